This is an optimization exercise on Yosys and OpenROAD, whose aim is small area, not a production implementation.
In this exercise RTL edits were held to simulation tests only and were not proved equivalent to the original.
Order is by start time. A run may have started before the one above it ended, and the first run may already hold edits.
The series may have gaps, and a smaller design here may also do less where the tests do not look.
Power and IR drop assume default switching activity.

===== flow/design.v =====
`timescale 1ns/10ps
package CorePkg;
	typedef logic [31:0] word_t;
	typedef logic [4:0] regIdx_t;
	typedef logic [5:0] opcode_t;
	typedef logic [3:0] aluOp_t;
	typedef logic [5:0] memAddr_t;
	localparam opcode_t OP_RTYPE = 6'h03;
	localparam opcode_t OP_JUMP = 6'h02;
	localparam opcode_t OP_JAL = 6'h07;
	localparam opcode_t OP_BNE = 6'h04;
	localparam opcode_t OP_BEQ = 6'h05;
	localparam opcode_t OP_ADDI = 6'h09;
	localparam opcode_t OP_ANDI = 6'h0c;
	localparam opcode_t OP_ORI = 6'h0e;
	localparam opcode_t OP_LUI = 6'h0f;
	localparam opcode_t OP_LW = 6'h12;
	localparam opcode_t OP_LBU = 6'h22;
	localparam opcode_t OP_SB = 6'h28;
	localparam opcode_t OP_SW = 6'h2b;
	localparam aluOp_t ALU_NONE = 4'h0;
	localparam aluOp_t ALU_FUNCT = 4'h2;
	localparam aluOp_t ALU_OR = 4'h3;
	localparam aluOp_t ALU_ADD = 4'h4;
	localparam aluOp_t ALU_AND = 4'h5;
	localparam aluOp_t ALU_SUB = 4'h7;
	localparam aluOp_t ALU_LUI = 4'hb;
	localparam logic [5:0] FN_SLL = 6'h00;
	localparam logic [5:0] FN_ADD = 6'h20;
	localparam logic [5:0] FN_SUB = 6'h22;
	localparam logic [5:0] FN_AND = 6'h24;
	localparam logic [5:0] FN_OR = 6'h25;
	localparam logic [5:0] FN_SLT = 6'h2a;
	localparam regIdx_t LINK_REG = 5'd31;
	localparam int MEM_WORDS = 64;
	typedef struct packed {
		logic regDst;
		logic regWrite;
		logic memToReg;
		logic jump;
		logic jumpLink;
		logic memRead;
		logic memWrite;
		logic branchEq;
		logic branchNe;
		logic aluSrc;
		logic isSigned;
		logic byteOp;
		aluOp_t aluOp;
	} ctrl_t;
	typedef enum logic {RS_CLEAR, RS_RUN} resetState_e;
endpackage
`timescale 1ns/10ps
module RegisterFile
(
	input logic clk,
	input logic reset,
	input CorePkg::regIdx_t rdAddrA,
	input CorePkg::regIdx_t rdAddrB,
	input logic wrEnable,
	input CorePkg::regIdx_t wrAddr,
	input CorePkg::word_t wrData,
	output CorePkg::word_t rdDataA,
	output CorePkg::word_t rdDataB,
	output logic ready
);
	CorePkg::word_t regs [32];
	CorePkg::resetState_e state;
	CorePkg::regIdx_t clearIdx;
	always_ff @(posedge clk)
	begin
		if (reset)
		begin
			state <= CorePkg::RS_CLEAR;
			clearIdx <= '0;
		end
		else if (state == CorePkg::RS_CLEAR)
		begin
			clearIdx <= clearIdx + 5'd1;
			if (clearIdx == 5'd31)
				state <= CorePkg::RS_RUN;
		end
	end
	always_ff @(posedge clk)
	begin
		if (state == CorePkg::RS_CLEAR)
			regs[clearIdx] <= '0;
		else if (wrEnable && wrAddr != '0)
			regs[wrAddr] <= wrData;
	end
	assign ready = (state == CorePkg::RS_RUN);
	assign rdDataA = (rdAddrA == '0) ? '0 : regs[rdAddrA];
	assign rdDataB = (rdAddrB == '0) ? '0 : regs[rdAddrB];
endmodule
`timescale 1ns/10ps
module InstrDecode
(
	input logic clk,
	input logic reset,
	input logic instrValid,
	input CorePkg::word_t instr,
	input CorePkg::word_t pc,
	input logic ready,
	input logic fwd_exFwdValid,
	input CorePkg::regIdx_t fwd_exFwdDest,
	input CorePkg::word_t fwd_exFwdData,
	input logic fwd_resFwdValid,
	input CorePkg::regIdx_t fwd_resFwdDest,
	input CorePkg::word_t fwd_resFwdData,
	output logic dop_valid,
	output CorePkg::ctrl_t dop_ctrl,
	output CorePkg::word_t dop_pc,
	output CorePkg::word_t dop_opA,
	output CorePkg::word_t dop_opB,
	output CorePkg::word_t dop_storeData,
	output CorePkg::word_t dop_imm,
	output logic [4:0] dop_shamt,
	output logic [5:0] dop_funct,
	output CorePkg::regIdx_t dop_dest,
	output CorePkg::regIdx_t rdAddrA,
	output CorePkg::regIdx_t rdAddrB,
	input CorePkg::word_t rdDataA,
	input CorePkg::word_t rdDataB
);
	logic strobe;
	CorePkg::opcode_t opcode;
	CorePkg::regIdx_t rs;
	CorePkg::regIdx_t rt;
	CorePkg::regIdx_t rd;
	CorePkg::ctrl_t ctrl;
	CorePkg::word_t immExt;
	CorePkg::word_t rsVal;
	CorePkg::word_t rtVal;
	CorePkg::regIdx_t dest;
	assign strobe = instrValid && ready;
	assign opcode = instr[31:26];
	assign rs = instr[25:21];
	assign rt = instr[20:16];
	assign rd = instr[15:11];
	assign rdAddrA = rs;
	assign rdAddrB = rt;
	always_comb
	begin
		ctrl = '0;
		if (strobe)
		begin
			case (opcode)
				CorePkg::OP_LW: ctrl = {12'b0110_0100_0110, CorePkg::ALU_ADD};
				CorePkg::OP_LUI: ctrl = {12'b0100_0000_0110, CorePkg::ALU_LUI};
				CorePkg::OP_LBU: ctrl = {12'b0110_0100_0111, CorePkg::ALU_ADD};
				CorePkg::OP_SB: ctrl = {12'b0000_0010_0111, CorePkg::ALU_ADD};
				CorePkg::OP_SW: ctrl = {12'b0000_0010_0110, CorePkg::ALU_ADD};
				CorePkg::OP_RTYPE: ctrl = {12'b1100_0000_0000, CorePkg::ALU_FUNCT};
				CorePkg::OP_ADDI: ctrl = {12'b0100_0000_0100, CorePkg::ALU_ADD};
				CorePkg::OP_ANDI: ctrl = {12'b0100_0000_0100, CorePkg::ALU_AND};
				CorePkg::OP_BEQ: ctrl = {12'b0000_0001_0010, CorePkg::ALU_SUB};
				CorePkg::OP_BNE: ctrl = {12'b0000_0000_1010, CorePkg::ALU_SUB};
				CorePkg::OP_JAL: ctrl = {12'b0100_1000_0000, CorePkg::ALU_ADD};
				CorePkg::OP_JUMP: ctrl = {12'b0001_0000_0000, CorePkg::ALU_NONE};
				CorePkg::OP_ORI: ctrl = {12'b0100_0000_0100, CorePkg::ALU_OR};
				default: ctrl = '0;
			endcase
		end
	end
	always_comb
	begin
		if (ctrl.jump || ctrl.jumpLink)
			immExt = {6'b0, instr[25:0]};
		else if (ctrl.isSigned)
			immExt = {{16{instr[15]}}, instr[15:0]};
		else
			immExt = {16'b0, instr[15:0]};
	end
	always_comb
	begin
		if (rs == '0)
			rsVal = '0;
		else if (fwd_exFwdValid && fwd_exFwdDest == rs)
			rsVal = fwd_exFwdData;
		else if (fwd_resFwdValid && fwd_resFwdDest == rs)
			rsVal = fwd_resFwdData;
		else
			rsVal = rdDataA;
	end
	always_comb
	begin
		if (rt == '0)
			rtVal = '0;
		else if (fwd_exFwdValid && fwd_exFwdDest == rt)
			rtVal = fwd_exFwdData;
		else if (fwd_resFwdValid && fwd_resFwdDest == rt)
			rtVal = fwd_resFwdData;
		else
			rtVal = rdDataB;
	end
	always_comb
	begin
		if (ctrl.regDst)
			dest = rd;
		else if (ctrl.jumpLink)
			dest = CorePkg::LINK_REG;
		else
			dest = rt;
	end
	always_ff @(posedge clk)
	begin
		if (reset)
		begin
			dop_valid <= 1'b0;
			dop_ctrl <= '0;
		end
		else
		begin
			dop_valid <= strobe;
			dop_ctrl <= ctrl;
		end
	end
	always_ff @(posedge clk)
	begin
		dop_pc <= pc;
		dop_opA <= rsVal;
		dop_opB <= ctrl.aluSrc ? immExt : rtVal;
		dop_storeData <= rtVal;
		dop_imm <= immExt;
		dop_shamt <= instr[10:6];
		dop_funct <= instr[5:0];
		dop_dest <= dest;
	end
endmodule
`timescale 1ns/10ps
module AluExecute
(
	input logic clk,
	input logic reset,
	input logic dop_valid,
	input CorePkg::ctrl_t dop_ctrl,
	input CorePkg::word_t dop_pc,
	input CorePkg::word_t dop_opA,
	input CorePkg::word_t dop_opB,
	input CorePkg::word_t dop_storeData,
	input CorePkg::word_t dop_imm,
	input logic [4:0] dop_shamt,
	input logic [5:0] dop_funct,
	input CorePkg::regIdx_t dop_dest,
	output logic fwd_exFwdValid,
	output CorePkg::regIdx_t fwd_exFwdDest,
	output CorePkg::word_t fwd_exFwdData,
	output logic exValid,
	output CorePkg::ctrl_t exCtrl,
	output CorePkg::regIdx_t exDest,
	output CorePkg::word_t exAlu,
	output CorePkg::word_t exStore,
	output CorePkg::word_t exPc,
	output logic exTaken,
	output CorePkg::word_t exTarget
);
	CorePkg::word_t aluOut;
	CorePkg::word_t pcNext;
	logic zero;
	logic taken;
	CorePkg::word_t target;
	always_comb
	begin
		case (dop_ctrl.aluOp)
			CorePkg::ALU_ADD: aluOut = dop_opA + dop_opB;
			CorePkg::ALU_AND: aluOut = dop_opA & dop_opB;
			CorePkg::ALU_OR: aluOut = dop_opA | dop_opB;
			CorePkg::ALU_SUB: aluOut = dop_opA - dop_opB;
			CorePkg::ALU_LUI: aluOut = dop_opB << 16;
			CorePkg::ALU_FUNCT:
			begin
				case (dop_funct)
					CorePkg::FN_ADD: aluOut = dop_opA + dop_opB;
					CorePkg::FN_SUB: aluOut = dop_opA - dop_opB;
					CorePkg::FN_AND: aluOut = dop_opA & dop_opB;
					CorePkg::FN_OR: aluOut = dop_opA | dop_opB;
					CorePkg::FN_SLT: aluOut = {31'b0, $signed(dop_opA) < $signed(dop_opB)};
					CorePkg::FN_SLL: aluOut = dop_opB << dop_shamt;
					default: aluOut = '0;
				endcase
			end
			default: aluOut = '0;
		endcase
	end
	assign zero = (aluOut == '0);
	assign pcNext = dop_pc + 32'd1;
	always_comb
	begin
		taken = (dop_ctrl.branchEq && zero) || (dop_ctrl.branchNe && !zero);
		taken = taken || dop_ctrl.jump || dop_ctrl.jumpLink;
		if (dop_ctrl.jump || dop_ctrl.jumpLink)
			target = dop_imm;
		else
			target = pcNext + dop_imm;
	end
	assign fwd_exFwdValid = dop_valid && dop_ctrl.regWrite && !dop_ctrl.memRead;
	assign fwd_exFwdDest = dop_dest;
	assign fwd_exFwdData = dop_ctrl.jumpLink ? pcNext : aluOut;
	always_ff @(posedge clk)
	begin
		if (reset)
		begin
			exValid <= 1'b0;
			exCtrl <= '0;
			exTaken <= 1'b0;
		end
		else
		begin
			exValid <= dop_valid;
			exCtrl <= dop_ctrl;
			exTaken <= taken;
		end
	end
	always_ff @(posedge clk)
	begin
		exDest <= dop_dest;
		exAlu <= aluOut;
		exStore <= dop_storeData;
		exPc <= dop_pc;
		exTarget <= target;
	end
endmodule
`timescale 1ns/10ps
module ResultStage
(
	input logic clk,
	input logic reset,
	input logic exValid,
	input CorePkg::ctrl_t exCtrl,
	input CorePkg::regIdx_t exDest,
	input CorePkg::word_t exAlu,
	input CorePkg::word_t exStore,
	input CorePkg::word_t exPc,
	input logic exTaken,
	input CorePkg::word_t exTarget,
	output logic fwd_resFwdValid,
	output CorePkg::regIdx_t fwd_resFwdDest,
	output CorePkg::word_t fwd_resFwdData,
	output logic resultValid,
	output logic wbEnable,
	output CorePkg::regIdx_t wbReg,
	output CorePkg::word_t wbData,
	output logic redirectValid,
	output CorePkg::word_t redirectTarget,
	output logic wrEnable,
	output CorePkg::regIdx_t wrAddr,
	output CorePkg::word_t wrData
);
	CorePkg::word_t dataMem [CorePkg::MEM_WORDS];
	CorePkg::memAddr_t memIdx;
	logic [1:0] lane;
	CorePkg::word_t memWord;
	CorePkg::word_t loadData;
	CorePkg::word_t wbValue;
	assign memIdx = exAlu[7:2];
	assign lane = exAlu[1:0];
	assign memWord = dataMem[memIdx];
	always_ff @(posedge clk)
	begin
		if (reset)
		begin
			for (int i = 0; i < CorePkg::MEM_WORDS; i++)
				dataMem[i] <= '0;
		end
		else if (exValid && exCtrl.memWrite)
		begin
			if (exCtrl.byteOp)
				dataMem[memIdx][{lane, 3'b000} +: 8] <= exStore[7:0];
			else
				dataMem[memIdx] <= exStore;
		end
	end
	always_comb
	begin
		if (exCtrl.byteOp)
			loadData = {24'b0, memWord[{lane, 3'b000} +: 8]};
		else
			loadData = memWord;
		if (exCtrl.memToReg)
			wbValue = loadData;
		else if (exCtrl.jumpLink)
			wbValue = exPc + 32'd1;
		else
			wbValue = exAlu;
	end
	assign wrEnable = exValid && exCtrl.regWrite;
	assign wrAddr = exDest;
	assign wrData = wbValue;
	assign fwd_resFwdValid = wrEnable;
	assign fwd_resFwdDest = exDest;
	assign fwd_resFwdData = wbValue;
	always_ff @(posedge clk)
	begin
		if (reset)
		begin
			resultValid <= 1'b0;
			wbEnable <= 1'b0;
			redirectValid <= 1'b0;
		end
		else
		begin
			resultValid <= exValid;
			wbEnable <= wrEnable;
			redirectValid <= exValid && exTaken;
		end
	end
	always_ff @(posedge clk)
	begin
		wbReg <= exDest;
		wbData <= wbValue;
		redirectTarget <= exTarget;
	end
endmodule
`timescale 1ns/10ps
module CoreTop
(
	input logic clk,
	input logic reset,
	input logic instrValid,
	input CorePkg::word_t instr,
	input CorePkg::word_t pc,
	output logic ready,
	output logic resultValid,
	output logic wbEnable,
	output CorePkg::regIdx_t wbReg,
	output CorePkg::word_t wbData,
	output logic redirectValid,
	output CorePkg::word_t redirectTarget
);
	CorePkg::regIdx_t rdAddrA;
	CorePkg::regIdx_t rdAddrB;
	CorePkg::word_t rdDataA;
	CorePkg::word_t rdDataB;
	logic wrEnable;
	CorePkg::regIdx_t wrAddr;
	CorePkg::word_t wrData;
	logic exValid;
	CorePkg::ctrl_t exCtrl;
	CorePkg::regIdx_t exDest;
	CorePkg::word_t exAlu;
	CorePkg::word_t exStore;
	CorePkg::word_t exPc;
	logic exTaken;
	CorePkg::word_t exTarget;
	logic dop_valid;
	CorePkg::ctrl_t dop_ctrl;
	CorePkg::word_t dop_pc;
	CorePkg::word_t dop_opA;
	CorePkg::word_t dop_opB;
	CorePkg::word_t dop_storeData;
	CorePkg::word_t dop_imm;
	logic [4:0] dop_shamt;
	logic [5:0] dop_funct;
	CorePkg::regIdx_t dop_dest;
	logic fwd_exFwdValid;
	CorePkg::regIdx_t fwd_exFwdDest;
	CorePkg::word_t fwd_exFwdData;
	logic fwd_resFwdValid;
	CorePkg::regIdx_t fwd_resFwdDest;
	CorePkg::word_t fwd_resFwdData;
	InstrDecode i_decode (
		.clk(clk),
		.reset(reset),
		.instrValid(instrValid),
		.instr(instr),
		.pc(pc),
		.ready(ready),
		.fwd_exFwdValid(fwd_exFwdValid),
		.fwd_exFwdDest(fwd_exFwdDest),
		.fwd_exFwdData(fwd_exFwdData),
		.fwd_resFwdValid(fwd_resFwdValid),
		.fwd_resFwdDest(fwd_resFwdDest),
		.fwd_resFwdData(fwd_resFwdData),
		.dop_valid(dop_valid),
		.dop_ctrl(dop_ctrl),
		.dop_pc(dop_pc),
		.dop_opA(dop_opA),
		.dop_opB(dop_opB),
		.dop_storeData(dop_storeData),
		.dop_imm(dop_imm),
		.dop_shamt(dop_shamt),
		.dop_funct(dop_funct),
		.dop_dest(dop_dest),
		.rdAddrA(rdAddrA),
		.rdAddrB(rdAddrB),
		.rdDataA(rdDataA),
		.rdDataB(rdDataB)
	);
	RegisterFile i_regFile (
		.clk(clk),
		.reset(reset),
		.rdAddrA(rdAddrA),
		.rdAddrB(rdAddrB),
		.wrEnable(wrEnable),
		.wrAddr(wrAddr),
		.wrData(wrData),
		.rdDataA(rdDataA),
		.rdDataB(rdDataB),
		.ready(ready)
	);
	AluExecute i_execute (
		.clk(clk),
		.reset(reset),
		.dop_valid(dop_valid),
		.dop_ctrl(dop_ctrl),
		.dop_pc(dop_pc),
		.dop_opA(dop_opA),
		.dop_opB(dop_opB),
		.dop_storeData(dop_storeData),
		.dop_imm(dop_imm),
		.dop_shamt(dop_shamt),
		.dop_funct(dop_funct),
		.dop_dest(dop_dest),
		.fwd_exFwdValid(fwd_exFwdValid),
		.fwd_exFwdDest(fwd_exFwdDest),
		.fwd_exFwdData(fwd_exFwdData),
		.exValid(exValid),
		.exCtrl(exCtrl),
		.exDest(exDest),
		.exAlu(exAlu),
		.exStore(exStore),
		.exPc(exPc),
		.exTaken(exTaken),
		.exTarget(exTarget)
	);
	ResultStage i_result (
		.clk(clk),
		.reset(reset),
		.exValid(exValid),
		.exCtrl(exCtrl),
		.exDest(exDest),
		.exAlu(exAlu),
		.exStore(exStore),
		.exPc(exPc),
		.exTaken(exTaken),
		.exTarget(exTarget),
		.fwd_resFwdValid(fwd_resFwdValid),
		.fwd_resFwdDest(fwd_resFwdDest),
		.fwd_resFwdData(fwd_resFwdData),
		.resultValid(resultValid),
		.wbEnable(wbEnable),
		.wbReg(wbReg),
		.wbData(wbData),
		.redirectValid(redirectValid),
		.redirectTarget(redirectTarget),
		.wrEnable(wrEnable),
		.wrAddr(wrAddr),
		.wrData(wrData)
	);
endmodule

===== flow/run.sh =====
#!/bin/bash
# synth_recipe.tcl (not shown) runs the flow's synth.tcl, then flattens the netlist and writes it again
# the make line also repeats each setting of config.mk as NAME=value (left out here)
make -C /OpenROAD-flow-scripts/flow DESIGN_CONFIG=/design/flow/config.mk WORK_HOME=/design/flow/orfs CLKGATE_MAP_FILE= SYNTH_SCRIPT=/design/flow/synth_recipe.tcl finish

===== flow/config.mk =====
export PLATFORM = sky130hd
export DESIGN_NAME = CoreTop
export DESIGN_NICKNAME = CoreTop
export VERILOG_FILES = /design/flow/design.v
export SDC_FILE = /design/flow/constraint.sdc
export NUM_CORES = 4
export LEC_CHECK = 0
export CAP_MARGIN = 20
export CORE_MARGIN = 2
export CORE_UTILIZATION = 30
export PLACE_DENSITY = 0.45
export SLEW_MARGIN = 20

===== flow/constraint.sdc =====
create_clock -name core_clock -period 6.5 [get_ports {clk}]
set_input_delay 1.3000 -clock core_clock [delete_from_list [all_inputs] [get_ports {clk}]]
set_output_delay 1.3000 -clock core_clock [all_outputs]
set_load 0.01 [all_outputs]

==> results of run 1 <==
[through the flow]
| stage | hold slack [ns] | instance area (µm²) | power, W |
|---|---|---|---|
| after global routing | 0.323 | 184000 | 0.0554 |
| after floorplan | 0.310 | 158000 | 0.0288 |
| after global placement | 0.316 | 171000 | 0.0325 |
| after detailed placement | 0.313 | 171000 | 0.0325 |
| after CTS | 0.304 | 183000 | 0.0543 |
| final | 0.310 | 184000 | 0.0542 |
[kinds of logic after synthesis]
family	share of synthesized area, %
buffers and inverters	2.58
and+or+nand+nor	10.8
AOI/OAI and AO/OA	8.68
DFF	63.1
adders and majority gates	1.15
muxes	13.0
xor gates and xnor gates	0.641
[power breakdown]
| part | switching (W) | total (W) | internal, W |
|---|---|---|---|
| sequential | 0.000448 | 0.0252 | 0.0248 |
| combinational | 0.00494 | 0.00698 | 0.00204 |
| clock | 0.00956 | 0.0220 | 0.0124 |
| total | 0.0150 | 0.0542 | 0.0393 |
[layout make-up]
class | count | area (µm²)
Fill cell | 51000 | 342000
Sequential cell | 3463 | 100000
Multi-Input combinational cell | 7323 | 55500
Clock buffer | 497 | 10400
Tap cell | 6968 | 8720
Timing Repair Buffer | 665 | 6200
Clock inverter | 203 | 1990
Inverter | 167 | 632
Antenna cell | 36 | 90.1
[metal layers]
metal,vias up,track usage (%)
li1,45400,-
met1,59100,32.9
met2,6014,40.4
met3,1233,4.34
met4,32,11.9
met5,-,0
[flip-flops by register name (all words and copies together) (netlist names), 5 cells and up]
name and flops:
i_decode.dop_ctrl 12, i_decode.dop_dest 5, i_decode.dop_imm 27, i_decode.dop_opA 32, i_decode.dop_opB 32, i_decode.dop_pc 32, i_decode.dop_storeData 32, i_execute.exAlu 32
i_execute.exCtrl 5, i_execute.exDest 5, i_execute.exPc 32, i_execute.exStore 32, i_execute.exTarget 32, i_regFile.clearIdx 5, i_regFile.regs 1024, i_result.dataMem 2048
i_result.redirectTarget 32, i_result.wbData 32, i_result.wbReg 5
[worst max path at each step]
| stage | from | endpoint | slack [ns] | cells after the start |
|---|---|---|---|---|
| after floorplan | instr[16] | i_decode.dop_opB[18]$_DFF_P_ | 1.86 | 10 |
| after global placement | i_execute.exAlu[6]$_DFF_P_ | i_decode.dop_opB[9]$_DFF_P_ | 0.62 | 11 |
| after detailed placement | i_execute.exAlu[3]$_DFF_P_ | i_decode.dop_opB[4]$_DFF_P_ | 0.66 | 14 |
| after CTS | i_execute.exAlu[3]$_DFF_P_ | i_decode.dop_opB[4]$_DFF_P_ | 0.62 | 14 |
| after global routing | i_execute.exAlu[6]$_DFF_P_ | i_decode.dop_opB[9]$_DFF_P_ | 0.55 | 11 |
| final | i_execute.exAlu[5]$_DFF_P_ | i_decode.dop_opB[9]$_DFF_P_ | 0.45 | 11 |
[worst register-to-register path: stages, from the launching register on]
cell	delay, ns
dfxtp_2	0.51
clkinv_1	0.68
buf_4	0.47
nor2_2	0.79
buf_4	0.37
o21ai_0	0.30
and4_1	0.51
o22ai_1	0.77
nor2_1	0.09
a211oi_1	0.28
a21oi_1	0.24
o31ai_1	0.85
[cells in the final DEF (no fill, tap or decap), types with 219 or more instances in the layout]
cell,n
edfxtp_1,3072
nor2_1,2436
mux4_2,748
nand2_1,667
buf_4,461
clkbuf_16,393
dfxtp_1,380
a22oi_1,331
a21oi_1,326
nand2b_1,282
a221oi_1,220
o21ai_0,219
==> summary.txt, run 1 <==
STA
  – F_max: 165 MHz
  – Slew HR: 15.3%
  – Tmin final: 6.05 ns
  – Final Max Tran Viols: 0
  – Final setup skew: 0.0802 ns
  – Worst setup margin: 0.446 ns
  – Final period utilization: 93.1%
  – Endpoints failing setup: 0
  – Final hold viol count: 0
  – Slew @ Worst Pin: 1.27 ns
  – RSZ-0062 raised after global routing: no
  – TNS Setup: 0 ns

Run
  – Max_cap viols: 0

Drt
  – WL met3: 56.9 mm
  – Via density: 5.79
  – Initial DRC Count: 14,800
  – Max layer used: met5
  – Total wire length: 689 mm
  – WL met2: 320 mm
  – Remaining antenna violation count: 0
  – DR DRC count: 0
  – Via count: 112,000
  – DR pass1 iterations: 6
  – Average wire per standard cell: 35.6 µm
  – Metal-1 WL: 272 mm

Worst setup path
  – Arr. time, crit path: 6.90 ns
  – Crit-path leading delay family: compound AO/OA/AOI/OAI gates
  – Flop2flop setup slack: 0.45 ns
  – R2R Path End: i_decode.dop_opB[9]$_DFF_P_
  – Worst path most repeated cell: buf_4
  – Reg2Reg Depth: 11
  – Buf+Inv Stages, Crit Path: 3
  – Crit-path slowest cell: o31ai_1
  – CP max stage delay: 0.85 ns
  – Worst-path cell chain: clkinv_1, buf_4, nor2_2, buf_4, o21ai_0, and4_1, o22ai_1, nor2_1, a211oi_1, a21oi_1, o31ai_1
  – Worst Setup Path Type: reg -> reg
  – Crit Reg-Reg Startpoint: i_execute.exAlu[5]$_DFF_P_
  – Max FO, Critical Path: 10
  – Type of destination of the critical path: flop
  – Worst EP required: 7.34 ns
  – Crit start category: flop

Final layout
  – Finished Core Util: 34.9%
  – Syn-to-layout area delta: 15.8%
  – Final Non-Filler Cells: 19,300
  – Final #Nets: 12,200
  – Share of layout cells above drive strength 1: 18.3%

Synth
  – Yosys warning count: 4
  – Post-synth top area share: 58.2%
  – Top FF cell, synth: edfxtp_1
  – Post-synth ARST share: 0%
  – Unique masters post-synth: 104
  – Largest area contributor in the netlist: edfxtp_1
  – Post-Syn Area: 0.158 mm²
  – Most frequent cell after synthesis: edfxtp_1
  – Number of synthesized flops with an enable pin: 3,072
  – Synth Area per Inst: 13.4 µm²
  – Most area-consuming cells after synthesis: edfxtp_1 (58%), mux4_2 (11%), nor2_1 (6.0%)
  – Most frequent cells after synthesis: edfxtp_1 (3,072), nor2_1 (2,543), mux4_2 (748)
  – Sequential fraction of the synthesis area: 63.1%
  – Synth Instances: 11,800
  – Register bit total from synthesis: 3,463

Outcome
  – Status: no timing/DRC/antenna violations

Global route
  – Largest net degree at the start of global routing: 139
  – Initial antenna violation count: 46
  – Vias in the first global route: 111,000
  – Grt total ovfl: 0
  – GRT Util Overall: 25.1%
  – First-pass GRT wire length: 938 mm

Placed design
  – Buffers on Ports: 139
  – Routability congestion estimate: 0.961
  – Placed insts: 18,600
  – Worst slack, placed: 0.664 ns
  – Hpwl dp: 469 mm

Clock network
  – Clk sinks: 3,463
  – Post-cts sizing count: 0
  – CTS tree: built
  – Worst skew pair latency: 1.03 ns
  – Number of setup buffers added after CTS: 0
  – Clk pin slew, worst setup/hold paths: 0.07 ns
  – CTS root buf: clkbuf_16
  – Clock buffer depth: 4
  – Num CTS Buffers: 382
  – H-tree Lvls: 5
  – Post-CTS Hold Buffers: 0

Min path
  – Hold WC Path Type: reg -> reg
  – Worst Hold End: i_result.redirectTarget[21]$_DFF_P_
  – Worst hold path cell count: 0
  – Hold Crit Start: i_execute.exTarget[21]$_DFF_P_

Floorplan
  – Die width: 731 µm
  – Die height: 731 µm
  – Ports: 140
  – Die area: 0.534 mm²
  – Area of the core: 0.526 mm²
  – Starting Density: 30.2%
  – Rows: 266

Pwr
  – VDD IR max: 0.000217 V
  – Power per standard cell area: 295 mW/mm²
  – Pleak: 58.5 nW
==> run 2: changes to the inputs <==
==> flow/design.v (replaced) <==
`timescale 1ns/10ps
`timescale 1ns/10ps
`timescale 1ns/10ps
`timescale 1ns/10ps
`timescale 1ns/10ps
`timescale 1ns/10ps
module CoreTop
(
	input logic clk,
	input logic reset,
	input logic instrValid,
	input logic [31:0] instr,
	input logic [31:0] pc,
	output logic ready,
	output logic resultValid,
	output logic wbEnable,
	output logic [4:0] wbReg,
	output logic [31:0] wbData,
	output logic redirectValid,
	output logic [31:0] redirectTarget
);
	logic clearing;
	logic [4:0] clearIdx;
	always_ff @(posedge clk)
	begin
		if (reset)
		begin
			clearing <= 1'b1;
			clearIdx <= '0;
		end
		else if (clearing)
		begin
			clearIdx <= clearIdx + 5'd1;
			if (clearIdx == 5'd31)
				clearing <= 1'b0;
		end
	end
	assign ready = !clearing;
	logic s1Valid;
	logic [31:0] s1Instr;
	logic [31:0] s1Pc;
	always_ff @(posedge clk)
	begin
		if (reset)
			s1Valid <= 1'b0;
		else
			s1Valid <= instrValid && !clearing;
	end
	always_ff @(posedge clk)
	begin
		s1Instr <= instr;
		s1Pc <= pc;
	end
	logic [5:0] op;
	logic [4:0] rs, rt, rd, shamt;
	logic [5:0] funct;
	logic [15:0] imm;
	assign op = s1Instr[31:26];
	assign rs = s1Instr[25:21];
	assign rt = s1Instr[20:16];
	assign rd = s1Instr[15:11];
	assign shamt = s1Instr[10:6];
	assign funct = s1Instr[5:0];
	assign imm = s1Instr[15:0];
	logic isR, isAddi, isAndi, isOri, isLui, isLw, isLbu, isSw, isSb;
	logic isBeq, isBne, isJ, isJal;
	assign isR = (op == 6'h03);
	assign isAddi = (op == 6'h09);
	assign isAndi = (op == 6'h0c);
	assign isOri = (op == 6'h0e);
	assign isLui = (op == 6'h0f);
	assign isLw = (op == 6'h12);
	assign isLbu = (op == 6'h22);
	assign isSw = (op == 6'h2b);
	assign isSb = (op == 6'h28);
	assign isBeq = (op == 6'h05);
	assign isBne = (op == 6'h04);
	assign isJ = (op == 6'h02);
	assign isJal = (op == 6'h07);
	logic regWrite, isLoad, isStore;
	logic [4:0] dest;
	assign regWrite = isR || isAddi || isAndi || isOri || isLui || isLw || isLbu || isJal;
	assign isLoad = isLw || isLbu;
	assign isStore = isSw || isSb;
	assign dest = isR ? rd : (isJal ? 5'd31 : rt);
	logic [31:0] regs [1:31];
	logic s2Valid;
	logic s2RegWrite;
	logic s2Load;
	logic s2Byte;
	logic s2Store;
	logic s2Taken;
	logic [4:0] s2Dest;
	logic [31:0] s2A;
	logic [31:0] s2B;
	logic [7:0] s2MemLo;
	logic [7:0] s2MemHi;
	logic [31:1] selA, selB;
	logic fwdSelA, fwdSelB;
	logic [31:1] selANext, selBNext;
	logic fwdANext, fwdBNext;
	logic s1Fwdable;
	assign s1Fwdable = s1Valid && regWrite && !isLoad;
	assign fwdANext = s1Fwdable && (dest == instr[25:21]) && (instr[25:21] != 5'd0);
	assign fwdBNext = s1Fwdable && (dest == instr[20:16]) && (instr[20:16] != 5'd0);
	always_comb
	begin
		for (int r = 1; r < 32; r++)
		begin
			selANext[r] = (instr[25:21] == r[4:0]) && !fwdANext;
			selBNext[r] = (instr[20:16] == r[4:0]) && !fwdBNext;
		end
	end
	always_ff @(posedge clk)
	begin
		selA <= selANext;
		selB <= selBNext;
		fwdSelA <= fwdANext;
		fwdSelB <= fwdBNext;
	end
	logic [31:0] rsVal, rtVal;
	always_comb
	begin
		rsVal = s2A & {32{fwdSelA}};
		rtVal = s2A & {32{fwdSelB}};
		for (int r = 1; r < 32; r++)
		begin
			rsVal = rsVal | (regs[r] & {32{selA[r]}});
			rtVal = rtVal | (regs[r] & {32{selB[r]}});
		end
	end
	logic [31:0] opB;
	logic subtract;
	logic [31:0] sum;
	logic lessThan;
	logic [31:0] shifted;
	logic [31:0] aluOut;
	logic [31:0] linkOrTarget;
	logic taken;
	logic [31:0] bOut;
	assign opB = isR ? rtVal : {16'b0, imm};
	assign subtract = isR && (funct == 6'h22 || funct == 6'h2a);
	assign sum = rsVal + (subtract ? ~opB : opB) + {31'b0, subtract};
	assign lessThan = (rsVal[31] != rtVal[31]) ? rsVal[31] : sum[31];
	assign shifted = rtVal << shamt;
	assign linkOrTarget = s1Pc + (isJal ? 32'd0 : {{16{imm[15]}}, imm}) + 32'd1;
	always_comb
	begin
		aluOut = '0;
		if (isR)
		begin
			case (funct)
				6'h20, 6'h22: aluOut = sum;
				6'h24: aluOut = rsVal & rtVal;
				6'h25: aluOut = rsVal | rtVal;
				6'h2a: aluOut = {31'b0, lessThan};
				6'h00: aluOut = shifted;
				default: aluOut = '0;
			endcase
		end
		else if (isAndi)
			aluOut = rsVal & {16'b0, imm};
		else if (isOri)
			aluOut = rsVal | {16'b0, imm};
		else if (isLui)
			aluOut = {imm, 16'b0};
		else if (isJal)
			aluOut = linkOrTarget;
		else
			aluOut = sum;
	end
	assign taken = isJ || isJal || (isBeq && rsVal == rtVal) || (isBne && rsVal != rtVal);
	always_comb
	begin
		if (isJ || isJal)
			bOut = {6'b0, s1Instr[25:0]};
		else if (isBeq || isBne)
			bOut = linkOrTarget;
		else if (isSb)
			bOut = {4{rtVal[7:0]}};
		else
			bOut = rtVal;
	end
	always_ff @(posedge clk)
	begin
		if (reset)
			s2Valid <= 1'b0;
		else
			s2Valid <= s1Valid;
	end
	always_ff @(posedge clk)
	begin
		s2RegWrite <= regWrite;
		s2Load <= isLoad;
		s2Byte <= isSb || isLbu;
		s2Store <= isStore;
		s2Taken <= taken;
		s2Dest <= dest;
		s2A <= aluOut;
		s2B <= bOut;
		s2MemLo <= 8'b1 << sum[4:2];
		s2MemHi <= 8'b1 << sum[7:5];
	end
	logic [31:0] mem [64];
	logic [1:0] lane;
	logic [31:0] memWord;
	logic [7:0] loadByte;
	logic [31:0] wbValue;
	logic [31:0] storeWord;
	logic memWrite;
	assign lane = s2A[1:0];
	always_comb
	begin
		memWord = '0;
		for (int j = 0; j < 8; j++)
		begin
			logic [31:0] group;
			group = '0;
			for (int i = 0; i < 8; i++)
				group = group | (mem[8*j+i] & {32{s2MemLo[i]}});
			memWord = memWord | (group & {32{s2MemHi[j]}});
		end
	end
	always_comb
	begin
		case (lane)
			2'd0: loadByte = memWord[7:0];
			2'd1: loadByte = memWord[15:8];
			2'd2: loadByte = memWord[23:16];
			default: loadByte = memWord[31:24];
		endcase
	end
	always_comb
	begin
		if (!s2Load)
			wbValue = s2A;
		else if (s2Byte)
			wbValue = {24'b0, loadByte};
		else
			wbValue = memWord;
	end
	always_comb
	begin
		for (int l = 0; l < 4; l++)
		begin
			if (clearing)
				storeWord[8*l +: 8] = 8'b0;
			else if (!s2Byte || lane == l[1:0])
				storeWord[8*l +: 8] = s2B[8*l +: 8];
			else
				storeWord[8*l +: 8] = memWord[8*l +: 8];
		end
	end
	assign memWrite = s2Valid && s2Store;
	for (genvar w = 0; w < 64; w++)
	begin : g_mem
		always_ff @(posedge clk)
		begin
			if ((clearing && clearIdx == w / 2) || (memWrite && s2MemHi[w/8] && s2MemLo[w%8]))
				mem[w] <= storeWord;
		end
	end
	logic rfWrite;
	logic [4:0] rfAddr;
	logic [31:0] rfData;
	assign rfWrite = clearing || (s2Valid && s2RegWrite);
	assign rfAddr = clearing ? clearIdx : s2Dest;
	assign rfData = clearing ? 32'b0 : wbValue;
	for (genvar r = 1; r < 32; r++)
	begin : g_regs
		always_ff @(posedge clk)
		begin
			if (rfWrite && rfAddr == r)
				regs[r] <= rfData;
		end
	end
	always_ff @(posedge clk)
	begin
		if (reset)
		begin
			resultValid <= 1'b0;
			wbEnable <= 1'b0;
			redirectValid <= 1'b0;
		end
		else
		begin
			resultValid <= s2Valid;
			wbEnable <= s2Valid && s2RegWrite;
			redirectValid <= s2Valid && s2Taken;
		end
	end
	always_ff @(posedge clk)
	begin
		wbReg <= s2Dest;
		wbData <= wbValue;
		redirectTarget <= s2B;
	end
endmodule
==> flow/flow/run.sh (new file) <==
#!/bin/bash
# The standard layout (standard.sh) with area-oriented choices:
#  - yosys/abc buffers are removed at floorplan and rebuilt by the resizer
#  - ports are buffered with buf_1
#  - placement-stage repair_design may use buffers up to buf_6 only
#  - a lean clock tree: clkbuf_16 leaf clusters of up to 25 sinks, no
#    dummy loads
# make's output goes to standard.log; each ORFS step logs under orfs/logs.
set -euo pipefail
HERE=$(cd "$(dirname "${BASH_SOURCE[0]}")" && pwd)
CTS="-sink_clustering_enable -repair_clock_nets -dont_use_dummy_load"
CTS="$CTS -buf_list sky130_fd_sc_hd__clkbuf_16"
CTS="$CTS -sink_clustering_size 25 -sink_clustering_max_diameter 100"
bash standard.sh \
	"CTS_ARGS=$CTS" \
	"REMOVE_ABC_BUFFERS=1" \
	"BUFFER_PORTS_ARGS=-buffer_cell sky130_fd_sc_hd__buf_1" \
	"PRE_RESIZE_TCL=$HERE/pre_resize.tcl" \
	finish > standard.log 2>&1
==> flow/flow/pre_resize.tcl (new file) <==
# Sourced before repair_design (PRE_RESIZE_TCL): keep the large buffers out
# of the placement-stage buffering, which otherwise drives the wide
# enable, select and data nets with buf_12/buf_16 cells.
set_dont_use [get_lib_cells {sky130_fd_sc_hd__buf_8 sky130_fd_sc_hd__buf_12 sky130_fd_sc_hd__buf_16 sky130_fd_sc_hd__bufbuf_8 sky130_fd_sc_hd__bufbuf_16}]
==> flow/standard.sh (new file) <==
#!/bin/bash
# synth_recipe.tcl (not shown) runs the flow's synth.tcl, then flattens the netlist and writes it again
# the make line also repeats each setting of config.mk as NAME=value (left out here)
make -C /OpenROAD-flow-scripts/flow DESIGN_CONFIG=/design/flow/config.mk WORK_HOME=/design/flow/orfs CLKGATE_MAP_FILE= SYNTH_SCRIPT=/design/flow/synth_recipe.tcl "${@:-finish}"
--- a/flow/config.mk
+++ b/flow/config.mk
@@ -7,6 +7,8 @@
 export LEC_CHECK = 0
-export CAP_MARGIN = 20
+export CAP_MARGIN = 5
 export CORE_MARGIN = 2
-export CORE_UTILIZATION = 30
+export CORE_UTILIZATION = 35
+export GPL_TIMING_DRIVEN = 0
 export PLACE_DENSITY = 0.45
-export SLEW_MARGIN = 20
+export SETUP_SLACK_MARGIN = 0.1
+export SLEW_MARGIN = 5
removed: flow/run.sh
==> run 2 against run 1 <==
  * Largest power group unchanged
  * Count of clock-buffer cells in the layout is 333 lower
  * Clock power down 49%
  * Sequential power down 4%
  * Hold slack better by 0.13 ns
  * Power decreased by 22%
  * Global-route usage grew 4.7 points
  * First-iteration DRC count grew 3.7%
  * Final area is 20% lower
  * Utilization rose by 4.0 points
  * Setup slack lost 0.31 ns
==> summary.txt, run 2 <==
Final layout
  – Final #Nets: 8,849
  – Syn-to-layout area delta: 10.6%
  – Most frequent cells in the layout: edfxtp_1 (3,040), a22oi_1 (2,042), nand4_1 (464), buf_6 (314), nor2_1 (268)
  – Reg with most FFs: mem
  – Fin area: 0.146 mm²
  – Fillers: 34,700
  – Registers with the most flip-flops: mem: 2048 flops, regs: 992 flops
  – Number of flip-flops in the largest register: 2,048
  – Commonest non-fill, non-tap cell in the layout: edfxtp_1
  – Share of layout cells above drive strength 1: 9.78%

Floorplan
  – Starting Density: 35.2%
  – Die area: 0.383 mm²
  – Rows: 225
  – Die width: 619 µm
  – Ports: 140
  – Area of the core: 0.376 mm²
  – Die height: 619 µm

Drt
  – Average wire per standard cell: 42.9 µm
  – Via count: 91,400
  – DR DRC count: 0
  – Initial DRC Count: 15,300
  – DR pass1 iterations: 9
  – Total wire length: 587 mm
  – Via density: 6.68
  – Remaining antenna violation count: 0

Synth
  – Synth Area per Inst: 15.4 µm²
  – Yosys warning count: 3
  – Post-Syn Area: 0.132 mm²
  – Sequential fraction of the synthesis area: 73.5%
  – Most area-consuming cells after synthesis: edfxtp_1 (69%), a22oi_1 (12%), dfxtp_1 (4.5%)
  – Post-synth top area share: 69.0%
  – Top FF cell, synth: edfxtp_1
  – Unique masters post-synth: 86
  – Register bit total from synthesis: 3,338
  – Synth Instances: 8,605
  – Most frequent cell after synthesis: edfxtp_1
  – Number of synthesized flops with an enable pin: 3,040
  – Most frequent cells after synthesis: edfxtp_1 (3,040), a22oi_1 (2,042), nand4_1 (464)
  – Largest area contributor in the netlist: edfxtp_1
  – Post-synth ARST share: 0%

Clock network
  – CTS tree: built
  – CTS root buf: clkbuf_16
  – Num CTS Buffers: 164
  – Clk pin slew, worst setup/hold paths: 0.11 ns
  – Clock buffer depth: 4
  – Worst skew pair latency: 0.96 ns
  – Post-CTS Hold Buffers: 0
  – H-tree Lvls: 4
  – Clk sinks: 3,338

Global route
  – GRT Util Overall: 29.7%
  – Vias in the first global route: 85,700
  – First-pass GRT wire length: 779 mm
  – Largest net degree at the start of global routing: 50
  – Grt total ovfl: 0
  – Initial antenna violation count: 65

Worst setup path
  – Reg2Reg Depth: 17
  – Worst EP required: 7.26 ns
  – Max FO, Critical Path: 19
  – Crit start category: flop
  – Type of destination of the critical path: flop
  – Crit Reg-Reg Startpoint: selB[7]$_DFF_P_
  – R2R Path End: s2A[0]$_DFF_P_
  – Arr. time, crit path: 7.13 ns
  – Worst Setup Path Type: reg -> reg
  – Flop2flop setup slack: 0.14 ns

Min path
  – Hold WC Path Type: reg -> reg
  – Hold Crit Start: s1Instr[25]$_DFF_P_
  – Worst hold path cell count: 2
  – Worst Hold End: s2B[25]$_DFF_P_

STA
  – Slew HR: 6.06%
  – Slew @ Worst Pin: 1.41 ns
  – RSZ-0062 raised after global routing: no
  – F_max: 157 MHz
  – Endpoints failing setup: 0
  – Final hold viol count: 0
  – Final Max Tran Viols: 0
  – Final period utilization: 97.9%
  – Worst setup margin: 0.136 ns
  – Tmin final: 6.36 ns
  – Final setup skew: 0.129 ns

Run
  – Max_cap viols: 0

Placed design
  – Routability congestion estimate: 0.929
  – Buffers on Ports: 139
  – Worst slack, placed: -0.222 ns
  – Hpwl dp: 372 mm
  – Post-DP Area: 0.142 mm²

Pwr
  – Power per standard cell area: 290 mW/mm²
  – VDD IR max: 0.000186 V
  – Pleak: 42.3 nW

Outcome
  – Status: no timing/DRC/antenna violations
## run 2: changes by cell type after synthesis, sizes merged, moves of 212 or more
cell / previous run / this run
a21oi: 358 / 146
a22oi: 331 / 2042
mux4: 750 / 7
nand2: 682 / 172
nand2b: 283 / 26
nand4: 52 / 464
nor2: 2544 / 304
## run 2: layout make-up
type	count	area, µm²	share of cell area (%)
antenna	32	80.1	0.0547
clock buffer	164	4100	2.80
inverter	119	453	0.310
multi-input combinational	4547	33600	23.0
sequential	3338	97600	66.7
tap	4994	6250	4.27
timing repair buffer	479	4250	2.91
## run 2: where the power goes
part,internal [W],switching (W)
combinational,0.00194,0.00509
sequential,0.0235,0.000663
clock,0.00453,0.00676
total,0.0299,0.0125
## run 2: timing repair
action | in CTS | in global routing
cloned | 0 | 0
setup buffers | 1 | 0
setup endpoints to repair | 95 | 109
resized for setup | 4 | 10
pin swaps | 0 | 1
## run 2: per-layer routing
| metal | vias up | part of all wire [%] | track usage [%] |
|---|---|---|---|
| li1 | 35400 | - | - |
| met1 | 47600 | 41 | 41.3 |
| met2 | 6815 | 41 | 42.0 |
| met3 | 1476 | 13 | 10.2 |
| met4 | 18 | 5.3 | 12.8 |
| met5 | - | 0.020 | 0.0631 |
## run 2: metrics by stage
step / hold WS, ns / cells / util (%) / TNS [ns] / power [W]
finish: 0.440 / 13700 / 38.9 / 0 / 0.0424
floorplan: 0.331 / 8004 / - / -5025.65 / 0.0277
CTS: 0.432 / 13600 / 38.9 / 0 / 0.0423
global placement: 0.410 / 13100 / 36.4 / - / 0.0319
detailed placement: 0.403 / 13500 / 37.8 / -9.10 / 0.0313
global route: 0.441 / 13600 / 38.9 / 0 / 0.0434
## run 2: worst max-delay path, stage by stage, from the launching register on
cell      delay [ns]
dfxtp_4         0.49
buf_6           0.32
a22oi_1         0.27
nand4_1         0.18
nor4_4          0.88
xnor2_1         0.12
o21ai_0         0.55
ha_1            0.43
a21o_1          0.22
a21o_1          0.23
a211oi_1        0.26
o211ai_1        0.25
a211oi_1        0.67
nor2_2          0.16
a31oi_1         0.44
xnor2_1         0.22
o21ai_0         0.15
a41o_1          0.30
## run 2: logic make-up after synthesis
group                      Yosys count  share of synthesized area [%]
DFF                               3338                           73.5
adders and majority gates          133                           1.27
xor gates and xnor gates           104                          0.700
AOI/OAI and AO/OA                 2842                           15.8
and+or+nand+nor                   1347                           5.59
muxes                              121                           1.00
buffers and inverters              720                           2.11
## run 2: worst max path at each step
| stage | start | to | slack, ns | cells after the start |
|---|---|---|---|---|
| after floorplan | s2MemLo[5]$_SDFF_PP0_ | mem[0][6]$_DFFE_PP_ | -2.43 | 5 |
| after global placement | s2MemLo[2]$_SDFF_PN0_ | mem[42][27]$_DFFE_PP_ | -15.77 | 5 |
| after detailed placement | s2MemLo[1]$_SDFF_PN0_ | regs[1][3]$_DFFE_PP_ | -0.22 | 13 |
| after CTS | s2MemLo[1]$_SDFF_PN0_ | regs[22][1]$_DFFE_PP_ | 0.11 | 13 |
| after global routing | selB[10]$_DFF_P_ | s2A[30]$_DFF_P_ | 0.11 | 17 |
| final | selB[7]$_DFF_P_ | s2A[0]$_DFF_P_ | 0.14 | 17 |
==> run 3: changes to the inputs <==
--- a/flow/design.v
+++ b/flow/design.v
@@ -38,2 +38,4 @@
 	assign ready = !clearing;
+	logic clearNext;
+	assign clearNext = reset || (clearing && clearIdx != 5'd31);
 	logic s1Valid;
@@ -95,4 +97,4 @@
 	logic [31:0] s2B;
-	logic [7:0] s2MemLo;
-	logic [7:0] s2MemHi;
+	logic [15:0] s2MemLo;
+	logic [3:0] s2MemHi;
 	logic [31:1] selA, selB;
@@ -193,4 +195,4 @@
 		s2RegWrite <= regWrite;
-		s2Load <= isLoad;
-		s2Byte <= isSb || isLbu;
+		s2Load <= isLoad && !clearNext;
+		s2Byte <= (isSb || isLbu) && !clearNext;
 		s2Store <= isStore;
@@ -198,6 +200,6 @@
 		s2Dest <= dest;
-		s2A <= aluOut;
-		s2B <= bOut;
-		s2MemLo <= 8'b1 << sum[4:2];
-		s2MemHi <= 8'b1 << sum[7:5];
+		s2A <= clearNext ? 32'b0 : aluOut;
+		s2B <= clearNext ? 32'b0 : bOut;
+		s2MemLo <= 16'b1 << sum[5:2];
+		s2MemHi <= 4'b1 << sum[7:6];
 	end
@@ -214,3 +216,3 @@
 		memWord = '0;
-		for (int j = 0; j < 8; j++)
+		for (int j = 0; j < 4; j++)
 		begin
@@ -218,4 +220,4 @@
 			group = '0;
-			for (int i = 0; i < 8; i++)
-				group = group | (mem[8*j+i] & {32{s2MemLo[i]}});
+			for (int i = 0; i < 16; i++)
+				group = group | (mem[16*j+i] & {32{s2MemLo[i]}});
 			memWord = memWord | (group & {32{s2MemHi[j]}});
@@ -245,5 +247,3 @@
 		begin
-			if (clearing)
-				storeWord[8*l +: 8] = 8'b0;
-			else if (!s2Byte || lane == l[1:0])
+			if (!s2Byte || lane == l[1:0])
 				storeWord[8*l +: 8] = s2B[8*l +: 8];
@@ -258,3 +258,3 @@
 		begin
-			if ((clearing && clearIdx == w / 2) || (memWrite && s2MemHi[w/8] && s2MemLo[w%8]))
+			if ((clearing && clearIdx == w / 2) || (memWrite && s2MemHi[w/16] && s2MemLo[w%16]))
 				mem[w] <= storeWord;
@@ -267,3 +267,3 @@
 	assign rfAddr = clearing ? clearIdx : s2Dest;
-	assign rfData = clearing ? 32'b0 : wbValue;
+	assign rfData = wbValue;
 	for (genvar r = 1; r < 32; r++)
--- a/flow/flow/run.sh
+++ b/flow/flow/run.sh
@@ -5,2 +5,4 @@
 #  - placement-stage repair_design may use buffers up to buf_6 only
+#  - after global routing, gates off the critical paths are downsized
+#    (RECOVER_POWER)
 #  - a lean clock tree: clkbuf_16 leaf clusters of up to 25 sinks, no
@@ -16,2 +18,3 @@
 	"REMOVE_ABC_BUFFERS=1" \
+	"RECOVER_POWER=100" \
 	"BUFFER_PORTS_ARGS=-buffer_cell sky130_fd_sc_hd__buf_1" \
--- a/flow/config.mk
+++ b/flow/config.mk
@@ -12,3 +12,3 @@
 export PLACE_DENSITY = 0.45
-export SETUP_SLACK_MARGIN = 0.1
+export SETUP_SLACK_MARGIN = 0.3
 export SLEW_MARGIN = 5
==> run 3 against run 2 <==
  * The layout now fails its checks (capacitance limit, slew limit, setup timing)
  * Hold slack improved by 0.0039 ns
  * Sequential cell count rose by 4
  * Power rose by 3.7%
  * Final cell count fell by 0.59%
  * Global-route usage rose by 0.58 points
  * Sequential power barely moved
  * Die area rose by 0.12%
  * Fmax fell by 2.6%
  * Non-clock buffer count rose by 26
  * Setup slack got worse by 0.17 ns
==> summary.txt, run 3 <==
Outcome
  – Status: complete, but fails checks
  – Fail Reasons: capacitance limit, slew limit, setup timing

Drt
  – Total wire length: 599 mm
  – Average wire per standard cell: 44.1 µm
  – Via count: 91,400
  – Via density: 6.72
  – Initial DRC Count: 15,100
  – Remaining antenna violation count: 0
  – DR DRC count: 0
  – DR pass1 iterations: 9

Final layout
  – Reg with most FFs: mem
  – Commonest non-fill, non-tap cell in the layout: edfxtp_1
  – Fin area: 0.145 mm²
  – Fillers: 35,000
  – Share of layout cells above drive strength 1: 7.28%
  – Final Non-Filler Cells: 13,600
  – Number of flip-flops in the largest register: 2,048
  – Registers with the most flip-flops: mem: 2048 flops, regs: 992 flops
  – Final #Nets: 8,775
  – Most frequent cells in the layout: edfxtp_1 (3,040), a22oi_1 (1,131), a221oi_1 (493), a22o_1 (489), nand4_1 (335)
  – Syn-to-layout area delta: 9.15%

Worst setup path
  – Worst Setup Path Type: reg -> reg
  – CP max stage delay: 1.46 ns
  – Worst-path cell chain: inv_1, o22ai_1, nand2_1, nor2_1, clkbuf_1, clkbuf_2
  – Worst EP required: 7.05 ns
  – Max FO, Critical Path: 23
  – Type of destination of the critical path: flop
  – Arr. time, crit path: 7.08 ns
  – Buf+Inv Stages, Crit Path: 3
  – Crit start category: flop
  – Crit-path slowest cell: clkbuf_1
  – Crit-path leading delay family: buffers and inverters

Placed design
  – Buffers on Ports: 139
  – Placed insts: 13,400
  – Hpwl dp: 377 mm
  – Worst slack, placed: 0.0914 ns
  – Routability congestion estimate: 0.916
  – Post-DP Area: 0.143 mm²

STA
  – Slew HR: -89.2%
  – Slew @ Worst Pin: 2.81 ns
  – Tmin final: 6.54 ns
  – Final hold viol count: 0
  – Final hold slack: 0.444 ns
  – Final Max Tran Viols: 2,943
  – Final setup skew: 0.106 ns
  – RSZ-0062 raised after global routing: yes
  – F_max: 153 MHz
  – Final period utilization: 101%
  – Endpoints failing setup: 23
  – Worst setup margin: -0.0351 ns

Floorplan
  – Area of the core: 0.376 mm²
  – Rows: 225
  – Die width: 619 µm
  – Die height: 619 µm
  – Ports: 140
  – Starting Density: 35.2%
  – Die area: 0.384 mm²

Synth
  – Mux cell area share after synthesis: 1.18%
  – Post-synthesis simple-gate area fraction: 5.04%
  – Main combinational cell family by area after synthesis: compound AO/OA/AOI/OAI gates
  – Sequential fraction of the synthesis area: 73.5%
  – Post-synthesis xor/xnor area fraction: 0.568%
  – Largest area contributor in the netlist: edfxtp_1
  – Post-Syn Area: 0.133 mm²
  – Post-synth ARST share: 0%
  – Most frequent cell after synthesis: edfxtp_1
  – Post-synthesis compound-gate area fraction: 16.3%
  – Most frequent cells after synthesis: edfxtp_1 (3,040), a22oi_1 (1,131), a221oi_1 (494)
  – Post-synth top area share: 68.9%
  – Adder-cell share of the synthesized area: 1.27%
  – Unique masters post-synth: 94
  – Register bit total from synthesis: 3,342
  – Most area-consuming cells after synthesis: edfxtp_1 (69%), a22oi_1 (6.4%), dfxtp_1 (4.6%)
  – Yosys warning count: 3
  – Synth Area per Inst: 15.6 µm²
  – Top FF cell, synth: edfxtp_1
  – Synth Instances: 8,494
  – Number of synthesized flops with an enable pin: 3,040

Run
  – Max_cap viols: 145

Clock network
  – Number of setup buffers added after CTS: 0
  – Post-CTS Hold Buffers: 0
  – Num CTS Buffers: 160
  – Worst skew pair latency: 0.95 ns
  – Clk sinks: 3,342
  – H-tree Lvls: 4
  – Clk pin slew, worst setup/hold paths: 0.11 ns
  – CTS tree: built
  – CTS root buf: clkbuf_16
  – Clock buffer depth: 4

Min path
  – Hold WC Path Type: in -> reg

Pwr
  – Power, Total: 0.0440 W
  – Pleak: 44.9 nW
  – VDD IR max: 0.000200 V
  – Power per standard cell area: 304 mW/mm²

Global route
  – Largest net degree at the start of global routing: 65
  – First-pass GRT wire length: 788 mm
  – GRT Util Overall: 30.3%
  – Vias in the first global route: 84,600
  – Grt total ovfl: 0
  – Initial antenna violation count: 48
[run 3: cell types whose count changed in the layout (fill, tap and decap cells not counted), sizes merged, moves of 129 or more]
cell    before   now
a22oi     2042  1131
a221oi      69   496
a22o        80   489
clkbuf     164   335
buf        479   326
nand4      464   335
[run 3: path summary, 6_finish.rpt]
path                                  to           startpoint  slack [ns]  cells after the start
hold / removal          s1Pc[11]$_DFF_P_               pc[11]        0.44                      1
hold reg to reg       s2B[23]$_SDFF_PN0_  s1Instr[23]$_DFF_P_        0.47                      2
setup reg to reg  regs[15][21]$_DFFE_PP_  clearing$_SDFF_PP1_       -0.04                      6
setup / recovery  regs[15][21]$_DFFE_PP_  clearing$_SDFF_PP1_       -0.04                      6
[run 3: layout make-up]
type                       instances  area (µm²)  share of cell area [%]
multi-input combinational       4414       32700                    22.6
inverter                         152         576                   0.398
antenna                           26        65.1                  0.0450
timing repair buffer             505        3390                    2.34
clock buffer                     160        4000                    2.77
tap                             4994        6250                    4.32
sequential                      3342       97600                    67.5
[run 3: stage by stage]
stage	util [%]	TNS, ns
global route	38.4	0
finish	38.5	-0.480
global placement	36.4	-
floorplan	-	-48.51
CTS	39.0	0
detailed placement	37.9	0
[run 3: cell families (layout without fill, tap and decap cells)]
logic type,count (synthesis),after routing
and+or+nand+nor,1261,1262
adders and majority gates,133,133
xor gates and xnor gates,85,85
buffers and inverters,739,817
AOI/OAI and AO/OA,2811,2811
DFF,3342,3342
muxes,123,123
other,0,26
[run 3: routing by layer]
metal | part of all wire, % | global-route usage (%) | vias up
li1 | - | - | 35200
met1 | 40 | 42.2 | 47800
met2 | 42 | 44.0 | 6882
met3 | 13 | 9.35 | 1446
met4 | 5.3 | 12.1 | 22
met5 | 0.028 | 0 | -
[run 3: worst register-to-register path: cells and delay by family, from the launching register on]
| kind | cells | cell delay (ns) |
|---|---|---|
| AND/OR/NAND/NOR | 2 | 1.59 |
| flip-flops | 1 | 1.04 |
| AO/OA/AOI/OAI | 1 | 0.48 |
| buffers and inverters | 3 | 2.98 |
[run 3: repair_timing]
item                                    4_1_cts  5_1_grt
hold endpoints to repair                      0        0
endpoints found under the setup margin        2       21
gates cloned                                  1        0
resized for setup                             4        5
[run 3: report_power, final]
| part | internal [W] | switching, W | total, W |
|---|---|---|---|
| Clock | 0.00443 | 0.00678 | 0.0112 |
| Sequential | 0.0233 | 0.000523 | 0.0239 |
| Combinational | 0.00239 | 0.00654 | 0.00893 |
==> run 4: changes to the inputs <==
--- a/flow/flow/run.sh
+++ b/flow/flow/run.sh
@@ -4,5 +4,3 @@
 #  - ports are buffered with buf_1
-#  - placement-stage repair_design may use buffers up to buf_6 only
-#  - after global routing, gates off the critical paths are downsized
-#    (RECOVER_POWER)
+#  - placement-stage repair_design may use buffers up to buf_4 only
 #  - a lean clock tree: clkbuf_16 leaf clusters of up to 25 sinks, no
@@ -18,3 +16,2 @@
 	"REMOVE_ABC_BUFFERS=1" \
-	"RECOVER_POWER=100" \
 	"BUFFER_PORTS_ARGS=-buffer_cell sky130_fd_sc_hd__buf_1" \
==> flow/flow/pre_resize.tcl (replaced) <==
# Sourced before repair_design (PRE_RESIZE_TCL): keep buffers above buf_4
# out of the placement-stage buffering, which otherwise drives the wide
# enable, select and data nets with buf_6..buf_16 cells.
set_dont_use [get_lib_cells {sky130_fd_sc_hd__buf_6 sky130_fd_sc_hd__buf_8 sky130_fd_sc_hd__buf_12 sky130_fd_sc_hd__buf_16 sky130_fd_sc_hd__bufbuf_8 sky130_fd_sc_hd__bufbuf_16}]
--- a/flow/config.mk
+++ b/flow/config.mk
@@ -7,3 +7,3 @@
 export LEC_CHECK = 0
-export CAP_MARGIN = 5
+export CAP_MARGIN = 15
 export CORE_MARGIN = 2
@@ -13,2 +13,2 @@
 export SETUP_SLACK_MARGIN = 0.3
-export SLEW_MARGIN = 5
+export SLEW_MARGIN = 15
==> run 4 against run 3 <==
  * Setup slack better by 0.32 ns
  * Via count up 0.46%
  * Global-route usage fell by 0.076 points
  * Now clean on timing, DRC and antenna
  * Area after synthesis stayed put
  * Final cell count decreased by 0.18%
  * Wire length barely moved
  * Highest routed layer unchanged
  * Critical path type unchanged
==> summary.txt, run 4 <==
Placed design
  – Post-DP Area: 0.142 mm²
  – Routability congestion estimate: 0.916
  – Buffers on Ports: 139
  – Hpwl dp: 372 mm
  – Placed insts: 13,400

Final layout
  – Final #Nets: 8,755
  – Registers with the most flip-flops: mem: 2048 flops, regs: 992 flops
  – Share of layout cells above drive strength 1: 10.7%
  – Final Non-Filler Cells: 13,600
  – Fin area: 0.146 mm²
  – Fillers: 34,800
  – Most frequent cells in the layout: edfxtp_1 (3,040), a22oi_1 (1,131), a22o_1 (486), a221oi_1 (474), nand4_1 (335)
  – Reg with most FFs: mem
  – Number of flip-flops in the largest register: 2,048
  – Syn-to-layout area delta: 10.0%
  – Commonest non-fill, non-tap cell in the layout: edfxtp_1

Global route
  – Initial antenna violation count: 37
  – Grt total ovfl: 0
  – Vias in the first global route: 84,500
  – First-pass GRT wire length: 786 mm
  – GRT Util Overall: 30.2%
  – Largest net degree at the start of global routing: 65

Synth
  – Register bit total from synthesis: 3,342
  – Post-synth ARST share: 0%
  – Unique masters post-synth: 94
  – Top FF cell, synth: edfxtp_1
  – Most frequent cell after synthesis: edfxtp_1
  – Most frequent cells after synthesis: edfxtp_1 (3,040), a22oi_1 (1,131), a221oi_1 (494)
  – Most area-consuming cells after synthesis: edfxtp_1 (69%), a22oi_1 (6.4%), dfxtp_1 (4.6%)
  – Synth Area per Inst: 15.6 µm²
  – Synth Instances: 8,494
  – Number of synthesized flops with an enable pin: 3,040
  – Post-synth top area share: 68.9%
  – Yosys warning count: 3
  – Post-Syn Area: 0.133 mm²
  – Largest area contributor in the netlist: edfxtp_1
  – Sequential fraction of the synthesis area: 73.5%

Worst setup path
  – Worst Setup Path Type: reg -> reg
  – Worst EP required: 7.25 ns
  – Crit start category: flop
  – Arr. time, crit path: 6.96 ns
  – Max FO, Critical Path: 17
  – Reg2Reg Depth: 16
  – Type of destination of the critical path: flop
  – Flop2flop setup slack: 0.28 ns

Min path
  – Worst hold path cell count: 2
  – Hold WC Path Type: reg -> reg

Pwr
  – Pleak: 45.2 nW
  – Power per standard cell area: 304 mW/mm²
  – VDD IR max: 0.000193 V
  – Power, Total: 0.0443 W

STA
  – Slew @ Worst Pin: 1.33 ns
  – TNS Setup: 0 ns
  – Final setup skew: 0.113 ns
  – RSZ-0062 raised after global routing: yes
  – Final hold viol count: 0
  – Final Max Tran Viols: 0
  – Final period utilization: 95.7%
  – Slew HR: 11.1%
  – F_max: 161 MHz
  – Endpoints failing setup: 0
  – Final hold slack: 0.472 ns
  – Tmin final: 6.22 ns

Floorplan
  – Ports: 140
  – Die height: 619 µm
  – Die width: 619 µm
  – Area of the core: 0.376 mm²
  – Rows: 225
  – Starting Density: 35.2%
  – Die area: 0.384 mm²

Drt
  – Initial DRC Count: 15,700
  – Remaining antenna violation count: 0
  – DR DRC count: 0
  – Via density: 6.77
  – Average wire per standard cell: 44.1 µm
  – Via count: 91,800
  – DR pass1 iterations: 7
  – Total wire length: 599 mm

Clock network
  – H-tree Lvls: 4
  – Clock buffer depth: 4
  – CTS root buf: clkbuf_16
  – Post-CTS Hold Buffers: 0
  – Clk pin slew, worst setup/hold paths: 0.10 ns
  – Num CTS Buffers: 162
  – Number of setup buffers added after CTS: 0
  – CTS tree: built
  – Clk sinks: 3,342
  – Worst skew pair latency: 0.97 ns

Outcome
  – Status: no timing/DRC/antenna violations

Run
  – Max_cap viols: 0
[run 4: cell count changes in the layout (fill, tap and decap cells not counted), moves of 14 or more]
cell,before,now
buf_6,185,0
buf_1,123,139
o22ai_1,56,40
buf_4,12,331
a21o_4,0,60
o21ai_0,165,150
a21o_1,97,37
clkbuf_2,20,0
nor2_1,328,295
nor2_4,1,32
o21ai_4,4,18
a221oi_1,493,474
clkbuf_1,154,0
[run 4: layout make-up]
class	count	area (µm²)	area share [%]
Timing Repair Buffer	484	3080	2.11
Inverter	152	576	0.395
Clock buffer	162	4050	2.78
Sequential cell	3342	97700	67.0
Tap cell	4994	6250	4.29
Antenna cell	22	55.1	0.0378
Multi-Input combinational cell	4413	34100	23.4
[run 4: metrics by stage]
step | setup slack [ns] | util (%)
global route | 0.158 | 38.7
detailed placement | -0.00695 | 37.6
global placement | -11.35 | 36.4
floorplan | -0.0626 | -
CTS | 0.282 | 38.7
finish | 0.281 | 38.8
[run 4: per-layer routing]
layer	GRT usage, %	vias up	part of all wire, %
li1	-	35200	-
met4	11.8	26	4.9
met5	0.568	-	0.067
met1	42.1	48100	40
met2	43.8	7001	42
met3	9.52	1482	13
[run 4: critical path: stages, from the launching register on]
cell	delay, ns
dfxtp_4	0.53
buf_4	0.37
a22o_1	0.32
a221oi_1	0.24
nand3_1	0.12
or4_1	0.96
ha_1	0.59
o21ai_0	0.20
o21ai_0	0.13
a221o_1	0.36
a311o_1	0.35
a221oi_2	0.43
o21ai_1	0.20
o22ai_1	0.22
xor2_1	0.46
a221oi_1	0.15
a22o_1	0.34
[run 4: path summary, 6_finish.rpt]
kind,start,to
setup / recovery,selA[6]$_DFF_P_,s2A[28]$_SDFF_PN0_
hold / removal,s1Instr[23]$_DFF_P_,s2B[23]$_SDFF_PN0_
setup reg to reg,selA[6]$_DFF_P_,s2A[28]$_SDFF_PN0_
hold reg to reg,s1Instr[23]$_DFF_P_,s2B[23]$_SDFF_PN0_
[run 4: logic make-up after synthesis]
kind of cell    after synthesis  share of synthesized area (%)
flops                      3342                           73.5
compound gates             2811                           16.3
buf+inv                     739                           2.17
mux                         123                           1.18
fa+ha+maj                   133                           1.27
xor+xnor                     85                          0.568
simple gates               1261                           5.04
[run 4: power breakdown]
group,switching (W),internal [W],total (W)
registers,0.000546,0.0233,0.0239
logic,0.00668,0.00250,0.00918
clock network,0.00678,0.00448,0.0113
total,0.0140,0.0303,0.0443
[run 4: repair_timing]
action,4_1_cts,5_1_grt
pin swaps,0,1
gates resized for setup,3,4
endpoints found under the setup margin,5,8
==> run 5: changes to the inputs <==
--- a/flow/config.mk
+++ b/flow/config.mk
@@ -11,3 +11,3 @@
 export GPL_TIMING_DRIVEN = 0
-export PLACE_DENSITY = 0.45
+export PLACE_DENSITY = 0.6
 export SETUP_SLACK_MARGIN = 0.3
==> run 5 against run 4 <==
  * Hold slack worse by 0.054 ns
  * Count of clock-buffer cells in the layout is 2 lower
  * Global-route usage fell by 2.7 points
  * Non-clock buffer count shrank 29
  * Power fell by 1.8%
  * First-iteration DRC count increased by 9.8%
  * Setup slack gained 0.080 ns
  * Clock skew increased by 0.025 ns
  * Combinational power fell by 6.4%
  * Register-to-register slack improved by 0.08 ns
  * Critical path depth up 2
  * Via count down 0.12%
  * Critical path type unchanged
  * Largest power group unchanged
==> summary.txt, run 5 <==
Synth
  – Main combinational cell family by area after synthesis: compound AO/OA/AOI/OAI gates
  – Sequential fraction of the synthesis area: 73.5%
  – Number of synthesized flops with an enable pin: 3,040
  – Synth Instances: 8,494
  – Mux cell area share after synthesis: 1.18%
  – Adder-cell share of the synthesized area: 1.27%
  – Post-Syn Area: 0.133 mm²
  – Most area-consuming cells after synthesis: edfxtp_1 (69%), a22oi_1 (6.4%), dfxtp_1 (4.6%)
  – Post-synthesis simple-gate area fraction: 5.04%
  – Most frequent cells after synthesis: edfxtp_1 (3,040), a22oi_1 (1,131), a221oi_1 (494)
  – Top FF cell, synth: edfxtp_1
  – Yosys warning count: 3
  – Most frequent cell after synthesis: edfxtp_1
  – Post-synth ARST share: 0%
  – Register bit total from synthesis: 3,342
  – Unique masters post-synth: 94
  – Largest area contributor in the netlist: edfxtp_1
  – Post-synthesis xor/xnor area fraction: 0.568%
  – Post-synth top area share: 68.9%
  – Synth Area per Inst: 15.6 µm²
  – Post-synthesis compound-gate area fraction: 16.3%

Pwr
  – Pleak: 45.0 nW
  – VDD IR max: 0.000261 V
  – Power per standard cell area: 299 mW/mm²

Final layout
  – Number of flip-flops in the largest register: 2,048
  – Finished Core Util: 38.7%
  – Syn-to-layout area delta: 9.75%
  – Final Non-Filler Cells: 13,500
  – Share of layout cells above drive strength 1: 10.3%
  – Final #Nets: 8,724
  – Registers with the most flip-flops: mem: 2048 flops, regs: 992 flops
  – Reg with most FFs: mem
  – Fin area: 0.145 mm²
  – Most frequent cells in the layout: edfxtp_1 (3,040), a22oi_1 (1,131), a22o_1 (486), a221oi_1 (472), nand4_1 (335)
  – Commonest non-fill, non-tap cell in the layout: edfxtp_1

Drt
  – Via count: 91,700
  – Total wire length: 548 mm
  – Average wire per standard cell: 40.4 µm
  – Via density: 6.77
  – Initial DRC Count: 17,300
  – DR DRC count: 0
  – Remaining antenna violation count: 0
  – DR pass1 iterations: 12

Worst setup path
  – Worst Setup Path Type: reg -> reg
  – Worst-path cell chain: buf_4, a22oi_1, nand4_1, nor4_4, xnor2_1, o21ai_0, inv_1, fa_1, nor2b_1, o31ai_1, a311o_1, nand2_1, a221oi_2, o21ai_1, o22ai_1, xor2_1, a221oi_1, a22o_1
  – Crit Reg-Reg Startpoint: selB[30]$_DFF_P_
  – Crit-path slowest cell: nor4_4
  – Type of destination of the critical path: flop
  – Crit path to: s2A[28]$_SDFF_PN0_
  – Buf+Inv Stages, Crit Path: 2
  – Max FO, Critical Path: 23
  – Arr. time, crit path: 6.91 ns
  – Flop2flop setup slack: 0.36 ns
  – Setup crit start: selB[30]$_DFF_P_
  – Reg2Reg Depth: 18
  – Crit start category: flop
  – CP max stage delay: 1.06 ns
  – Worst EP required: 7.27 ns
  – Crit path depth: 18
  – Crit-path leading delay family: compound AO/OA/AOI/OAI gates
  – R2R Path End: s2A[28]$_SDFF_PN0_

Floorplan
  – Rows: 225
  – Starting Density: 35.2%
  – Ports: 140
  – Die width: 619 µm
  – Area of the core: 0.376 mm²
  – Die height: 619 µm
  – Die area: 0.384 mm²

Global route
  – Initial antenna violation count: 42
  – Largest net degree at the start of global routing: 65
  – Vias in the first global route: 85,200
  – Grt total ovfl: 0
  – First-pass GRT wire length: 734 mm
  – GRT Util Overall: 27.6%

Placed design
  – Routability congestion estimate: 0.934
  – Buffers on Ports: 139
  – Placed insts: 13,400
  – Hpwl dp: 335 mm
  – Post-DP Area: 0.141 mm²

Clock network
  – Clk sinks: 3,342
  – H-tree Lvls: 4
  – Clk pin slew, worst setup/hold paths: 0.10 ns
  – Worst skew pair latency: 0.95 ns
  – CTS root buf: clkbuf_16
  – Post-CTS Hold Buffers: 0
  – CTS tree: built
  – Num CTS Buffers: 160
  – Clock buffer depth: 4

STA
  – RSZ-0062 raised after global routing: no
  – Slew HR: 11.6%
  – Slew @ Worst Pin: 1.32 ns
  – Final Max Tran Viols: 0
  – TNS Setup: 0 ns
  – Endpoints failing setup: 0
  – Final setup skew: 0.138 ns
  – Final period utilization: 94.4%
  – Final hold viol count: 0
  – F_max: 163 MHz
  – Tmin final: 6.14 ns

Min path
  – Hold WC Path Type: reg -> reg

Run
  – Max_cap viols: 0

Outcome
  – Status: no timing/DRC/antenna violations
## run 5: what timing repair did
item / in CTS / in global routing
endpoints found under the setup margin: 1 / 1
pin swaps: 0 / 1
gates resized for setup: 1 / 2
setup buffers: 0 / 2
## run 5: worst min path at each step
stage / from / to / slack [ns] / cells after the start
global route: s2B[15]$_SDFF_PN0_ / redirectTarget[15]$_DFF_P_ / 0.42 / 0
finish: s2B[15]$_SDFF_PN0_ / redirectTarget[15]$_DFF_P_ / 0.42 / 0
floorplan: s2B[11]$_SDFF_PN0_ / redirectTarget[11]$_DFF_P_ / 0.33 / 0
CTS: s2B[15]$_SDFF_PN0_ / redirectTarget[15]$_DFF_P_ / 0.42 / 0
global placement: s1Instr[23]$_DFF_P_ / s2B[23]$_SDFF_PN0_ / 0.45 / 2
detailed placement: s1Instr[21]$_DFF_P_ / s2B[21]$_SDFF_PN0_ / 0.46 / 2
## run 5: logic make-up after synthesis
group	Yosys count
mux	123
fa+ha+maj	133
xor+xnor	85
compound gates	2811
simple gates	1261
flops	3342
buf+inv	739
## run 5: worst register-to-register path: cells and delay by family (launching register included)
kind | cells | cell delay (ns)
buffers and inverters | 2 | 0.56
XOR/XNOR | 2 | 0.63
adder cells (fa/ha/maj) | 1 | 0.22
AO/OA/AOI/OAI | 9 | 2.53
flip-flops | 1 | 0.48
AND/OR/NAND/NOR | 4 | 1.61
## run 5: where the power goes
group          switching, W  internal (W)  total, W
logic               0.00608       0.00251   0.00859
clock network       0.00656       0.00442    0.0110
registers          0.000629        0.0233    0.0240
## run 5: per-stage QoR
step | hold slack [ns] | setup slack, ns | total power (W)
after floorplan | 0.326 | -0.0626 | 0.0279
after detailed placement | 0.456 | 0.236 | 0.0326
final | 0.418 | 0.361 | 0.0435
after CTS | 0.419 | 0.536 | 0.0432
after global routing | 0.422 | 0.318 | 0.0443
after global placement | 0.446 | -8.61 | 0.0323
## run 5: cell type report
| type | instances | area [µm²] |
|---|---|---|
| antenna | 25 | 62.6 |
| timing repair buffer | 455 | 2850 |
| tap | 4994 | 6250 |
| fill | 34400 | 231000 |
| multi-input combinational | 4413 | 34000 |
| clock buffer | 160 | 4000 |
| sequential | 3342 | 97700 |
| inverter | 152 | 576 |
## run 5: layer usage
layer	vias up	wire, µm	global-route usage, %
met4	22	37300	14.7
met1	46700	198000	35.6
met2	8044	231000	40.4
li1	35100	-	-
met5	-	372	0.442
met3	1825	81000	9.98

==> separate check: timing with driven ports <==
No port has a modelled driver above. Below, the same layouts with a new extraction and two added sets of constraints.
Step 1, drivers: a clkbuf_16 drives clk and a buf_2 each remaining input, both assumed.
Step 2 times the ports against the registers' clock, not the clock port: input delays grow and output delays shrink by t, the midpoint of the rising clock arrivals with the driver on.
Slacks: ideal / step 1 / step 2; pairs: ideal / step 1.
run | t (ns) | slack for setup (ns) | worst hold slack (ns) | worst data-port slew with drivers (ns)
run 1 | 1.108 | 0.446 / 0.446 / 0.446 | 0.310 / 0.310 / 0.310 | 0.06
run 2 | 0.994 | 0.136 / 0.136 / 0.136 | 0.440 / 0.440 / 0.440 | 0.27
run 3 | 1.010 | -0.035 / -0.035 / -0.035 | 0.444 / 0.369 / 0.472 | 0.19
run 4 | 1.016 | 0.281 / 0.281 / 0.281 | 0.472 / 0.397 / 0.472 | 0.22
run 5 | 0.982 | 0.361 / 0.361 / 0.361 | 0.418 / 0.379 / 0.418 | 0.22
